What follows belongs to an exercise in optimizing a design on an open flow for small area; a production flow would make more cautious choices. At most, simulation tests tie the RTL to the original design; equivalence was not proved. Order is by start time. A run may have started before the one above it ended, and the first run may already hold edits. Not every run is shown, and edits may drop behaviour that the tests do not exercise. The RTL of runs 2 to 4 was laid out without a check of its function. The flow treats the clock pin as an ideal source, which a real chip does not have. Power figures rest on the tool's default switching activity, not on a simulated workload.

<file path="design.v">
package regfile_pkg;
  localparam int unsigned DEF_DATA_W = 32;
  localparam int unsigned DEF_ADDR_W = 5;
  typedef logic [DEF_ADDR_W-1:0] reg_addr_t;
  typedef logic [DEF_DATA_W-1:0] reg_data_t;
  localparam reg_addr_t REG_ZERO = '0;
endpackage
module regfile_rdport
#(
  parameter int unsigned DATA_W = regfile_pkg::DEF_DATA_W,
  parameter int unsigned ADDR_W = regfile_pkg::DEF_ADDR_W
) (
  input  logic [(2**ADDR_W)-1:0][DATA_W-1:0] mem,
  input  logic [(2**ADDR_W)-1:0]             busy,
  input  logic [ADDR_W-1:0]                  raddr,
  output logic [DATA_W-1:0]                  rdata,
  output logic                               rbusy
);
  logic isZero;
  always_comb begin
    isZero = (raddr == ADDR_W'(regfile_pkg::REG_ZERO));
    rdata  = isZero ? '0 : mem[raddr];
    rbusy  = isZero ? 1'b0 : busy[raddr];
  end
endmodule
module regfile_sb
#(
  parameter int unsigned DATA_W = regfile_pkg::DEF_DATA_W,
  parameter int unsigned ADDR_W = regfile_pkg::DEF_ADDR_W,
  parameter int unsigned NUM_RD = 2,
  parameter int unsigned CNT_W  = ADDR_W + 1
) (
  input  logic                     clk,
  input  logic                     rst,
  input  logic                     we,
  input  logic [ADDR_W-1:0]        waddr,
  input  logic [DATA_W-1:0]        wdata,
  input  logic [NUM_RD*ADDR_W-1:0] raddr,
  output logic [NUM_RD*DATA_W-1:0] rdata,
  output logic [NUM_RD-1:0]        rbusy,
  input  logic                     issue_valid,
  input  logic [ADDR_W-1:0]        issue_dst,
  input  logic                     flush,
  output logic [CNT_W-1:0]         pend_cnt,
  output logic                     any_busy
);
  localparam int unsigned DEPTH = 2**ADDR_W;
  logic [DEPTH-1:0][DATA_W-1:0] memQ;
  logic [DEPTH-1:0]             busyQ, busyD;
  logic [CNT_W-1:0]             cntQ, cntD;
  logic                         wrHit, setHit;
  assign wrHit  = we && (waddr != ADDR_W'(regfile_pkg::REG_ZERO));
  assign setHit = issue_valid && (issue_dst != ADDR_W'(regfile_pkg::REG_ZERO));
  always_comb begin
    busyD = busyQ;
    if (flush) begin
      busyD = '0;
    end else begin
      if (wrHit)  busyD[waddr]     = 1'b0;
      if (setHit) busyD[issue_dst] = 1'b1;
    end
  end
  always_comb begin
    cntD = cntQ;
    if (flush) begin
      cntD = '0;
    end else begin
      if (setHit && !busyQ[issue_dst]) cntD = cntD + CNT_W'(1);
      if (wrHit && busyQ[waddr] && !(setHit && (issue_dst == waddr))) cntD = cntD - CNT_W'(1);
    end
  end
  always_ff @(posedge clk) begin
    if (rst) begin
      memQ  <= '0;
      busyQ <= '0;
      cntQ  <= '0;
    end else begin
      if (wrHit) memQ[waddr] <= wdata;
      busyQ <= busyD;
      cntQ  <= cntD;
    end
  end
  assign pend_cnt = cntQ;
  assign any_busy = (cntQ != '0);
  for (genvar i = 0; i < NUM_RD; i++) begin : g_rd
    regfile_rdport #(
      .DATA_W(DATA_W),
      .ADDR_W(ADDR_W)
    ) u_rdport (
      .mem    (memQ),
      .busy   (busyQ),
      .raddr  (raddr[i*ADDR_W +: ADDR_W]),
      .rdata  (rdata[i*DATA_W +: DATA_W]),
      .rbusy  (rbusy[i])
    );
  end
endmodule
</file>
<file path="run.sh">
#!/bin/bash
# synth_recipe.tcl (not shown) runs the flow's synth.tcl, then flattens the netlist and writes it again
# the make line also repeats each setting of config.mk as NAME=value (left out here)
make -C /OpenROAD-flow-scripts/flow DESIGN_CONFIG=/design/flow/config.mk WORK_HOME=/design/flow/orfs CLKGATE_MAP_FILE= SYNTH_SCRIPT=/design/flow/synth_recipe.tcl finish
</file>
<file path="config.mk">
export PLATFORM = sky130hd
export DESIGN_NAME = regfile_sb
export DESIGN_NICKNAME = regfile_sb
export VERILOG_FILES = /design/flow/design.v
export SDC_FILE = /design/flow/constraint.sdc
export NUM_CORES = 4
export LEC_CHECK = 0
export CAP_MARGIN = 20
export CORE_MARGIN = 2
export CORE_UTILIZATION = 40
export SLEW_MARGIN = 20
</file>
<file path="constraint.sdc">
create_clock -name core_clock -period 7.0 [get_ports {clk}]
set_input_delay 1.4000 -clock core_clock [delete_from_list [all_inputs] [get_ports {clk}]]
set_output_delay 1.4000 -clock core_clock [all_outputs]
set_load 0.01 [all_outputs]
</file>
==> results of run 1 <==
[tightest hold or removal path: stages (launching register included)]
cell	delay, ps
dfxtp_1	320
nand2_1	50
a21oi_1	50
[power by group through the flow]
stage               Sequential [mW]  Clock (mW)  Combinational [mW]
floorplan                      6.25           0               0.712
global placement               6.26           0                1.10
detailed placement             6.27           0                1.11
CTS                            6.13        6.44                1.11
global route                   6.14        6.67                1.17
finish                         6.13        6.41                1.13
[cells in the final DEF, fill, tap and decap left out, types with 36 or more instances in the layout]
cell type / Yosys / final
buf_4: 10 / 149
nor2_1: 264 / 251
clkdlybuf4s50_1: 0 / 111
nand2_1: 1820 / 1796
mux2i_1: 167 / 167
nor2b_1: 39 / 39
mux4_2: 676 / 676
clkbuf_16: 0 / 114
clkbuf_8: 0 / 36
a21oi_1: 913 / 913
dfxtp_1: 1062 / 1062
[logic make-up after synthesis]
logic type / share of synthesized area
adder cells (fa/ha/maj): 0.002068
buffers and inverters: 0.04362
flip-flops: 0.3905
XOR/XNOR: 0.003470
multiplexers: 0.3110
AND/OR/NAND/NOR: 0.1573
AO/OA/AOI/OAI: 0.09213
[flip-flops by register name (all words and copies together) (netlist names)]
signal,count
busyQ,32
cntQ,6
memQ,1024
[Yosys cell counts (all sizes together) (12+ instances only)]
cell type and instances:
o21ai 24, xor2 12, a22oi 21, mux4 676
a21oi 914, clkbuf 424, nor2b 39, nor3 25
buf 162, nand3 14, nand2 1821, dfxtp 1062
mux2i 167, nor2 264
[worst max-delay path by stage]
stage             start        end  cells past startpoint  slack, ps
6_report       raddr[5]  rdata[32]                      7        880
5_1_grt        raddr[5]  rdata[32]                      7        830
4_1_cts        raddr[5]  rdata[32]                      7        900
3_5_place_dp   raddr[5]  rdata[32]                      7        910
3_3_place_gp   raddr[5]  rdata[32]                      7        940
2_1_floorplan  raddr[0]   rbusy[0]                      8       1930
[area by class of cell]
| class | instances | area (sq um) |
|---|---|---|
| fillers | 12590 | 73720 |
| multi-input cells | 4053 | 31080 |
| flip-flops and latches | 1062 | 21260 |
| clock buffers | 166 | 3408 |
| repair buffers | 308 | 3028 |
| well taps | 1781 | 2228 |
| clock inverters | 40 | 524.3 |
| inverters | 10 | 37.54 |
| diodes | 5 | 12.51 |
[per-layer routing]
| layer | track usage | vias up |
|---|---|---|
| met2 | 0.4374 | 3031 |
| met4 | 0.1198 | 10 |
| met5 | 0 | - |
| met3 | 0.07820 | 583 |
| met1 | 0.4090 | 23120 |
| li1 | - | 19760 |
[stage by stage]
step	setup WS (ps)	hold slack (ps)	cells	utilization
floorplan	1929	442.9	5711	-
global placement	940.3	448.1	7213	0.4261
detailed placement	911.5	457.1	7213	0.4260
CTS	904.5	465.5	7419	0.4550
global route	834.9	481.5	7420	0.4550
finish	883.8	464.3	7425	0.4551
==> results.ini, run 1 <==
[run_status]
status=no timing/DRC/antenna violations

[worst_setup_path]
timing.rr.end=cntQ[4]$_SDFF_PP0_
crit_path_start_kind=input pin
reg2regPathDepth=9
critPathBufInv=3
path_cells=buf_8 -> buf_12 -> mux4_2 -> mux4_2 -> mux2i_1 -> nor2_1 -> clkdlybuf4s50_1
crit_path_frequent_cell=mux4_2
cp_slowest_cell=mux2i_1
slowest_delay_ps=680
worst_setup_path_end_kind=output pin
rr_startpoint=busyQ[16]$_SDFF_PP0_
crit_type=in -> out
rrSetupSlack_ps=4350
arrival_ps=4720
cp_top_family=multiplexers
crit_required_ps=5600
path_max_fanout=55

[timing]
setup_tns_ps=0
tightest_slew_ps=1183
max_clock_freq_mhz=163.5
slew_viol_final=0
fin_skew_ps=10.73
hold_violations=0
timing.final.crit_share=0.8737
finalCriticalPeriod_ps=6116
setup_violations=0
rsz0062_at_grt=no
max-slew-margin-rel=0.2094

[pwr]
power.density_nw_per_um2=222.0
p_sw_frac=0.2541
fin_total_pwr_mw=13.67
intPower_mw=10.20
p_sw_mw=3.473
clkPwrFrac=0.469
vdd_ir_drop_max_uv=221.9
leakagePower_nw=20.11
pwr-share-seq=0.449
power_frac_comb=0.083

[logic_synthesis]
syn_area_sq_um=54440
synth_cell_type_count=52
synth-edff-count=0
synth_largest_area_cell=dfxtp_1
yosysTopAreaCellShare=0.3905
synth_cells=5711
yosysWarningCount=2
seq_area_frac_synth=0.3905
synth-main-ff-cell=dfxtp_1
synth.area.top_cells=dfxtp_1 39%, mux4_2 28%, nand2_1 13%
async_reset_ff_frac=0
avgSynthCellArea_sq_um=9.533
synth_seq_cells=1062

[finish]
syn2layout_area_growth_pct=13.10
fin_nets=5614
drive_gt1_frac=0.2015
final_cell_area_sq_um=61580

[clock_network]
clockBufferDepth=3
cts_made_buffers=113
ctsRootBufferMaster=clkbuf_16
clk_latency_ps=740
ctsResizeCount=0
clock-sinks=1062
cts_htree_levels=3
cts-hold-fix-buffers=0
post_cts_buffers=0
cts_tree=built
clk_pin_slew_ps=60

[detailed_routing]
drc_errors=0
drtAntennaViolNets=0
drt_pass1_iterations=6
top_layer=met5
wl_met2_um=90810
met3_length_um=28060
drt_iter0_drc=6762
post_drt_via_cell_ratio=6.264
detail_route.wl_per_cell_um=28.22
drt-met1-wl_um=81070
drt_wl_total_um=209500
vias=46510

[floorplanning]
die_w_um=372.9
die_h_um=372.9
io_pins=130
design.core.area_sq_um=135300
num_rows=135
die-area_sq_um=139100
start_util=0.4024

[placement]
portBuffers=129
hpwlAfterDp_um=124200
place_congestion=0.8921
placed_cell_area_sq_um=57630

[grt]
track_usage=0.2953
grt.overflow.total=0
antenna_found_initial=9
grt_pass1_vias=44300
grt_max_degree=210
grt_pass1_wl_um=306000

[hold_path]
min-delay-path-class=reg -> reg
holdPathEnd=memQ[892]$_SDFFE_PP0P_
hp-start=memQ[892]$_SDFFE_PP0P_
whs_path_depth=2

[job]
cap_violations=0

==> inputs of run 2 (changes only) <==
--- a/design.v
+++ b/design.v
@@ -12,4 +12,4 @@
 ) (
-  input  logic [(2**ADDR_W)-1:0][DATA_W-1:0] mem,
-  input  logic [(2**ADDR_W)-1:0]             busy,
+  input  logic [(2**ADDR_W)-1:1][DATA_W-1:0] mem,
+  input  logic [(2**ADDR_W)-1:1]             busy,
   input  logic [ADDR_W-1:0]                  raddr,
@@ -18,7 +18,9 @@
 );
-  logic isZero;
   always_comb begin
-    isZero = (raddr == ADDR_W'(regfile_pkg::REG_ZERO));
-    rdata  = isZero ? '0 : mem[raddr];
-    rbusy  = isZero ? 1'b0 : busy[raddr];
+    rdata = '0;
+    rbusy = 1'b0;
+    for (int r = 1; r < 2**ADDR_W; r++) begin
+      rdata = rdata | ({DATA_W{raddr == ADDR_W'(r)}} & mem[r]);
+      rbusy = rbusy | ((raddr == ADDR_W'(r)) & busy[r]);
+    end
   end
@@ -47,4 +49,6 @@
   localparam int unsigned DEPTH = 2**ADDR_W;
-  logic [DEPTH-1:0][DATA_W-1:0] memQ;
-  logic [DEPTH-1:0]             busyQ, busyD;
+  logic [DEPTH-1:1][DATA_W-1:0] memQ;
+  logic [DEPTH-1:1]             busyQ, busyD;
+  logic [DEPTH-1:1]             rowEn;
+  logic [DATA_W-1:0]            rowData;
   logic [CNT_W-1:0]             cntQ, cntD;
@@ -53,2 +57,9 @@
   assign setHit = issue_valid && (issue_dst != ADDR_W'(regfile_pkg::REG_ZERO));
+  assign rowData = rst ? '0 : wdata;
+  for (genvar r = 1; r < DEPTH; r++) begin : g_row
+    assign rowEn[r] = rst || (we && (waddr == ADDR_W'(r)));
+    always_ff @(posedge clk) begin
+      if (rowEn[r]) memQ[r] <= rowData;
+    end
+  end
   always_comb begin
@@ -58,4 +69,6 @@
     end else begin
-      if (wrHit)  busyD[waddr]     = 1'b0;
-      if (setHit) busyD[issue_dst] = 1'b1;
+      for (int r = 1; r < DEPTH; r++) begin
+        if (we && (waddr == ADDR_W'(r)))              busyD[r] = 1'b0;
+        if (issue_valid && (issue_dst == ADDR_W'(r))) busyD[r] = 1'b1;
+      end
     end
@@ -73,3 +86,2 @@
     if (rst) begin
-      memQ  <= '0;
       busyQ <= '0;
@@ -77,3 +89,2 @@
     end else begin
-      if (wrHit) memQ[waddr] <= wdata;
       busyQ <= busyD;
==> run 2 against run 1 <==
Net effect:
- cell area decreased by 14%
- first-iteration DRC count up 31%
- setup slack got worse by 460 ps
- flip-flop and latch count decreased by 33
- global-route usage increased by 8.8 points
- critical endpoint is now rdata[55]
- clock power shrank 9.0%
- sequential share of layout area increased by 23 points
- still clean on timing, DRC and antenna
- maximum frequency shrank 6.9%
- register-to-register slack worse by 280 ps
==> results.ini, run 2 <==
[worst_setup_path]
cp_slowest_cell=nand2b_1  ; was mux2i_1
slowest_delay_ps=680  ; about the same
crit_required_ps=5600  ; about the same
crit_type=in -> out  ; unchanged
path_cells=clkdlybuf4s50_1 -> nand2b_1 -> nor2_4 -> buf_12 -> a22o_1 -> a221oi_1 -> nand4_1 -> or3_1 -> clkdlybuf4s50_1  ; was buf_8 -> buf_12 -> mux4_2 -> mux4_2 -> mux2i_1 -> nor2_1 -> clkdlybuf4s50_1
crit_path_frequent_cell=clkdlybuf4s50_1  ; was mux4_2
arrival_ps=5170  ; was 4720 ps
crit_path_start_kind=input pin  ; unchanged
worst_setup_path_end_kind=output pin  ; unchanged
path_max_fanout=27  ; was 55

[detailed_routing]
post_drt_via_cell_ratio=7.969  ; was 6.264
drtAntennaViolNets=0  ; unchanged
detail_route.wl_per_cell_um=47.02  ; was 28.22 um
drc_errors=0  ; unchanged
vias=37590  ; was 46,510
drt_iter0_drc=8880  ; was 6,762
drt_pass1_iterations=12  ; was 6
drt_wl_total_um=221800  ; was 209,500 um

[grt]
met2_usage=0.5372  ; was 0.4374
met3_usage=0.1633  ; was 0.07820
grt_pass1_wl_um=295400  ; was 306,000 um
met1_usage=0.4956  ; was 0.4090
grt_pass1_vias=35240  ; was 44,300
grt.overflow.total=0  ; unchanged
track_usage=0.3838  ; was 0.2953
antenna_found_initial=5  ; was 9
grt_max_degree=48  ; was 210
busiest_layer=met2  ; unchanged

[timing]
hold_violations=0  ; unchanged
setup_tns_ps=0  ; unchanged
hold_slack_ps=564.4  ; was 464.3 ps
slew_viol_final=0  ; unchanged
timing.final.crit_share=0.9390  ; was 0.8737
finalCriticalPeriod_ps=6573  ; was 6116 ps
rsz0062_at_grt=no  ; unchanged
setup_violations=0  ; unchanged
tightest_slew_ps=1324  ; was 1183 ps
max-slew-margin-rel=0.1153  ; was 0.2094
max_clock_freq_mhz=152.1  ; was 163.5 MHz
fin_skew_ps=8.060  ; was 10.73 ps

[floorplanning]
die_w_um=335.7  ; was 372.9 um
die_h_um=335.7  ; was 372.9 um
num_rows=121  ; was 135
io_pins=130  ; unchanged
design.core.area_sq_um=109000  ; was 135,300 sq um
start_util=0.4036  ; was 0.4024
die-area_sq_um=112700  ; was 139,100 sq um

[finish]
final_cell_area_sq_um=52810  ; was 61,580 sq um
fin_cells=4717  ; was 7,425
fin_nets=3279  ; was 5,614
largest_register=memQ  ; unchanged
reg_top3=memQ: 992 flops, busyQ: 31 flops, cntQ: 6 flops  ; was memQ: 1024 flops, busyQ: 32 flops, cntQ: 6 flops
syn2layout_area_growth_pct=20.03  ; was 13.10%
final_cell_mix=992 x edfxtp_1, 602 x a22oi_1, 180 x buf_4, 162 x a221oi_1, 161 x a22o_1  ; was 1,796 x nand2_1, 1,062 x dfxtp_1, 913 x a21oi_1, 676 x mux4_2, 251 x nor2_1
drive_gt1_frac=0.1580  ; was 0.2015
largest_reg_flops=992  ; was 1,024
fill_cells=9224  ; was 12,590
final_common_cell=edfxtp_1  ; was nand2_1

[logic_synthesis]
synth_cells=2971  ; was 5,711
yosysTopAreaCellShare=0.6770  ; was 0.3905
synth_largest_area_cell=edfxtp_1  ; was dfxtp_1
avgSynthCellArea_sq_um=14.81  ; was 9.533 sq um
synth_seq_cells=1029  ; was 1,062
synth.top_cells.by_count=992 x edfxtp_1, 602 x a22oi_1, 208 x clkbuf_1, 162 x a221oi_1, 161 x a22o_1  ; was 1,820 x nand2_1, 1,062 x dfxtp_1, 913 x a21oi_1, 676 x mux4_2, 424 x clkbuf_1
synth.area.top_cells=edfxtp_1 68%, a22oi_1 10%, a221oi_1 3.2%  ; was dfxtp_1 39%, mux4_2 28%, nand2_1 13%
synth_cell_type_count=67  ; was 52
yosysMostFrequentCell=edfxtp_1  ; was nand2_1
syn_area_sq_um=44000  ; was 54,440 sq um
synth-main-ff-cell=edfxtp_1  ; was dfxtp_1
async_reset_ff_frac=0  ; unchanged
seq_area_frac_synth=0.6939  ; was 0.3905
yosysWarningCount=2  ; unchanged
synth-edff-count=992  ; was 0

[placement]
placed_cell_area_sq_um=49240  ; was 57,630 sq um
place_congestion=0.9900  ; was 0.8921
portBuffers=129  ; unchanged
dp.cells=4512  ; was 7,213
hpwlAfterDp_um=125200  ; was 124,200 um

[clock_network]
ctsRootBufferMaster=clkbuf_16  ; unchanged
clk_latency_ps=720  ; was 740 ps
clock-sinks=1029  ; was 1,062
post_cts_buffers=0  ; unchanged
cts_made_buffers=106  ; was 113
cts-hold-fix-buffers=0  ; unchanged
clockBufferDepth=3  ; unchanged
clk_pin_slew_ps=60  ; about the same
ctsResizeCount=0  ; unchanged
cts_htree_levels=3  ; unchanged
cts_tree=built  ; unchanged

[pwr]
vdd_ir_drop_max_uv=193.6  ; was 221.9 uV
leakagePower_nw=17.27  ; was 20.11 nW
power.density_nw_per_um2=281.6  ; was 222.0 nW/um^2

[run_status]
status=no timing/DRC/antenna violations  ; unchanged

[job]
cap_violations=0  ; unchanged

[hold_path]
min-delay-path-class=reg -> reg  ; unchanged

==> run 2: cell count changes after synthesis, moves of 71 or more <==
cell / before / now
nand2_1: 1820 / 46
dfxtp_1: 1062 / 37
edfxtp_1: 0 / 992
a21oi_1: 913 / 35
mux4_2: 676 / 10
a22oi_1: 21 / 602
clkbuf_1: 424 / 208
nor2_1: 264 / 76
a221oi_1: 0 / 162
a22o_1: 0 / 161
mux2i_1: 167 / 10
nand3_1: 14 / 157
nand4_1: 2 / 100
buf_2: 74 / 3
==> run 2: per-stage QoR <==
stage	utilization	setup slack, ps	power [mW]
floorplan	-	2519	8.175
global placement	0.4506	595.3	9.057
detailed placement	0.4517	604.9	9.064
CTS	0.4839	595.3	14.75
global route	0.4844	438.5	15.11
finish	0.4845	427.2	14.87
==> run 2: report_power, final <==
group / internal, mW / total [mW] / leakage [nW] / switching, mW
Clock: 3.31 / 5.83 / 1.70 / 2.52
Combinational: 0.434 / 1.37 / 5.68 / 0.938
Sequential: 7.34 / 7.67 / 9.89 / 0.336
==> run 2: final cells by class <==
type,instances,area (sq um),area share
clock inverters,71,735.7,0.01393
diodes,5,12.51,0.0002369
clock buffers,126,2770,0.05245
inverters,10,37.54,0.0007107
well taps,1414,1769,0.03350
repair buffers,355,3587,0.06792
multi-input cells,1707,13370,0.2532
flip-flops and latches,1029,30530,0.5781
==> run 2: path summary, 6_finish.rpt <==
path	endpoint	start	slack, ps	depth (start not counted)
worst max-delay path	rdata[55]	raddr[5]	430	9
worst max register to register	cntQ[4]$_SDFF_PP0_	busyQ[15]$_SDFFE_PP0P_	4070	10
worst min register to register	busyQ[23]$_SDFFE_PP0P_	busyQ[23]$_SDFFE_PP0P_	560	2
worst min-delay path	busyQ[23]$_SDFFE_PP0P_	busyQ[23]$_SDFFE_PP0P_	560	2
==> run 2: per-layer routing <==
metal,wire [um],share of wire
met1,74530,0.34
met2,88450,0.40
met3,40820,0.18
met4,17960,0.081
met5,27,0.00012
==> run 2: cell families (layout without fill, tap and decap cells) <==
family | after synthesis | in the layout | share of synthesized area
and+or+nand+nor | 542 | 542 | 0.06794
adders and majority gates | 13 | 13 | 0.003697
xor gates and xnor gates | 16 | 16 | 0.004380
DFF | 1029 | 1029 | 0.6939
buffers and inverters | 235 | 562 | 0.02090
AOI/OAI and AO/OA | 1108 | 1108 | 0.1989
other | 0 | 5 | 0
muxes | 28 | 28 | 0.01029
==> run 2: worst max-delay path: cells and delay by family <==
| family | cells | cell delay, ps |
|---|---|---|
| AOI/OAI and AO/OA | 2 | 770 |
| and+or+nand+nor | 4 | 1630 |
| buffers and inverters | 3 | 1350 |
==> inputs of run 3 (changes only) <==
--- a/design.v
+++ b/design.v
@@ -7,2 +7,9 @@
 endpackage
+module regfile_aoi3 (
+  input  logic [2:0] s,
+  input  logic [2:0] d,
+  output logic       y_n
+);
+  assign y_n = !(|(s & d));
+endmodule
 module regfile_rdport
@@ -14,3 +21,3 @@
   input  logic [(2**ADDR_W)-1:1]             busy,
-  input  logic [ADDR_W-1:0]                  raddr,
+  input  logic [(2**ADDR_W)-1:1]             sel,
   output logic [DATA_W-1:0]                  rdata,
@@ -18,9 +25,42 @@
 );
+  localparam int unsigned NREG = 2**ADDR_W - 1;
+  localparam int unsigned NGRP = (NREG + 2) / 3;
+  logic [DATA_W:0][NGRP*3-1:0] col;
+  logic [NGRP*3-1:0]           selX;
+  logic [DATA_W:0]             out;
   always_comb begin
-    rdata = '0;
-    rbusy = 1'b0;
-    for (int r = 1; r < 2**ADDR_W; r++) begin
-      rdata = rdata | ({DATA_W{raddr == ADDR_W'(r)}} & mem[r]);
-      rbusy = rbusy | ((raddr == ADDR_W'(r)) & busy[r]);
+    col  = '0;
+    selX = '0;
+    for (int r = 1; r <= NREG; r++) begin
+      selX[r-1] = sel[r];
+      for (int b = 0; b < DATA_W; b++) col[b][r-1] = mem[r][b];
+      col[DATA_W][r-1] = busy[r];
     end
+  end
+  for (genvar b = 0; b <= DATA_W; b++) begin : g_bit
+    logic [NGRP-1:0] grp_n;
+    for (genvar g = 0; g < NGRP; g++) begin : g_grp
+      regfile_aoi3 u_aoi (
+        .s   (selX[3*g +: 3]),
+        .d   (col[b][3*g +: 3]),
+        .y_n (grp_n[g])
+      );
+    end
+    assign out[b] = !(&grp_n);
+  end
+  assign rdata = out[DATA_W-1:0];
+  assign rbusy = out[DATA_W];
+endmodule
+module regfile_row
+#(
+  parameter int unsigned DATA_W = regfile_pkg::DEF_DATA_W
+) (
+  input  logic              clk,
+  input  logic              load,
+  input  logic              hold,
+  input  logic [DATA_W-1:0] d,
+  output logic [DATA_W-1:0] q
+);
+  always_ff @(posedge clk) begin
+    q <= ({DATA_W{load}} & d) | ({DATA_W{hold}} & q);
   end
@@ -51,3 +91,3 @@
   logic [DEPTH-1:1]             busyQ, busyD;
-  logic [DEPTH-1:1]             rowEn;
+  logic [DEPTH-1:1]             rowEn, rowHold;
   logic [DATA_W-1:0]            rowData;
@@ -59,6 +99,11 @@
   for (genvar r = 1; r < DEPTH; r++) begin : g_row
-    assign rowEn[r] = rst || (we && (waddr == ADDR_W'(r)));
-    always_ff @(posedge clk) begin
-      if (rowEn[r]) memQ[r] <= rowData;
-    end
+    assign rowEn[r]   = rst || (we && (waddr == ADDR_W'(r)));
+    assign rowHold[r] = !rowEn[r];
+    regfile_row #(.DATA_W(DATA_W)) u_row (
+      .clk  (clk),
+      .load (rowEn[r]),
+      .hold (rowHold[r]),
+      .d    (rowData),
+      .q    (memQ[r])
+    );
   end
@@ -96,2 +141,6 @@
   for (genvar i = 0; i < NUM_RD; i++) begin : g_rd
+    logic [DEPTH-1:1] sel;
+    for (genvar r = 1; r < DEPTH; r++) begin : g_sel
+      assign sel[r] = (raddr[i*ADDR_W +: ADDR_W] == ADDR_W'(r));
+    end
     regfile_rdport #(
@@ -102,3 +151,3 @@
       .busy   (busyQ),
-      .raddr  (raddr[i*ADDR_W +: ADDR_W]),
+      .sel    (sel),
       .rdata  (rdata[i*DATA_W +: DATA_W]),
--- a/config.mk
+++ b/config.mk
@@ -11 +11,2 @@
 export SLEW_MARGIN = 20
+export SYNTH_HIERARCHICAL = 1
==> run 3 against run 2 <==
Net effect:
- still clean on timing, DRC and antenna
- flip-flop and latch count did not move
- area after synthesis is 1.1% lower
- clock skew increased by 2.4 ps
- maximum frequency rose by 2.3%
- first-iteration DRC count rose by 15%
- hold slack lost 70 ps
- clock power grew 3%
- global-route usage fell by 4.8 points
- final cell count up 21%
- core utilization is 1.5 points lower
- sequential power fell by 12%
- largest cell class is now multi-input combinational cells
- highest routed layer is now met4
==> results.ini, run 3 <==
[detailed_routing]
drc_errors=0  ; unchanged
drtAntennaViolNets=0  ; unchanged
drt_iter0_drc=10220  ; was 8,880
vias=42220  ; was 37,590
drt_wl_total_um=196100  ; was 221,800 um
detail_route.wl_per_cell_um=34.49  ; was 47.02 um
post_drt_via_cell_ratio=7.427  ; was 7.969
drt_pass1_iterations=15  ; was 12

[pwr]
fin_total_pwr_mw=14.50  ; was 14.87 mW
vdd_ir_drop_max_uv=236.2  ; was 193.6 uV
p_sw_frac=0.2727  ; was 0.2551
intPower_mw=10.55  ; was 11.08 mW
pwr-share-seq=0.465  ; was 0.516
power_frac_comb=0.120  ; was 0.092
power.density_nw_per_um2=285.1  ; was 281.6 nW/um^2
clkPwrFrac=0.414  ; was 0.392
p_sw_mw=3.955  ; was 3.793 mW
leakagePower_nw=19.51  ; was 17.27 nW

[finish]
fin_nets=4254  ; was 3,279
regArea_sq_um=20600  ; was 30,530 sq um
largest_register=g_row.u_row.q  ; was memQ
drive_gt1_frac=0.1304  ; was 0.1580
final_cell_area_sq_um=50870  ; was 52,810 sq um
final_common_cell=dfxtp_1  ; was edfxtp_1
final_cell_mix=1,029 x dfxtp_1, 930 x a22o_1, 726 x a222oi_1, 264 x conb_1, 163 x buf_4  ; was 992 x edfxtp_1, 602 x a22oi_1, 180 x buf_4, 162 x a221oi_1, 161 x a22o_1
largest_reg_flops=992  ; unchanged
fill_cells=9891  ; was 9,224
syn2layout_area_growth_pct=16.89  ; was 20.03%
reg_top3=g_row.u_row.q: 992 flops, busyQ: 31 flops, cntQ: 6 flops  ; was memQ: 992 flops, busyQ: 31 flops, cntQ: 6 flops
multi_input_area_sq_um=21930  ; was 13,370 sq um
fin_util=0.4693  ; was 0.4845

[grt]
track_usage=0.3362  ; was 0.3838
grt_max_degree=41  ; was 48
grt.overflow.total=0  ; unchanged
grt_pass1_vias=40300  ; was 35,240
grt_pass1_wl_um=281600  ; was 295,400 um
antenna_found_initial=5  ; unchanged

[logic_synthesis]
seq_area_frac_synth=0.4733  ; was 0.6939
synth-main-ff-cell=dfxtp_1  ; was edfxtp_1
synth_cells=3740  ; was 2,971
yosysMostFrequentCell=dfxtp_1  ; was edfxtp_1
async_reset_ff_frac=0  ; unchanged
syn_area_sq_um=43520  ; was 44,000 sq um
yosysTopAreaCellShare=0.4733  ; was 0.6770
yosysWarningCount=9  ; was 2
synth_seq_cells=1029  ; unchanged
synth_cell_type_count=62  ; was 67
synth-edff-count=0  ; was 992
synth.area.top_cells=dfxtp_1 47%, a22o_1 19%, a222oi_1 17%  ; was edfxtp_1 68%, a22oi_1 10%, a221oi_1 3.2%
synth_largest_area_cell=dfxtp_1  ; was edfxtp_1
avgSynthCellArea_sq_um=11.64  ; was 14.81 sq um
synth.top_cells.by_count=1,029 x dfxtp_1, 930 x a22o_1, 726 x a222oi_1, 189 x buf_6, 132 x nand4_1  ; was 992 x edfxtp_1, 602 x a22oi_1, 208 x clkbuf_1, 162 x a221oi_1, 161 x a22o_1

[clock_network]
cts_htree_levels=3  ; unchanged
cts_made_buffers=106  ; unchanged
clk_pin_slew_ps=60  ; about the same
cts-hold-fix-buffers=0  ; unchanged
ctsResizeCount=0  ; unchanged
post_cts_buffers=0  ; unchanged
clockBufferDepth=3  ; unchanged
clock-sinks=1029  ; unchanged
ctsRootBufferMaster=clkbuf_16  ; unchanged
cts_tree=built  ; unchanged
clk_latency_ps=690  ; was 720 ps

[timing]
timing.final.crit_share=0.9178  ; was 0.9390
tightest_slew_ps=1179  ; was 1324 ps
hold_violations=0  ; unchanged
setup_violations=0  ; unchanged
fin_skew_ps=10.43  ; was 8.060 ps
finalCriticalPeriod_ps=6424  ; was 6573 ps
max_clock_freq_mhz=155.7  ; was 152.1 MHz
setup_tns_ps=0  ; unchanged
slew_viol_final=0  ; unchanged
rsz0062_at_grt=no  ; unchanged
max-slew-margin-rel=0.2142  ; was 0.1153

[worst_setup_path]
crit_required_ps=5600  ; about the same
crit_path_start_kind=input pin  ; unchanged
arrival_ps=5020  ; was 5170 ps
critPathBufInv=3  ; unchanged
rrSetupSlack_ps=3780  ; was 4070 ps
worst_setup_path_end_kind=output pin  ; unchanged
slowest_delay_ps=760  ; was 680 ps
path_max_fanout=20  ; was 27
cp_top_family=simple AND/OR/NAND/NOR gates  ; unchanged
crit_type=in -> out  ; unchanged
path_cells=clkdlybuf4s50_1 -> or3_1 -> nor2_4 -> buf_4 -> a222oi_1 -> nand4_1 -> or3_1 -> clkdlybuf4s50_1  ; was clkdlybuf4s50_1 -> nand2b_1 -> nor2_4 -> buf_12 -> a22o_1 -> a221oi_1 -> nand4_1 -> or3_1 -> clkdlybuf4s50_1
cp_slowest_cell=nor2_4  ; was nand2b_1

[placement]
placed_cell_area_sq_um=47180  ; was 49,240 sq um
place_congestion=0.9644  ; was 0.9900
hpwlAfterDp_um=113200  ; was 125,200 um
portBuffers=129  ; unchanged

[floorplanning]
die-area_sq_um=111500  ; was 112,700 sq um
io_pins=130  ; unchanged
die_h_um=333.9  ; was 335.7 um
num_rows=121  ; unchanged
start_util=0.4015  ; was 0.4036
design.core.area_sq_um=108400  ; was 109,000 sq um
die_w_um=333.9  ; was 335.7 um

[job]
cap_violations=0  ; unchanged

[hold_path]
min-delay-path-class=reg -> reg  ; unchanged

[run_status]
status=no timing/DRC/antenna violations  ; unchanged

## run 3: stage by stage
stage / hold WS, ps / setup slack [ps] / instances
6_report: 494.0 / 575.5 / 5685
5_1_grt: 507.7 / 563.7 / 5684
4_1_cts: 496.4 / 736.3 / 5683
3_5_place_dp: 476.5 / 748.6 / 5489
3_3_place_gp: 472.5 / 762.2 / 5489
2_1_floorplan: 459.9 / 1486 / 4002
## run 3: worst paths after layout
check                               start                            to  cells past startpoint
min          g_row[14].u_row.q[9]$_DFF_P_  g_row[14].u_row.q[9]$_DFF_P_                      1
max                              raddr[0]                      rdata[7]                      8
min reg2reg  g_row[14].u_row.q[9]$_DFF_P_  g_row[14].u_row.q[9]$_DFF_P_                      1
max reg2reg         busyQ[8]$_SDFFE_PP0P_            cntQ[4]$_SDFF_PP0_                     12
## run 3: power groups by stage
stage / combinational [mW] / clock (mW) / sequential [mW]
6_report: 1.75 / 6.01 / 6.75
5_1_grt: 1.81 / 6.27 / 6.80
4_1_cts: 1.68 / 6.03 / 6.72
3_5_place_dp: 1.67 / 0 / 6.84
3_3_place_gp: 1.65 / 0 / 6.84
2_1_floorplan: 1.07 / 0 / 6.73
## run 3: final cells by class
| class | instances | area share |
|---|---|---|
| diodes | 1 | 0.00004919 |
| clock buffers | 157 | 0.06188 |
| clock inverters | 37 | 0.01023 |
| inverters | 39 | 0.002878 |
| multi-input cells | 2705 | 0.4312 |
| flip-flops and latches | 1029 | 0.4049 |
| well taps | 1414 | 0.03478 |
| repair buffers | 303 | 0.05411 |
## run 3: cell families after synthesis
kind of cell	count (synthesis)	synth area share
flops	1029	0.4733
compound gates	1820	0.3826
simple gates	566	0.07164
other cells	2	0.0001726
buf+inv	268	0.05666
mux	28	0.008682
fa+ha+maj	13	0.003737
xor+xnor	14	0.003163
## run 3: routing by layer
metal / GRT usage / routed length (um)
met1: 0.4512 / 74900
met2: 0.4645 / 77690
met3: 0.1081 / 29900
met4: 0.2063 / 13610
met5: 0.0004342 / 0
## run 3: per-module statistics from Yosys, one instance, submodules excluded, a selection
| module | flops+latches | cells inside | times used | area [sq um] |
|---|---|---|---|---|
| regfile_sb | 37 | 578 | 1 | 3959 |
| regfile_aoi3 | 0 | 1 | 726 | 10.01 |
==> inputs of run 4 (changes only) <==
--- a/design.v
+++ b/design.v
@@ -91,17 +91,13 @@
   logic [DEPTH-1:1]             busyQ, busyD;
-  logic [DEPTH-1:1]             rowEn, rowHold;
-  logic [DATA_W-1:0]            rowData;
+  logic [DEPTH-1:1]             wrSel, isSel;
   logic [CNT_W-1:0]             cntQ, cntD;
-  logic                         wrHit, setHit;
-  assign wrHit  = we && (waddr != ADDR_W'(regfile_pkg::REG_ZERO));
-  assign setHit = issue_valid && (issue_dst != ADDR_W'(regfile_pkg::REG_ZERO));
-  assign rowData = rst ? '0 : wdata;
+  logic                         inc, dec;
   for (genvar r = 1; r < DEPTH; r++) begin : g_row
-    assign rowEn[r]   = rst || (we && (waddr == ADDR_W'(r)));
-    assign rowHold[r] = !rowEn[r];
+    assign wrSel[r] = we && (waddr == ADDR_W'(r));
+    assign isSel[r] = issue_valid && (issue_dst == ADDR_W'(r));
     regfile_row #(.DATA_W(DATA_W)) u_row (
       .clk  (clk),
-      .load (rowEn[r]),
-      .hold (rowHold[r]),
-      .d    (rowData),
+      .load (!rst && wrSel[r]),
+      .hold (!rst && !wrSel[r]),
+      .d    (wdata),
       .q    (memQ[r])
@@ -110,20 +106,14 @@
   always_comb begin
-    busyD = busyQ;
-    if (flush) begin
-      busyD = '0;
-    end else begin
-      for (int r = 1; r < DEPTH; r++) begin
-        if (we && (waddr == ADDR_W'(r)))              busyD[r] = 1'b0;
-        if (issue_valid && (issue_dst == ADDR_W'(r))) busyD[r] = 1'b1;
-      end
+    busyD = '0;
+    inc   = 1'b0;
+    dec   = 1'b0;
+    for (int r = 1; r < DEPTH; r++) begin
+      busyD[r] = !flush && (isSel[r] || (busyQ[r] && !wrSel[r]));
+      inc = inc || (isSel[r] && !busyQ[r]);
+      dec = dec || (wrSel[r] && busyQ[r] && !isSel[r]);
     end
-  end
-  always_comb begin
-    cntD = cntQ;
-    if (flush) begin
-      cntD = '0;
-    end else begin
-      if (setHit && !busyQ[issue_dst]) cntD = cntD + CNT_W'(1);
-      if (wrHit && busyQ[waddr] && !(setHit && (issue_dst == waddr))) cntD = cntD - CNT_W'(1);
-    end
+    if (flush)    cntD = '0;
+    else if (inc && !dec) cntD = cntQ + CNT_W'(1);
+    else if (dec && !inc) cntD = cntQ - CNT_W'(1);
+    else          cntD = cntQ;
   end
--- a/config.mk
+++ b/config.mk
@@ -9,3 +9,5 @@
 export CORE_MARGIN = 2
-export CORE_UTILIZATION = 40
+export CORE_UTILIZATION = 60
+export CTS_BUF_LIST = sky130_fd_sc_hd__clkbuf_4 sky130_fd_sc_hd__clkbuf_8
+export PLACE_DENSITY = 0.7
 export SLEW_MARGIN = 20
==> run 4 against run 3 <==
Net effect:
- flip-flop and latch count is the same
- global-route usage increased by 20 points
- clock power down 5.3%
- synthesized cell count decreased by 1.0%
- die area down 34%
- sequential share of layout area rose by 0.19 points
- largest cell class unchanged
==> results.ini, run 4 <==
[run_status]
status=no timing/DRC/antenna violations  ; unchanged

[timing]
timing.final.crit_share=0.9636  ; was 0.9178
rsz0062_at_grt=no  ; unchanged
finalCriticalPeriod_ps=6745  ; was 6424 ps
hold_violations=0  ; unchanged
fin_skew_ps=31.87  ; was 10.43 ps
max-slew-margin-rel=0.1040  ; was 0.2142
max_clock_freq_mhz=148.3  ; was 155.7 MHz
setup_violations=0  ; unchanged
slew_viol_final=0  ; unchanged
setup_slack_ps=254.8  ; was 575.5 ps
setup_tns_ps=0  ; unchanged
tightest_slew_ps=1341  ; was 1179 ps

[finish]
reg_top3=g_row.u_row.q: 992 flops, busyQ: 31 flops, cntQ: 6 flops  ; unchanged
drive_gt1_frac=0.1579  ; was 0.1304
final_common_cell=dfxtp_1  ; unchanged
final_cell_mix=1,029 x dfxtp_1, 931 x a22o_1, 726 x a222oi_1, 264 x conb_1, 208 x clkbuf_8  ; was 1,029 x dfxtp_1, 930 x a22o_1, 726 x a222oi_1, 264 x conb_1, 163 x buf_4
syn2layout_area_growth_pct=17.68  ; was 16.89%
largest_reg_flops=992  ; unchanged
multi_input_area_sq_um=22030  ; was 21,930 sq um
regArea_sq_um=20600  ; unchanged
final_cell_area_sq_um=50640  ; was 50,870 sq um
fin_nets=4263  ; was 4,254
largest_register=g_row.u_row.q  ; unchanged
fin_cells=5303  ; was 5,685
fill_cells=5198  ; was 9,891

[worst_setup_path]
crit_required_ps=5600  ; about the same
arrival_ps=5350  ; was 5020 ps
path_max_fanout=25  ; was 20
worst_setup_path_end_kind=output pin  ; unchanged
crit_type=in -> out  ; unchanged
crit_path_start_kind=input pin  ; unchanged

[grt]
grt_pass1_wl_um=295200  ; was 281,600 um
grt_pass1_vias=43970  ; was 40,300
grt_max_degree=42  ; was 41
busiest_layer=met2  ; unchanged
grt.overflow.total=0  ; unchanged
met1_usage=0.6365  ; was 0.4512
antenna_found_initial=10  ; was 5
met2_usage=0.7526  ; was 0.4645
track_usage=0.5354  ; was 0.3362
met3_usage=0.2369  ; was 0.1081

[logic_synthesis]
avgSynthCellArea_sq_um=11.63  ; was 11.64 sq um
async_reset_ff_frac=0  ; unchanged
yosysMostFrequentCell=dfxtp_1  ; unchanged
syn_area_sq_um=43030  ; was 43,520 sq um
synth_largest_area_cell=dfxtp_1  ; unchanged
synth_seq_cells=1029  ; unchanged
synth-edff-count=0  ; unchanged
synth.area.top_cells=dfxtp_1 48%, a22o_1 19%, a222oi_1 17%  ; was dfxtp_1 47%, a22o_1 19%, a222oi_1 17%
yosysWarningCount=9  ; unchanged
synth_cell_type_count=66  ; was 62
synth.top_cells.by_count=1,029 x dfxtp_1, 931 x a22o_1, 726 x a222oi_1, 190 x buf_6, 143 x nand4_1  ; was 1,029 x dfxtp_1, 930 x a22o_1, 726 x a222oi_1, 189 x buf_6, 132 x nand4_1
seq_area_frac_synth=0.4787  ; was 0.4733
yosysTopAreaCellShare=0.4787  ; was 0.4733
synth_cells=3701  ; was 3,740
synth-main-ff-cell=dfxtp_1  ; unchanged

[floorplanning]
start_util=0.6040  ; was 0.4015
io_pins=130  ; unchanged
num_rows=98  ; was 121
die_w_um=271.8  ; was 333.9 um
die_h_um=271.8  ; was 333.9 um
die-area_sq_um=73880  ; was 111,500 sq um
design.core.area_sq_um=71240  ; was 108,400 sq um

[pwr]
clkPwrFrac=0.450  ; was 0.414
pwr-share-seq=0.471  ; was 0.465
p_sw_mw=3.372  ; was 3.955 mW
power.density_nw_per_um2=249.5  ; was 285.1 nW/um^2
power_frac_comb=0.079  ; was 0.120
fin_total_pwr_mw=12.64  ; was 14.50 mW
vdd_ir_drop_max_uv=219.3  ; was 236.2 uV
intPower_mw=9.264  ; was 10.55 mW
p_sw_frac=0.2668  ; was 0.2727
leakagePower_nw=18.49  ; was 19.51 nW

[clock_network]
cts-hold-fix-buffers=0  ; unchanged
clk_latency_ps=860  ; was 690 ps
clock-sinks=1029  ; unchanged
clockBufferDepth=3  ; unchanged
clk_pin_slew_ps=60  ; about the same
ctsResizeCount=0  ; unchanged
ctsRootBufferMaster=clkbuf_8  ; was clkbuf_16
post_cts_buffers=0  ; unchanged
cts_made_buffers=164  ; was 106
cts_tree=built  ; unchanged
cts_htree_levels=4  ; was 3

[detailed_routing]
vias=45870  ; was 42,220
detail_route.wl_per_cell_um=38.95  ; was 34.49 um
post_drt_via_cell_ratio=8.650  ; was 7.427
drc_errors=0  ; unchanged
drt_iter0_drc=12140  ; was 10,220
drtAntennaViolNets=0  ; unchanged
drt_wl_total_um=206600  ; was 196,100 um
drt_pass1_iterations=17  ; was 15

[placement]
hpwlAfterDp_um=120000  ; was 113,200 um
place_congestion=0.9936  ; was 0.9644
dp.cells=4971  ; was 5,489
portBuffers=129  ; unchanged
placed_cell_area_sq_um=46640  ; was 47,180 sq um
dp_worst_setup_slack_ps=692.3  ; was 748.6 ps

[job]
cap_violations=0  ; unchanged

[hold_path]
min-delay-path-class=reg -> reg  ; unchanged

## run 4: changes by cell type after synthesis, sizes merged, moves of 8 or more
| cell | delta |
|---|---|
| inv | -32 |
| a22oi | +16 |
| a211oi | +8 |
| nand4 | +11 |
| or2 | -31 |
| a31oi | +14 |
| mux2i | -15 |
| ha | -8 |
| and3 | -10 |
| nor2 | +48 |
| nor2b | -35 |
| buf | +15 |
| o21ai | -33 |
| nand2 | +20 |
## run 4: power groups by stage
stage	clock, mW	sequential (mW)	combinational [mW]
2_1_floorplan	0	6.06	0.418
6_report	5.69	5.95	0.999
4_1_cts	5.65	5.94	0.907
3_5_place_dp	0	6.07	0.904
5_1_grt	5.92	5.95	0.990
3_3_place_gp	0	6.07	0.882
## run 4: modules after synthesis, one instance, submodules excluded, excerpt
module	flops+latches	copies in the design
regfile_sb	37	1
regfile_aoi3	0	726
## run 4: final timing paths
path | from | to | slack (ps) | depth (start not counted)
worst max register to register | busyQ[11]$_SDFF_PP0_ | cntQ[5]$_SDFFE_PP0P_ | 3550 | 13
worst min-delay path | g_row[7].u_row.q[18]$_DFF_P_ | g_row[7].u_row.q[18]$_DFF_P_ | 500 | 1
worst min register to register | g_row[7].u_row.q[18]$_DFF_P_ | g_row[7].u_row.q[18]$_DFF_P_ | 500 | 1
worst max-delay path | raddr[5] | rdata[57] | 250 | 8
## run 4: routing by layer
| metal | wire length [um] | share of wire |
|---|---|---|
| met5 | 90 | 0.00044 |
| met4 | 21470 | 0.10 |
| met3 | 37700 | 0.18 |
| met2 | 81500 | 0.39 |
| met1 | 65810 | 0.32 |
## run 4: layout make-up
| cell class | instances | share of cell area |
|---|---|---|
| well taps | 950 | 0.02347 |
| diodes | 16 | 0.0007906 |
| flip-flops and latches | 1029 | 0.4068 |
| clock inverters | 53 | 0.009339 |
| inverters | 7 | 0.0005189 |
| multi-input cells | 2690 | 0.4350 |
| repair buffers | 308 | 0.06135 |
| clock buffers | 250 | 0.06276 |
## run 4: kinds of logic after synthesis
logic type	count (synthesis)	synth area share
fa+ha+maj	6	0.001919
mux	5	0.001192
compound gates	1823	0.3890
other cells	2	0.0001745
simple gates	588	0.07324
xor+xnor	4	0.0008143
buf+inv	244	0.05498
flops	1029	0.4787
## run 4: worst max-delay path: stages
cell and delay (ps):
clkdlybuf4s50_1 590, or3_1 580, nor2_4 870, buf_4 390, a222oi_1 120, nand4_1 520
or3_1 280, clkdlybuf4s50_1 560
## run 4: through the flow
stage	util	hold slack [ps]
after floorplan	-	459.7
after global placement	0.6514	472.7
after detailed placement	0.6547	477.8
after CTS	0.7060	497.0
after global routing	0.7104	509.5
final	0.7108	501.1
==> inputs of run 5 (changes only) <==
--- a/design.v
+++ b/design.v
@@ -26,9 +26,7 @@
   localparam int unsigned NREG = 2**ADDR_W - 1;
-  localparam int unsigned NGRP = (NREG + 2) / 3;
-  logic [DATA_W:0][NGRP*3-1:0] col;
-  logic [NGRP*3-1:0]           selX;
-  logic [DATA_W:0]             out;
+  localparam int unsigned NGRP = NREG / 3;
+  logic [DATA_W:0][NREG-1:0] col;
+  logic [NREG-1:0]           selX;
+  logic [DATA_W:0]           out;
   always_comb begin
-    col  = '0;
-    selX = '0;
     for (int r = 1; r <= NREG; r++) begin
@@ -41,2 +39,3 @@
     logic [NGRP-1:0] grp_n;
+    logic            rest;
     for (genvar g = 0; g < NGRP; g++) begin : g_grp
@@ -48,3 +47,7 @@
     end
-    assign out[b] = !(&grp_n);
+    always_comb begin
+      rest = 1'b0;
+      for (int r = 3*NGRP; r < NREG; r++) rest = rest | (selX[r] & col[b][r]);
+    end
+    assign out[b] = !(&grp_n) || rest;
   end
==> flow/run.sh (new file) <==
#!/bin/bash
# The standard layout, with two changes passed to ORFS through its own
# variables: the port buffers are the smallest buffer cell, and clock tree
# synthesis uses larger sink clusters and inserts no dummy loads.
set -euo pipefail
export BUFFER_PORTS_ARGS="-buffer_cell sky130_fd_sc_hd__buf_1"
export CTS_ARGS="-sink_clustering_enable -repair_clock_nets -dont_use_dummy_load -sink_clustering_size 30 -sink_clustering_max_diameter 100"
bash standard.sh > standard.log 2>&1
==> standard.sh (new file) <==
#!/bin/bash
# synth_recipe.tcl (not shown) runs the flow's synth.tcl, then flattens the netlist and writes it again
# the make line also repeats each setting of config.mk as NAME=value (left out here)
make -C /OpenROAD-flow-scripts/flow DESIGN_CONFIG=/design/flow/config.mk WORK_HOME=/design/flow/orfs CLKGATE_MAP_FILE= SYNTH_SCRIPT=/design/flow/synth_recipe.tcl "${@:-finish}"
--- a/config.mk
+++ b/config.mk
@@ -10,3 +10,2 @@
 export CORE_UTILIZATION = 60
-export CTS_BUF_LIST = sky130_fd_sc_hd__clkbuf_4 sky130_fd_sc_hd__clkbuf_8
 export PLACE_DENSITY = 0.7
removed: run.sh
==> run 5 against run 4 <==
Net effect:
- still clean
- cell area is 9.8% lower
- critical path depth unchanged
- combinational power decreased by 23%
- global-route usage decreased by 0.81 points
- count of clock-buffer cells in the layout is 209 lower
- sequential share of layout area grew 4.4 points
- die area is 0.76% lower
- largest cell class unchanged
- largest power group unchanged
==> results.ini, run 5 <==
[finish]
reg_top3=g_row.u_row.q: 992 flops, busyQ: 31 flops, cntQ: 6 flops  ; unchanged
final_common_cell=dfxtp_1  ; unchanged
final_cell_area_sq_um=45660  ; was 50,640 sq um
final_cell_mix=1,029 x dfxtp_1, 931 x a22o_1, 660 x a222oi_1, 162 x buf_4, 143 x nand4_1  ; was 1,029 x dfxtp_1, 931 x a22o_1, 726 x a222oi_1, 264 x conb_1, 208 x clkbuf_8
fin_nets=3815  ; was 4,263
largest_reg_flops=992  ; unchanged
largest_register=g_row.u_row.q  ; unchanged
drive_gt1_frac=0.1136  ; was 0.1579
syn2layout_area_growth_pct=6.930  ; was 17.68%
fin_cells=4693  ; was 5,303

[timing]
finalCriticalPeriod_ps=6153  ; was 6745 ps
max_clock_freq_mhz=162.5  ; was 148.3 MHz
setup_violations=0  ; unchanged
setup_tns_ps=0  ; unchanged
hold_violations=0  ; unchanged
setup_slack_ps=846.6  ; was 254.8 ps
max-slew-margin-rel=0.1621  ; was 0.1040
tightest_slew_ps=1254  ; was 1341 ps
timing.final.crit_share=0.8791  ; was 0.9636
rsz0062_at_grt=no  ; unchanged
slew_viol_final=0  ; unchanged
fin_skew_ps=50.98  ; was 31.87 ps

[logic_synthesis]
yosys-mux-area-fraction=0.001201  ; was 0.001192
yosysWarningCount=9  ; unchanged
seq_area_frac_synth=0.4824  ; was 0.4787
synth-main-ff-cell=dfxtp_1  ; unchanged
async_reset_ff_frac=0  ; unchanged
synth_seq_cells=1029  ; unchanged
yosysMostFrequentCell=dfxtp_1  ; unchanged
synth.top_cells.by_count=1,029 x dfxtp_1, 931 x a22o_1, 660 x a222oi_1, 198 x buf_6, 143 x nand4_1  ; was 1,029 x dfxtp_1, 931 x a22o_1, 726 x a222oi_1, 190 x buf_6, 143 x nand4_1
yosysTopAreaCellShare=0.4824  ; was 0.4787
synth_cell_type_count=66  ; unchanged
synth-edff-count=0  ; unchanged
avgSynthCellArea_sq_um=11.73  ; was 11.63 sq um
synth-compound-area-share=0.3939  ; was 0.3890
synth_comb_area_leader=compound AO/OA/AOI/OAI gates  ; unchanged
synth-xor-area-share=0.0008204  ; was 0.0008141
synth.area.top_cells=dfxtp_1 48%, a22o_1 19%, a222oi_1 15%  ; was dfxtp_1 48%, a22o_1 19%, a222oi_1 17%
synth_cells=3641  ; was 3,701
synthAdderAreaFrac=0.001934  ; was 0.001919
synth-simple-area-share=0.06221  ; was 0.07324
synth_largest_area_cell=dfxtp_1  ; unchanged
syn_area_sq_um=42700  ; was 43,030 sq um

[pwr]
power.density_nw_per_um2=211.4  ; was 249.5 nW/um^2
leakagePower_nw=16.31  ; was 18.49 nW
vdd_ir_drop_max_uv=256.4  ; was 219.3 uV

[worst_setup_path]
path_max_fanout=21  ; was 25
timing.rr.end=cntQ[5]$_SDFFE_PP0P_  ; unchanged
rr_startpoint=busyQ[11]$_SDFF_PP0_  ; unchanged
arrival_ps=4750  ; was 5350 ps
reg2regPathDepth=13  ; unchanged
rrSetupSlack_ps=3450  ; was 3550 ps
crit_type=in -> out  ; unchanged
crit_path_start_kind=input pin  ; unchanged
worst_setup_path_end_kind=output pin  ; unchanged
crit_required_ps=5600  ; about the same

[grt]
antenna_found_initial=5  ; was 10
grt_pass1_wl_um=287500  ; was 295,200 um
grt_max_degree=38  ; was 42
grt.overflow.total=0  ; unchanged
grt_pass1_vias=40970  ; was 43,970
track_usage=0.5274  ; was 0.5354

[detailed_routing]
post_drt_via_cell_ratio=9.276  ; was 8.650
detail_route.wl_per_cell_um=43.36  ; was 38.95 um
drt_pass1_iterations=17  ; unchanged
drtAntennaViolNets=0  ; unchanged
drt_iter0_drc=12080  ; was 12,140
drc_errors=0  ; unchanged
vias=43530  ; was 45,870
drt_wl_total_um=203500  ; was 206,600 um

[job]
cap_violations=0  ; unchanged

[clock_network]
clk_latency_ps=660  ; was 860 ps
ctsRootBufferMaster=clkbuf_16  ; was clkbuf_8
clockBufferDepth=3  ; unchanged
clk_pin_slew_ps=120  ; was 60 ps
post_cts_buffers=0  ; unchanged
clock-sinks=1029  ; unchanged
cts_made_buffers=41  ; was 164
cts_tree=built  ; unchanged
cts-hold-fix-buffers=0  ; unchanged
ctsResizeCount=0  ; unchanged
cts_htree_levels=2  ; was 4

[placement]
place_congestion=1.014  ; was 0.9936
dp_worst_setup_slack_ps=1216  ; was 692.3 ps
hpwlAfterDp_um=119400  ; was 120,000 um
portBuffers=129  ; unchanged
placed_cell_area_sq_um=44490  ; was 46,640 sq um
dp.cells=4643  ; was 4,971

[run_status]
status=no timing/DRC/antenna violations  ; unchanged

[hold_path]
hp-start=g_row[26].u_row.q[13]$_DFF_P_  ; was g_row[7].u_row.q[18]$_DFF_P_
min-delay-path-class=reg -> reg  ; unchanged
whs_path_depth=1  ; unchanged
holdPathEnd=g_row[26].u_row.q[13]$_DFF_P_  ; was g_row[7].u_row.q[18]$_DFF_P_

[floorplanning]
die-area_sq_um=73320  ; was 73,880 sq um
design.core.area_sq_um=70270  ; was 71,240 sq um
start_util=0.6077  ; was 0.6040
die_w_um=270.8  ; was 271.8 um
num_rows=97  ; was 98
io_pins=130  ; unchanged
die_h_um=270.8  ; was 271.8 um

-- run 5: changes by cell type in the layout (fill, tap and decap cells not counted), sizes merged --
cell,delta
nand2,+66
inv,-9
conb,-264
or3,-66
a2111o,+66
a222oi,-66
clkbuf,-207
clkdlybuf4s50,-125
buf,+128
diode,-13
bufinv,-4
nand3,-66
clkinv,-39
clkinvlp,-1
-- run 5: kinds of logic (layout without fill, tap and decap cells) --
group,Yosys count,in the layout
buffers and inverters,252,361
flip-flops,1029,1029
XOR/XNOR,4,4
AO/OA/AOI/OAI,1823,1823
adder cells (fa/ha/maj),6,6
AND/OR/NAND/NOR,522,522
other,0,3
multiplexers,5,5
-- run 5: per-stage QoR --
| step | hold WS, ps | util | power, mW |
|---|---|---|---|
| after floorplan | 459.7 | - | 6.396 |
| after global placement | 472.2 | 0.6300 | 6.745 |
| after detailed placement | 476.2 | 0.6331 | 6.770 |
| after CTS | 508.1 | 0.6477 | 9.541 |
| after global routing | 522.7 | 0.6497 | 9.797 |
| final | 510.0 | 0.6498 | 9.653 |
-- run 5: worst max path at each step --
stage,endpoint,start,slack [ps]
6_report,rdata[47],raddr[8],850
3_5_place_dp,rdata[62],raddr[5],1220
5_1_grt,rdata[47],raddr[8],1010
4_1_cts,rdata[62],raddr[5],1210
2_1_floorplan,rdata[0],raddr[4],1490
3_3_place_gp,rdata[62],raddr[5],1300
-- run 5: modules after synthesis (local to each module, per instance), excerpt --
module | flops+latches | area, sq um
regfile_sb | 37 | 3468
regfile_aoi3 | 0 | 10.01
-- run 5: worst max-delay path: stages --
cell and delay (ps):
buf_1 230, nand2b_1 640, nor2_4 320, buf_4 320, a222oi_1 760, nand4_1 480, a2111o_1 440, buf_1 140
-- run 5: area by class of cell --
class | instances | area [sq um]
fill | 5514 | 24610
multi-input combinational | 2360 | 20620
sequential | 1029 | 20600
timing repair buffer | 313 | 2201
tap | 940 | 1176
clock buffer | 41 | 1026
inverter | 7 | 26.28
antenna | 3 | 7.507
-- run 5: report_power, final --
| group | switching (mW) | internal (mW) | total [mW] |
|---|---|---|---|
| Clock | 1.88 | 1.06 | 2.95 |
| Sequential | 0.0425 | 5.90 | 5.94 |
| Combinational | 0.617 | 0.148 | 0.765 |
| Total | 2.54 | 7.11 | 9.65 |
-- run 5: routing by layer --
layer	GRT usage	up-vias	wire [um]	part of all wire
met1	0.6518	20730	66240	0.33
met5	0.01118	-	218	0.0011
met4	0.3693	14	19100	0.094
met3	0.2279	1281	38410	0.19
met2	0.7337	5098	79540	0.39
li1	-	16410	-	-
==> inputs of run 6 (changes only) <==
--- a/flow/run.sh
+++ b/flow/run.sh
@@ -6,3 +6,3 @@
 export BUFFER_PORTS_ARGS="-buffer_cell sky130_fd_sc_hd__buf_1"
-export CTS_ARGS="-sink_clustering_enable -repair_clock_nets -dont_use_dummy_load -sink_clustering_size 30 -sink_clustering_max_diameter 100"
+export CTS_ARGS="-sink_clustering_enable -repair_clock_nets -dont_use_dummy_load -sink_clustering_size 24 -sink_clustering_max_diameter 80"
 bash standard.sh > standard.log 2>&1
==> run 6 against run 5 <==
Net effect:
- count of clock-buffer cells in the layout up 9
- wire length increased by 0.11%
- sequential power barely moved
- maximum frequency grew 1.4%
- clock skew increased by 14 ps
- setup slack better by 85 ps
- via count grew 0.31%
- clock power up 8.1%
- critical path depth unchanged
- critical path type unchanged
- largest power group unchanged
- highest routed layer unchanged
==> results.ini, run 6 <==
[clock_network]
ctsResizeCount=0  ; unchanged
cts-hold-fix-buffers=0  ; unchanged
cts_made_buffers=50  ; was 41
post_cts_buffers=0  ; unchanged
clockBufferDepth=3  ; unchanged
clk_latency_ps=670  ; was 660 ps
cts_tree=built  ; unchanged
clk_pin_slew_ps=80  ; was 120 ps
cts_htree_levels=2  ; unchanged
ctsRootBufferMaster=clkbuf_16  ; unchanged
clock-sinks=1029  ; unchanged

[detailed_routing]
drt_pass1_iterations=17  ; unchanged
vias=43660  ; was 43,530
post_drt_via_cell_ratio=9.272  ; was 9.276
drtAntennaViolNets=0  ; unchanged
drt_wl_total_um=203700  ; was 203,500 um
drt_iter0_drc=11990  ; was 12,080
drc_errors=0  ; unchanged
detail_route.wl_per_cell_um=43.27  ; was 43.36 um

[placement]
hpwlAfterDp_um=119400  ; unchanged
place_congestion=1.014  ; unchanged
placed_cell_area_sq_um=44490  ; unchanged
portBuffers=129  ; unchanged

[timing]
hold_violations=0  ; unchanged
setup_tns_ps=0  ; unchanged
finalCriticalPeriod_ps=6068  ; was 6153 ps
max-slew-margin-rel=0.1261  ; was 0.1621
timing.final.crit_share=0.8669  ; was 0.8791
slew_viol_final=0  ; unchanged
setup_violations=0  ; unchanged
rsz0062_at_grt=no  ; unchanged
tightest_slew_ps=1311  ; was 1254 ps
fin_skew_ps=65.35  ; was 50.98 ps
hold_slack_ps=504.2  ; was 510.0 ps
max_clock_freq_mhz=164.8  ; was 162.5 MHz

[finish]
final_common_cell=dfxtp_1  ; unchanged
largest_register=g_row.u_row.q  ; unchanged
syn2layout_area_growth_pct=7.615  ; was 6.930%
drive_gt1_frac=0.1162  ; was 0.1136
fin_nets=3826  ; was 3,815
largest_reg_flops=992  ; unchanged
fill_cells=5480  ; was 5,514
reg_top3=g_row.u_row.q: 992 flops, busyQ: 31 flops, cntQ: 6 flops  ; unchanged
final_cell_mix=1,029 x dfxtp_1, 931 x a22o_1, 660 x a222oi_1, 162 x buf_4, 143 x nand4_1  ; unchanged
final_cell_area_sq_um=45950  ; was 45,660 sq um

[logic_synthesis]
async_reset_ff_frac=0  ; unchanged
synth_largest_area_cell=dfxtp_1  ; unchanged
yosysTopAreaCellShare=0.4824  ; unchanged
syn_area_sq_um=42700  ; unchanged
yosysMostFrequentCell=dfxtp_1  ; unchanged
synth_cell_type_count=66  ; unchanged
synth.area.top_cells=dfxtp_1 48%, a22o_1 19%, a222oi_1 15%  ; unchanged
synth_seq_cells=1029  ; unchanged
synth-edff-count=0  ; unchanged
synth_cells=3641  ; unchanged
seq_area_frac_synth=0.4824  ; unchanged
avgSynthCellArea_sq_um=11.73  ; unchanged
synth-main-ff-cell=dfxtp_1  ; unchanged
yosysWarningCount=9  ; unchanged
synth.top_cells.by_count=1,029 x dfxtp_1, 931 x a22o_1, 660 x a222oi_1, 198 x buf_6, 143 x nand4_1  ; unchanged

[floorplanning]
die_h_um=270.8  ; unchanged
io_pins=130  ; unchanged
design.core.area_sq_um=70270  ; unchanged
die_w_um=270.8  ; unchanged
start_util=0.6077  ; unchanged
num_rows=97  ; unchanged
die-area_sq_um=73320  ; unchanged

[pwr]
power.density_nw_per_um2=215.3  ; was 211.4 nW/um^2
vdd_ir_drop_max_uv=230.4  ; was 256.4 uV
leakagePower_nw=16.44  ; was 16.31 nW

[grt]
grt_max_degree=38  ; unchanged
grt.overflow.total=0  ; unchanged
grt_pass1_vias=41270  ; was 40,970
track_usage=0.5272  ; was 0.5274
antenna_found_initial=7  ; was 5
grt_pass1_wl_um=287800  ; was 287,500 um

[run_status]
status=no timing/DRC/antenna violations  ; unchanged

[worst_setup_path]
slowest_delay_ps=820  ; was 760 ps
cp_slowest_cell=nor2_4  ; was a222oi_1
arrival_ps=4670  ; was 4750 ps
path_max_fanout=20  ; was 21
crit_type=in -> out  ; unchanged
crit_required_ps=5600  ; about the same
crit_path_start_kind=input pin  ; unchanged
path_cells=buf_1 -> nand3b_1 -> nor2_4 -> buf_4 -> a222oi_1 -> nand4_1 -> a2111o_1 -> buf_1  ; was buf_1 -> nand2b_1 -> nor2_4 -> buf_4 -> a222oi_1 -> nand4_1 -> a2111o_1 -> buf_1
crit_path_frequent_cell=buf_1  ; unchanged
worst_setup_path_end_kind=output pin  ; unchanged

[job]
cap_violations=0  ; unchanged

[hold_path]
min-delay-path-class=reg -> reg  ; unchanged

==> run 6: cell types whose count changed in the layout (fill, tap and decap cells not counted) <==
cell | previous run | this run
buf_16 | 8 | 10
diode_2 | 3 | 8
clkbuf_16 | 41 | 50
==> run 6: cells by family (layout without fill, tap and decap cells) <==
family / count (synthesis) / count (layout) / synth area share
AO/OA/AOI/OAI: 1823 / 1823 / 0.3939
XOR/XNOR: 4 / 4 / 0.0008206
adder cells (fa/ha/maj): 6 / 6 / 0.001934
buffers and inverters: 252 / 372 / 0.05752
flip-flops: 1029 / 1029 / 0.4824
multiplexers: 5 / 5 / 0.001201
other: 0 / 8 / 0
AND/OR/NAND/NOR: 522 / 522 / 0.06221
==> run 6: Yosys stat by module, one instance, submodules excluded, a selection <==
module        cell area, sq um  cells inside  flops+latches  copies in the design
regfile_sb                3468           539             37                     1
regfile_aoi3             10.01             1              0                   660
==> run 6: cell type report <==
class / instances / area [sq um] / share of cell area
diodes: 8 / 20.02 / 0.0004356
clock buffers: 50 / 1251 / 0.02723
inverters: 7 / 26.28 / 0.0005718
multi-input cells: 2360 / 20620 / 0.4488
flip-flops and latches: 1029 / 20600 / 0.4483
well taps: 940 / 1176 / 0.02559
repair buffers: 315 / 2256 / 0.04909
==> run 6: worst max-delay path, delay by kind of cell <==
kind	cells	cell delay, ps
AO/OA/AOI/OAI	2	460
buffers and inverters	3	1270
AND/OR/NAND/NOR	3	1510
==> run 6: metrics by stage <==
stage	worst slack [ps]	power, mW	cells	util
finish	931.6	9.895	4709	0.6539
global route	962.9	10.06	4701	0.6537
CTS	1206	9.782	4693	0.6509
detailed placement	1216	6.770	4643	0.6331
global placement	1297	6.745	4634	0.6300
floorplan	1486	6.396	3641	-
==> run 6: report_power, final <==
part	total [mW]	switching (mW)	internal [mW]
Sequential	5.94	0.0425	5.90
Clock	3.19	1.92	1.28
Combinational	0.765	0.617	0.148
Total	9.90	2.57	7.32
==> run 6: path summary, 6_finish.rpt <==
check	from	endpoint	slack [ps]	cells after the start
max reg2reg	busyQ[11]$_SDFF_PP0_	cntQ[5]$_SDFFE_PP0P_	3450	13
max	raddr[5]	rdata[38]	930	8
min reg2reg	g_row[23].u_row.q[15]$_DFF_P_	g_row[23].u_row.q[15]$_DFF_P_	500	1
min	g_row[23].u_row.q[15]$_DFF_P_	g_row[23].u_row.q[15]$_DFF_P_	500	1
==> run 6: routing by layer <==
metal | GRT usage | vias up | part of all wire
met3 | 0.2394 | 1300 | 0.19
li1 | - | 16460 | -
met4 | 0.3691 | 12 | 0.094
met5 | 0.007895 | - | 0.00066
met2 | 0.7336 | 5039 | 0.39
met1 | 0.6442 | 20860 | 0.33
==> inputs of run 7 (changes only) <==
--- a/config.mk
+++ b/config.mk
@@ -7,7 +7,6 @@
 export LEC_CHECK = 0
-export CAP_MARGIN = 20
+export CAP_MARGIN = 0
 export CORE_MARGIN = 2
-export CORE_UTILIZATION = 60
-export PLACE_DENSITY = 0.7
-export SLEW_MARGIN = 20
+export CORE_UTILIZATION = 40
+export SLEW_MARGIN = 0
 export SYNTH_HIERARCHICAL = 1
==> run 7 against run 6 <==
Net effect:
- final cell count increased by 8.8%
- clock skew fell by 31 ps
- sequential power is essentially flat
- die area rose by 49%
- first-iteration DRC count decreased by 13%
- still clean
- setup slack worse by 120 ps
- flip-flop and latch count did not move
- register-to-register slack better by 70 ps
- combinational power fell by 6.0%
- non-clock buffer count shrank 30
- maximum frequency decreased by 2.0%
- cell area is essentially flat
==> results.ini, run 7 <==
[detailed_routing]
detail_route.wl_per_cell_um=38.30  ; was 43.27 um
drc_errors=0  ; unchanged
drt_pass1_iterations=15  ; was 17
vias=41010  ; was 43,660
drtAntennaViolNets=0  ; unchanged
drt_iter0_drc=10390  ; was 11,990
post_drt_via_cell_ratio=8.005  ; was 9.272
drt_wl_total_um=196200  ; was 203,700 um

[grt]
busiest_layer=met2  ; unchanged
grt_pass1_vias=38210  ; was 41,270
grt_pass1_wl_um=277800  ; was 287,800 um
met2_usage=0.4735  ; was 0.7336
grt.overflow.total=0  ; unchanged
met1_usage=0.4676  ; was 0.6442
antenna_found_initial=7  ; unchanged
grt_max_degree=38  ; unchanged
met3_usage=0.1132  ; was 0.2394
track_usage=0.3419  ; was 0.5272

[run_status]
status=no timing/DRC/antenna violations  ; unchanged

[finish]
syn2layout_area_growth_pct=7.580  ; was 7.615%
fin_cells=5123  ; was 4,709
largest_register=g_row.u_row.q  ; unchanged
drive_gt1_frac=0.1117  ; was 0.1162
num_antenna_cells=0  ; was 8
fin_nets=3797  ; was 3,826
reg_top3=g_row.u_row.q: 992 flops, busyQ: 31 flops, cntQ: 6 flops  ; unchanged
final_cell_area_sq_um=45940  ; was 45,950 sq um
largest_reg_flops=992  ; unchanged
fill_cells=9889  ; was 5,480
final_cell_mix=1,029 x dfxtp_1, 931 x a22o_1, 660 x a222oi_1, 156 x buf_4, 143 x nand4_1  ; was 1,029 x dfxtp_1, 931 x a22o_1, 660 x a222oi_1, 162 x buf_4, 143 x nand4_1
final_common_cell=dfxtp_1  ; unchanged

[floorplanning]
design.core.area_sq_um=105600  ; was 70,270 sq um
num_rows=119  ; was 97
die_w_um=330.7  ; was 270.8 um
io_pins=130  ; unchanged
die-area_sq_um=109400  ; was 73,320 sq um
die_h_um=330.7  ; was 270.8 um
start_util=0.4045  ; was 0.6077

[clock_network]
cts_tree=built  ; unchanged
clock-sinks=1029  ; unchanged
ctsResizeCount=0  ; unchanged
clockBufferDepth=3  ; unchanged
cts_made_buffers=51  ; was 50
ctsRootBufferMaster=clkbuf_16  ; unchanged
post_cts_buffers=0  ; unchanged
cts-hold-fix-buffers=0  ; unchanged
clk_pin_slew_ps=90  ; was 80 ps
clk_latency_ps=650  ; was 670 ps
cts_htree_levels=2  ; unchanged

[worst_setup_path]
crit_required_ps=5600  ; about the same
path_max_fanout=21  ; was 20
arrival_ps=4790  ; was 4670 ps
crit_path_start_kind=input pin  ; unchanged
crit_type=in -> out  ; unchanged
worst_setup_path_end_kind=output pin  ; unchanged

[logic_synthesis]
seq_area_frac_synth=0.4824  ; unchanged
async_reset_ff_frac=0  ; unchanged
yosysMostFrequentCell=dfxtp_1  ; unchanged
synth-main-ff-cell=dfxtp_1  ; unchanged
synth_largest_area_cell=dfxtp_1  ; unchanged
avgSynthCellArea_sq_um=11.73  ; unchanged
synth_cell_type_count=66  ; unchanged
synth.top_cells.by_count=1,029 x dfxtp_1, 931 x a22o_1, 660 x a222oi_1, 198 x buf_6, 143 x nand4_1  ; unchanged
yosysTopAreaCellShare=0.4824  ; unchanged
synth.area.top_cells=dfxtp_1 48%, a22o_1 19%, a222oi_1 15%  ; unchanged
synth-edff-count=0  ; unchanged
syn_area_sq_um=42700  ; unchanged
synth_cells=3641  ; unchanged
synth_seq_cells=1029  ; unchanged
yosysWarningCount=9  ; unchanged

[timing]
slew_viol_final=0  ; unchanged
timing.final.crit_share=0.8847  ; was 0.8669
max-slew-margin-rel=0.07915  ; was 0.1261
hold_violations=0  ; unchanged
fin_skew_ps=34.13  ; was 65.35 ps
setup_violations=0  ; unchanged
tightest_slew_ps=1378  ; was 1311 ps
finalCriticalPeriod_ps=6193  ; was 6068 ps
setup_tns_ps=0  ; unchanged
rsz0062_at_grt=no  ; unchanged
max_clock_freq_mhz=161.5  ; was 164.8 MHz

[placement]
placed_cell_area_sq_um=44660  ; was 44,490 sq um
hpwlAfterDp_um=112700  ; was 119,400 um
portBuffers=129  ; unchanged
dp.cells=5072  ; was 4,643
place_congestion=0.9912  ; was 1.014

[pwr]
fin_total_pwr_mw=9.921  ; was 9.895 mW
intPower_mw=7.333  ; was 7.320 mW
power_frac_comb=0.072  ; was 0.077
vdd_ir_drop_max_uv=237.4  ; was 230.4 uV
pwr-share-seq=0.599  ; was 0.600
clkPwrFrac=0.329  ; was 0.323
p_sw_frac=0.2609  ; was 0.2602
power.density_nw_per_um2=216.0  ; was 215.3 nW/um^2
leakagePower_nw=16.22  ; was 16.44 nW
p_sw_mw=2.588  ; was 2.575 mW

[hold_path]
min-delay-path-class=reg -> reg  ; unchanged

[job]
cap_violations=0  ; unchanged

run 7: power groups by stage:
stage	clock (mW)	sequential, mW	combinational, mW
6_report	3.26	5.94	0.719
5_1_grt	3.45	5.94	0.724
4_1_cts	3.26	5.93	0.681
3_5_place_dp	0	6.07	0.680
3_3_place_gp	0	6.07	0.678
2_1_floorplan	0	6.06	0.335
run 7: critical path, cell delays in order:
cell      delay (ps)
buf_1            760
nand3b_1         460
nor2_4           890
buf_4            410
a222oi_1         130
nand4_1          250
a2111o_1         260
buf_1            200
run 7: Yosys stat by module (local to each module, per instance), a selection:
module,copies in the design,flops+latches,cell area [sq um]
regfile_sb,1,37,3468
regfile_aoi3,660,0,10.01
run 7: area by class of cell:
| type | instances | area, sq um | area share |
|---|---|---|---|
| Multi-Input combinational cell | 2360 | 20620 | 0.4489 |
| Sequential cell | 1029 | 20600 | 0.4484 |
| Tap cell | 1391 | 1740 | 0.03789 |
| Timing Repair Buffer | 285 | 1672 | 0.03639 |
| Clock buffer | 51 | 1276 | 0.02778 |
| Inverter | 7 | 26.28 | 0.0005720 |
run 7: logic make-up (layout without fill, tap and decap cells):
family,after synthesis,after routing,share of synthesized area
multiplexers,5,5,0.001201
flip-flops,1029,1029,0.4824
AO/OA/AOI/OAI,1823,1823,0.3939
AND/OR/NAND/NOR,522,522,0.06221
adder cells (fa/ha/maj),6,6,0.001934
XOR/XNOR,4,4,0.0008206
buffers and inverters,252,343,0.05752
run 7: metrics by stage:
stage	setup WS (ps)	hold slack [ps]	utilization
finish	807.4	501.8	0.4352
global route	898.7	515.5	0.4352
CTS	1046	501.9	0.4352
detailed placement	1057	476.7	0.4231
global placement	1081	472.7	0.4231
floorplan	1486	459.7	-
run 7: layer usage:
| metal | part of all wire | routed length [um] |
|---|---|---|
| met4 | 0.062 | 12220 |
| met1 | 0.38 | 74080 |
| met3 | 0.17 | 32390 |
| met2 | 0.39 | 77470 |
| met5 | 0.00023 | 46 |
run 7: final timing paths:
| kind | startpoint | to | slack, ps | cells past startpoint |
|---|---|---|---|---|
| worst max-delay path | raddr[5] | rdata[41] | 810 | 8 |
| worst min-delay path | g_row[20].u_row.q[4]$_DFF_P_ | g_row[20].u_row.q[4]$_DFF_P_ | 500 | 1 |
| worst max register to register | busyQ[11]$_SDFF_PP0_ | cntQ[5]$_SDFFE_PP0P_ | 3520 | 13 |
| worst min register to register | g_row[20].u_row.q[4]$_DFF_P_ | g_row[20].u_row.q[4]$_DFF_P_ | 500 | 1 |
==> inputs of run 8 (changes only) <==
==> flow/run.sh (replaced) <==
#!/bin/bash
# The standard layout, with three changes passed to ORFS through its own
# variables: the port buffers are the smallest buffer cell, clock tree
# synthesis uses larger sink clusters and inserts no dummy loads, and after
# global routing gates off the critical paths are downsized.
set -euo pipefail
export BUFFER_PORTS_ARGS="-buffer_cell sky130_fd_sc_hd__buf_1"
export CTS_ARGS="-sink_clustering_enable -repair_clock_nets -dont_use_dummy_load -sink_clustering_size 24 -sink_clustering_max_diameter 80"
export RECOVER_POWER=100
bash standard.sh > standard.log 2>&1
--- a/config.mk
+++ b/config.mk
@@ -7,6 +7,6 @@
 export LEC_CHECK = 0
-export CAP_MARGIN = 0
+export CAP_MARGIN = 20
 export CORE_MARGIN = 2
 export CORE_UTILIZATION = 40
-export SLEW_MARGIN = 0
+export SLEW_MARGIN = 20
 export SYNTH_HIERARCHICAL = 1
==> run 8 against run 7 <==
Net effect:
- now fails the layout checks on capacitance limit, slew limit
- non-clock buffer count up 10
- final cell count up 0.23%
- sequential share of layout area about the same
- first-iteration DRC count down 5.2%
- setup slack worse by 490 ps
- cell area about the same
- sequential power about the same
- hold slack better by 1.7 ps
- combinational power about the same
- synthesized cell count unchanged
- critical endpoint is now rdata[45]
==> results.ini, run 8 <==
[finish]
fin_cells=5135  ; was 5,123
final_cell_mix=1,029 x dfxtp_1, 931 x a22o_1, 660 x a222oi_1, 143 x nand4_1, 137 x nand2_1  ; was 1,029 x dfxtp_1, 931 x a22o_1, 660 x a222oi_1, 156 x buf_4, 143 x nand4_1
largest_register=g_row.u_row.q  ; unchanged
reg_top3=g_row.u_row.q: 992 flops, busyQ: 31 flops, cntQ: 6 flops  ; unchanged
final_cell_area_sq_um=45940  ; about the same
syn2layout_area_growth_pct=7.586  ; was 7.580%
largest_reg_flops=992  ; unchanged
final_common_cell=dfxtp_1  ; unchanged
fin_nets=3807  ; was 3,797
drive_gt1_frac=0.1077  ; was 0.1117

[pwr]
p_sw_frac=0.2600  ; was 0.2609
pwr-share-seq=0.599  ; about the same
vdd_ir_drop_max_uv=164.5  ; was 237.4 uV
power_frac_comb=0.073  ; was 0.072
leakagePower_nw=16.22  ; unchanged
p_sw_mw=2.577  ; was 2.588 mW
intPower_mw=7.336  ; was 7.333 mW
clkPwrFrac=0.328  ; was 0.329
power.density_nw_per_um2=215.8  ; was 216.0 nW/um^2

[logic_synthesis]
async_reset_ff_frac=0  ; unchanged
synth_cell_type_count=66  ; unchanged
synth_seq_cells=1029  ; unchanged
yosysMostFrequentCell=dfxtp_1  ; unchanged
avgSynthCellArea_sq_um=11.73  ; unchanged
syn_area_sq_um=42700  ; unchanged
synth-edff-count=0  ; unchanged
yosysTopAreaCellShare=0.4824  ; unchanged
yosysWarningCount=9  ; unchanged
seq_area_frac_synth=0.4824  ; unchanged
synth_largest_area_cell=dfxtp_1  ; unchanged
synth-main-ff-cell=dfxtp_1  ; unchanged
synth.top_cells.by_count=1,029 x dfxtp_1, 931 x a22o_1, 660 x a222oi_1, 198 x buf_6, 143 x nand4_1  ; unchanged
synth.area.top_cells=dfxtp_1 48%, a22o_1 19%, a222oi_1 15%  ; unchanged
synth_cells=3641  ; unchanged

[placement]
dp_worst_setup_slack_ps=1039  ; was 1057 ps
hpwlAfterDp_um=113800  ; was 112,700 um
placed_cell_area_sq_um=44810  ; was 44,660 sq um
place_congestion=0.9912  ; unchanged
portBuffers=129  ; unchanged
dp.cells=5078  ; was 5,072

[worst_setup_path]
critPathBufInv=3  ; unchanged
path_cells=buf_1 -> nand2_1 -> nor2_2 -> buf_4 -> a222oi_1 -> nand4_1 -> a2111o_1 -> buf_1  ; was buf_1 -> nand3b_1 -> nor2_4 -> buf_4 -> a222oi_1 -> nand4_1 -> a2111o_1 -> buf_1
crit_path_frequent_cell=buf_1  ; unchanged
crit_type=in -> out  ; unchanged
crit_path_start_kind=input pin  ; unchanged
reg2regPathDepth=13  ; unchanged
worst-path-stages=8  ; unchanged
path_max_fanout=19  ; was 21
slowest_delay_ps=1390  ; was 890 ps
worst_setup_path_end_kind=output pin  ; unchanged
crit_required_ps=5600  ; about the same
cp_slowest_cell=nor2_2  ; was nor2_4
arrival_ps=5290  ; was 4790 ps
cp_top_family=simple AND/OR/NAND/NOR gates  ; unchanged

[timing]
finalCriticalPeriod_ps=6685  ; was 6193 ps
tightest_slew_ps=3699  ; was 1378 ps
setup_slack_ps=314.7  ; was 807.4 ps
max-slew-margin-rel=-1.466  ; was 0.07915
hold_violations=0  ; unchanged
slew_viol_final=651  ; was 0
setup_violations=0  ; unchanged
timing.final.crit_share=0.9550  ; was 0.8847
setup_tns_ps=0  ; unchanged
max_clock_freq_mhz=149.6  ; was 161.5 MHz
hold_slack_ps=503.4  ; was 501.8 ps
fin_skew_ps=43.47  ; was 34.13 ps
rsz0062_at_grt=no  ; unchanged

[clock_network]
post_cts_buffers=0  ; unchanged
cts_made_buffers=51  ; unchanged
clk_latency_ps=640  ; was 650 ps
ctsRootBufferMaster=clkbuf_16  ; unchanged
clock-sinks=1029  ; unchanged
ctsResizeCount=0  ; unchanged
cts_htree_levels=2  ; unchanged
cts_tree=built  ; unchanged
cts-hold-fix-buffers=0  ; unchanged
clockBufferDepth=3  ; unchanged
clk_pin_slew_ps=100  ; was 90 ps

[grt]
grt_max_degree=38  ; unchanged
grt.overflow.total=0  ; unchanged
grt_pass1_vias=38290  ; was 38,210
track_usage=0.3420  ; was 0.3419
grt_pass1_wl_um=278300  ; was 277,800 um
antenna_found_initial=11  ; was 7

[floorplanning]
num_rows=119  ; unchanged
io_pins=130  ; unchanged
die-area_sq_um=109400  ; unchanged
start_util=0.4045  ; unchanged
die_w_um=330.7  ; unchanged
design.core.area_sq_um=105600  ; unchanged
die_h_um=330.7  ; unchanged

[hold_path]
min-delay-path-class=reg -> reg  ; unchanged
whs_path_depth=1  ; unchanged

[detailed_routing]
vias=41160  ; was 41,010
drt_pass1_iterations=14  ; was 15
detail_route.wl_per_cell_um=38.23  ; was 38.30 um
drt_wl_total_um=196300  ; was 196,200 um
drt_iter0_drc=9851  ; was 10,390
post_drt_via_cell_ratio=8.015  ; was 8.005
drc_errors=0  ; unchanged
drtAntennaViolNets=0  ; unchanged

[run_status]
status=finished with violations  ; was no timing/DRC/antenna violations
so.violations=capacitance limit, slew limit

[job]
cap_violations=24  ; was 0

-- run 8: cell counts after synthesis --
Identical to the previous run, type by type.
-- run 8: logic make-up after synthesis --
group / count (synthesis) / synth area share
xor+xnor: 4 / 0.0008206
flops: 1029 / 0.4824
fa+ha+maj: 6 / 0.001934
simple gates: 522 / 0.06221
compound gates: 1823 / 0.3939
buf+inv: 252 / 0.05752
mux: 5 / 0.001201
-- run 8: routing by layer --
| layer | vias to the layer above | share of wire | global-route usage |
|---|---|---|---|
| met3 | 704 | 0.16 | 0.1104 |
| met4 | 8 | 0.064 | 0.1849 |
| met1 | 20120 | 0.38 | 0.4702 |
| met2 | 3919 | 0.39 | 0.4700 |
| li1 | 16410 | - | - |
| met5 | - | 0.00024 | 0.003043 |
-- run 8: final timing paths --
| path | endpoint | start | slack (ps) |
|---|---|---|---|
| min | g_row[5].u_row.q[4]$_DFF_P_ | g_row[5].u_row.q[4]$_DFF_P_ | 500 |
| max reg2reg | cntQ[5]$_SDFFE_PP0P_ | busyQ[11]$_SDFF_PP0_ | 3490 |
| min reg2reg | g_row[5].u_row.q[4]$_DFF_P_ | g_row[5].u_row.q[4]$_DFF_P_ | 500 |
| max | rdata[45] | raddr[5] | 310 |
-- run 8: through the flow --
step | utilization | total power [mW]
6_report | 0.4352 | 9.913
5_1_grt | 0.4352 | 10.12
4_1_cts | 0.4366 | 9.886
3_5_place_dp | 0.4245 | 6.753
3_3_place_gp | 0.4231 | 6.748
2_1_floorplan | - | 6.396
-- run 8: power groups by stage --
stage	logic, mW	clock network (mW)	registers [mW]
2_1_floorplan	0.335	0	6.06
3_3_place_gp	0.678	0	6.07
3_5_place_dp	0.683	0	6.07
4_1_cts	0.683	3.27	5.93
5_1_grt	0.725	3.45	5.94
6_report	0.720	3.26	5.94
-- run 8: final cells by class --
cell class / count / area (sq um)
Fill cell: 9886 / 59620
Sequential cell: 1029 / 20600
Clock buffer: 51 / 1276
Multi-Input combinational cell: 2360 / 20530
Inverter: 7 / 26.28
Timing Repair Buffer: 295 / 1767
Antenna cell: 2 / 5.005
Tap cell: 1391 / 1740
-- run 8: modules after synthesis, one instance, submodules excluded, a selection --
module,area (sq um),cells
regfile_sb,3468,539
regfile_aoi3,10.01,1
==> inputs of run 9 (changes only) <==
==> flow/run.sh (replaced) <==
#!/bin/bash
# The standard layout, with three changes passed to ORFS through its own
# variables: the port buffers are the smallest buffer cell; clock tree
# synthesis uses larger sink clusters and inserts no dummy loads; and after
# clock tree synthesis flow/downsize.tcl gives each combinational cell the
# smallest drive strength that keeps timing and the slew and capacitance
# limits.
set -euo pipefail
export BUFFER_PORTS_ARGS="-buffer_cell sky130_fd_sc_hd__buf_1"
export CTS_ARGS="-sink_clustering_enable -repair_clock_nets -dont_use_dummy_load -sink_clustering_size 24 -sink_clustering_max_diameter 80"
export POST_CTS_TCL="$PWD/flow/downsize.tcl"
bash standard.sh > standard.log 2>&1
==> flow/downsize.tcl (new file) <==
# Area recovery: give each combinational cell the smallest drive strength of
# its own function that keeps setup slack above a margin and adds no max-slew
# or max-capacitance violation. Clock-tree cells and registers are left alone.
proc ds_area { m } { return [get_property [get_lib_cells $m] area] }
proc ds_ok { margin } {
  if { [sta::worst_slack_cmd max] < $margin } { return 0 }
  if { [sta::max_slew_violation_count] > 0 } { return 0 }
  if { [sta::max_capacitance_violation_count] > 0 } { return 0 }
  return 1
}
set ds_margin [expr 0.25e-9]
set ds_lib sky130_fd_sc_hd__
set ds_before 0.0
set ds_after 0.0
set ds_count 0
foreach inst [get_cells *] {
  set name [get_full_name $inst]
  set m [get_property $inst ref_name]
  if { ![regexp "^${ds_lib}(\[a-z0-9]+)_(\[0-9]+)\$" $m -> base size] } { continue }
  if { [regexp {^(df|edf|sdf|dl|clk|tap|fill|decap|conb|diode|lpflow)} $base] } { continue }
  if { [regexp {^clk} $name] } { continue }
  set cands {}
  foreach s {0 1 2 4 6 8 12 16} {
    if { $s >= $size } { break }
    set c ${ds_lib}${base}_$s
    if { [llength [get_lib_cells -quiet $c]] > 0 } { lappend cands $c }
  }
  if { [llength $cands] == 0 } { continue }
  set a0 [ds_area $m]
  foreach c $cands {
    replace_cell $name $c
    if { [ds_ok $ds_margin] } {
      set ds_before [expr $ds_before + $a0]
      set ds_after [expr $ds_after + [ds_area $c]]
      incr ds_count
      set m ""
      break
    }
  }
  if { $m ne "" } { replace_cell $name $m }
}
puts "downsize: $ds_count cells, area $ds_before -> $ds_after"
==> run 9 against run 8 <==
Net effect:
- now clean on timing, DRC and antenna
- synthesized cell count stayed put
- critical endpoint unchanged
- flip-flop and latch count did not move
- via count rose by 0.31%
- combinational power fell by 5.4%
- highest routed layer unchanged
- non-clock buffer count is 14 higher
- count of clock-buffer cells in the layout stayed put
- cell area is 1.7% lower
- maximum frequency down 2.4%
- core utilization shrank 0.74 points
- area after synthesis stayed put
- critical path type unchanged
- register-to-register slack got worse by 30 ps
- critical path depth is the same
==> results.ini, run 9 <==
[detailed_routing]
post_drt_via_cell_ratio=8.016  ; was 8.015
drt_iter0_drc=10170  ; was 9,851
drt_pass1_iterations=15  ; was 14
drc_errors=0  ; unchanged
detail_route.wl_per_cell_um=38.20  ; was 38.23 um
vias=41280  ; was 41,160
drt_wl_total_um=196700  ; was 196,300 um
drtAntennaViolNets=0  ; unchanged

[clock_network]
cts_tree=built  ; unchanged
clk_latency_ps=630  ; was 640 ps
clock-sinks=1029  ; unchanged
clk_pin_slew_ps=90  ; was 100 ps

[timing]
max_clock_freq_mhz=146.0  ; was 149.6 MHz
hold_violations=0  ; unchanged
setup_violations=0  ; unchanged
finalCriticalPeriod_ps=6850  ; was 6685 ps
slew_viol_final=0  ; was 651
fin_skew_ps=38.96  ; was 43.47 ps
max-slew-margin-rel=0.1172  ; was -1.466
timing.final.crit_share=0.9786  ; was 0.9550
rsz0062_at_grt=no  ; unchanged
setup_tns_ps=0  ; unchanged
tightest_slew_ps=1324  ; was 3699 ps

[placement]
place_congestion=0.9912  ; unchanged
hpwlAfterDp_um=113800  ; unchanged
portBuffers=129  ; unchanged
dp.cells=5078  ; unchanged

[finish]
drive_gt1_frac=0.06337  ; was 0.1077
fill_cells=10080  ; was 9,886
final_cell_mix=1,029 x dfxtp_1, 993 x a22o_1, 660 x a222oi_1, 179 x buf_1, 143 x nand4_1  ; was 1,029 x dfxtp_1, 931 x a22o_1, 660 x a222oi_1, 143 x nand4_1, 137 x nand2_1
final_common_cell=dfxtp_1  ; unchanged
regArea_sq_um=20600  ; unchanged
largest_reg_flops=992  ; unchanged
fin_cells=5150  ; was 5,135
reg_top3=g_row.u_row.q: 992 flops, busyQ: 31 flops, cntQ: 6 flops  ; unchanged
largest_register=g_row.u_row.q  ; unchanged
multi_input_area_sq_um=19890  ; was 20,530 sq um
fin_util=0.4278  ; was 0.4352
fin_nets=3821  ; was 3,807
syn2layout_area_growth_pct=5.755  ; was 7.586%

[worst_setup_path]
crit_path_start_kind=input pin  ; unchanged
path_cells=buf_1 -> nand3b_1 -> nor2_2 -> buf_1 -> a222oi_1 -> nand4_1 -> a2111o_1 -> buf_1  ; was buf_1 -> nand2_1 -> nor2_2 -> buf_4 -> a222oi_1 -> nand4_1 -> a2111o_1 -> buf_1
crit_type=in -> out  ; unchanged
arrival_ps=5450  ; was 5290 ps
path_max_fanout=17  ; was 19
slowest_delay_ps=960  ; was 1390 ps
crit_path_frequent_cell=buf_1  ; unchanged
crit_required_ps=5600  ; about the same
cp_slowest_cell=nor2_2  ; unchanged
worst_setup_path_end_kind=output pin  ; unchanged

[logic_synthesis]
synth.top_cells.by_count=1,029 x dfxtp_1, 931 x a22o_1, 660 x a222oi_1, 198 x buf_6, 143 x nand4_1  ; unchanged
synth-edff-count=0  ; unchanged
synth_cells=3641  ; unchanged
yosysWarningCount=9  ; unchanged
seq_area_frac_synth=0.4824  ; unchanged
yosysMostFrequentCell=dfxtp_1  ; unchanged
avgSynthCellArea_sq_um=11.73  ; unchanged
syn_area_sq_um=42700  ; unchanged
synth_cell_type_count=66  ; unchanged
synth.area.top_cells=dfxtp_1 48%, a22o_1 19%, a222oi_1 15%  ; unchanged
yosysTopAreaCellShare=0.4824  ; unchanged
synth-main-ff-cell=dfxtp_1  ; unchanged
async_reset_ff_frac=0  ; unchanged
synth_largest_area_cell=dfxtp_1  ; unchanged
synth_seq_cells=1029  ; unchanged

[grt]
grt_pass1_wl_um=278300  ; about the same
grt_pass1_vias=38280  ; was 38,290
antenna_found_initial=10  ; was 11
grt.overflow.total=0  ; unchanged
track_usage=0.3418  ; was 0.3420
grt_max_degree=38  ; unchanged

[floorplanning]
die_h_um=330.7  ; unchanged
num_rows=119  ; unchanged
design.core.area_sq_um=105600  ; unchanged
die_w_um=330.7  ; unchanged
start_util=0.4045  ; unchanged
io_pins=130  ; unchanged
die-area_sq_um=109400  ; unchanged

[pwr]
vdd_ir_drop_max_uv=162.2  ; was 164.5 uV
power.density_nw_per_um2=218.5  ; was 215.8 nW/um^2
leakagePower_nw=16.01  ; was 16.22 nW

[hold_path]
min-delay-path-class=reg -> reg  ; unchanged

[run_status]
status=no timing/DRC/antenna violations  ; was finished with violations

[job]
cap_violations=0  ; was 24

==> run 9: cells by family (layout without fill, tap and decap cells) <==
group	Yosys count	count (layout)	synth area share
other	0	3	0
muxes	5	5	0.001201
buffers and inverters	252	367	0.05752
and+or+nand+nor	522	522	0.06221
adders and majority gates	6	6	0.001934
xor gates and xnor gates	4	4	0.0008206
AOI/OAI and AO/OA	1823	1823	0.3939
DFF	1029	1029	0.4824
==> run 9: per-module statistics from Yosys (local to each module, per instance), excerpt <==
module        flops+latches  copies in the design  cells inside  cell area (sq um)
regfile_aoi3              0                   660             1              10.01
regfile_sb               37                     1           539               3468
==> run 9: per-stage QoR <==
step	power [mW]	instance area [sq um]	setup slack (ps)	hold WS, ps
floorplan	6.396	42700	1486	459.7
global route	10.08	45150	157.5	514.9
detailed placement	6.753	44810	1039	476.7
finish	9.869	45160	150.1	502.2
global placement	6.748	44660	1081	472.7
==> run 9: worst max-delay path, delay by kind of cell <==
kind / cells / cell delay [ps]
AO/OA/AOI/OAI: 2 / 490
buffers and inverters: 3 / 1770
AND/OR/NAND/NOR: 3 / 1740
==> run 9: path summary, 6_finish.rpt <==
kind | cells past startpoint | start | slack (ps) | endpoint
hold / removal | 1 | g_row[17].u_row.q[29]$_DFF_P_ | 500 | g_row[17].u_row.q[29]$_DFF_P_
hold reg to reg | 1 | g_row[17].u_row.q[29]$_DFF_P_ | 500 | g_row[17].u_row.q[29]$_DFF_P_
setup / recovery | 8 | raddr[5] | 150 | rdata[45]
setup reg to reg | 13 | busyQ[11]$_SDFF_PP0_ | 3460 | cntQ[5]$_SDFFE_PP0P_
==> run 9: power by group <==
group / switching [mW] / internal, mW / total [mW]
clock network: 1.95 / 1.30 / 3.25
logic: 0.565 / 0.116 / 0.681
registers: 0.0413 / 5.90 / 5.94
==> run 9: per-layer routing <==
metal | share of wire | wire length [um] | up-vias | track usage
met4 | 0.063 | 12410 | 10 | 0.1844
met5 | 0.00082 | 162 | - | 0.003043
met3 | 0.16 | 31880 | 675 | 0.1097
met1 | 0.38 | 74610 | 20200 | 0.4695
li1 | - | - | 16440 | -
met2 | 0.39 | 77660 | 3957 | 0.4710
==> run 9: cell type report <==
cell class / instances / share of cell area
inverter: 7 / 0.0005818
clock buffer: 51 / 0.02826
tap: 1391 / 0.03854
timing repair buffer: 309 / 0.03583
antenna: 3 / 0.0001662
sequential: 1029 / 0.4562
multi-input combinational: 2360 / 0.4405
==> inputs of run 10 (changes only) <==
--- a/flow/downsize.tcl
+++ b/flow/downsize.tcl
@@ -10,3 +10,3 @@
 }
-set ds_margin [expr 0.25e-9]
+set ds_margin [expr 0.5e-9]
 set ds_lib sky130_fd_sc_hd__
==> run 10 against run 9 <==
Net effect:
- still clean
- sequential share of layout area unchanged
- maximum frequency unchanged
- global-route usage is the same
- power is the same
- first-iteration DRC count did not move
- flip-flop and latch count unchanged
- area after synthesis stayed put
- die area stayed put
- register-to-register slack is essentially flat
- hold slack did not move
- clock skew unchanged
- largest power group unchanged
==> results.ini, run 10 <==
[worst_setup_path]
path_cells=buf_1 -> nand3b_1 -> nor2_2 -> buf_1 -> a222oi_1 -> nand4_1 -> a2111o_1 -> buf_1  ; unchanged
slowest_delay_ps=960  ; about the same
arrival_ps=5450  ; about the same
crit_path_start_kind=input pin  ; unchanged
worst_setup_path_end_kind=output pin  ; unchanged
crit_type=in -> out  ; unchanged
crit_required_ps=5600  ; about the same
crit_path_frequent_cell=buf_1  ; unchanged
path_max_fanout=17  ; unchanged
cp_slowest_cell=nor2_2  ; unchanged

[floorplanning]
num_rows=119  ; unchanged
start_util=0.4045  ; unchanged
die-area_sq_um=109400  ; unchanged
io_pins=130  ; unchanged
die_h_um=330.7  ; unchanged
design.core.area_sq_um=105600  ; unchanged
die_w_um=330.7  ; unchanged

[detailed_routing]
post_drt_via_cell_ratio=8.016  ; unchanged
drtAntennaViolNets=0  ; unchanged
met3_length_um=31880  ; unchanged
drt_iter0_drc=10170  ; unchanged
drc_errors=0  ; unchanged
wl_met2_um=77660  ; unchanged
detail_route.wl_per_cell_um=38.20  ; unchanged
top_layer=met5  ; unchanged
drt_pass1_iterations=15  ; unchanged
drt-met1-wl_um=74610  ; unchanged
drt_wl_total_um=196700  ; unchanged
vias=41280  ; unchanged

[clock_network]
clock-sinks=1029  ; unchanged
clk_pin_slew_ps=90  ; about the same
cts_tree=built  ; unchanged
clk_latency_ps=630  ; about the same

[finish]
largest_register=g_row.u_row.q  ; unchanged
syn2layout_area_growth_pct=5.755  ; unchanged
reg_top3=g_row.u_row.q: 992 flops, busyQ: 31 flops, cntQ: 6 flops  ; unchanged
fin_cells=5150  ; unchanged
largest_reg_flops=992  ; unchanged
drive_gt1_frac=0.06337  ; unchanged
fin_util=0.4278  ; unchanged
fill_cells=10080  ; unchanged
final_common_cell=dfxtp_1  ; unchanged
final_cell_area_sq_um=45160  ; unchanged
final_cell_mix=1,029 x dfxtp_1, 993 x a22o_1, 660 x a222oi_1, 179 x buf_1, 143 x nand4_1  ; unchanged
fin_nets=3821  ; unchanged

[hold_path]
min-delay-path-class=reg -> reg  ; unchanged

[pwr]
vdd_ir_drop_max_uv=162.2  ; unchanged
fin_total_pwr_mw=9.869  ; unchanged
leakagePower_nw=16.01  ; unchanged
power.density_nw_per_um2=218.5  ; unchanged

[placement]
place_congestion=0.9912  ; unchanged
dp.cells=5078  ; unchanged
portBuffers=129  ; unchanged
hpwlAfterDp_um=113800  ; unchanged
placed_cell_area_sq_um=44810  ; unchanged

[logic_synthesis]
yosysTopAreaCellShare=0.4824  ; unchanged
synth-main-ff-cell=dfxtp_1  ; unchanged
synth_cell_type_count=66  ; unchanged
avgSynthCellArea_sq_um=11.73  ; unchanged
synth.area.top_cells=dfxtp_1 48%, a22o_1 19%, a222oi_1 15%  ; unchanged
yosysWarningCount=9  ; unchanged
syn_area_sq_um=42700  ; unchanged
seq_area_frac_synth=0.4824  ; unchanged
synth_cells=3641  ; unchanged
synth_seq_cells=1029  ; unchanged
synth.top_cells.by_count=1,029 x dfxtp_1, 931 x a22o_1, 660 x a222oi_1, 198 x buf_6, 143 x nand4_1  ; unchanged
synth_largest_area_cell=dfxtp_1  ; unchanged
yosysMostFrequentCell=dfxtp_1  ; unchanged
async_reset_ff_frac=0  ; unchanged
synth-edff-count=0  ; unchanged

[timing]
finalCriticalPeriod_ps=6850  ; unchanged
timing.final.crit_share=0.9786  ; unchanged
rsz0062_at_grt=no  ; unchanged
fin_skew_ps=38.96  ; unchanged
hold_violations=0  ; unchanged
setup_tns_ps=0  ; unchanged
tightest_slew_ps=1324  ; unchanged
setup_violations=0  ; unchanged
max-slew-margin-rel=0.1172  ; unchanged
max_clock_freq_mhz=146.0  ; unchanged
slew_viol_final=0  ; unchanged

[run_status]
status=no timing/DRC/antenna violations  ; unchanged

[grt]
track_usage=0.3418  ; unchanged
grt_pass1_vias=38280  ; unchanged
grt_max_degree=38  ; unchanged
antenna_found_initial=10  ; unchanged
grt.overflow.total=0  ; unchanged
grt_pass1_wl_um=278300  ; unchanged

[job]
cap_violations=0  ; unchanged

## run 10: cell counts after synthesis
Identical to the previous run, type by type.
## run 10: metrics by stage
step | hold WS, ps | setup WS [ps]
2_1_floorplan | 459.7 | 1486
3_3_place_gp | 472.7 | 1081
3_5_place_dp | 476.7 | 1039
5_1_grt | 514.9 | 157.5
6_report | 502.2 | 150.1
## run 10: per-layer routing
| layer | vias up | track usage |
|---|---|---|
| li1 | 16440 | - |
| met1 | 20200 | 0.4695 |
| met2 | 3957 | 0.4710 |
| met3 | 675 | 0.1097 |
| met4 | 10 | 0.1844 |
| met5 | - | 0.003043 |
## run 10: cell type report
class                   count  area, sq um  share of cell area
well taps                1391         1740             0.03854
diodes                      3        7.507           0.0001662
multi-input cells        2360        19890              0.4405
clock buffers              51         1276             0.02826
repair buffers            309         1618             0.03583
flip-flops and latches   1029        20600              0.4562
inverters                   7        26.28           0.0005818
## run 10: worst max-delay path, delay by kind of cell
kind | cells | cell delay, ps
simple gates | 3 | 1740
compound gates | 2 | 490
buf+inv | 3 | 1770
## run 10: kinds of logic after synthesis
family / Yosys count / share of synthesized area
multiplexers: 5 / 0.001201
buffers and inverters: 252 / 0.05752
flip-flops: 1029 / 0.4824
AND/OR/NAND/NOR: 522 / 0.06221
XOR/XNOR: 4 / 0.0008206
AO/OA/AOI/OAI: 1823 / 0.3939
adder cells (fa/ha/maj): 6 / 0.001934
## run 10: worst paths after layout
kind | from | endpoint | slack [ps] | cells after the start
max | raddr[5] | rdata[45] | 150 | 8
min | g_row[17].u_row.q[29]$_DFF_P_ | g_row[17].u_row.q[29]$_DFF_P_ | 500 | 1
max reg2reg | busyQ[11]$_SDFF_PP0_ | cntQ[5]$_SDFFE_PP0P_ | 3460 | 13
min reg2reg | g_row[17].u_row.q[29]$_DFF_P_ | g_row[17].u_row.q[29]$_DFF_P_ | 500 | 1
## run 10: modules after synthesis (local to each module, per instance), a selection
module	cells	cell area [sq um]	times used
regfile_aoi3	1	10.01	660
regfile_sb	539	3468	1
## run 10: where the power goes
| part | internal [mW] | switching (mW) | leakage [nW] |
|---|---|---|---|
| logic | 0.116 | 0.565 | 7.09 |
| registers | 5.90 | 0.0413 | 8.29 |
| clock network | 1.30 | 1.95 | 0.628 |
==> inputs of run 11 (changes only) <==
--- a/flow/run.sh
+++ b/flow/run.sh
@@ -6,3 +6,4 @@
 # smallest drive strength that keeps timing and the slew and capacitance
-# limits.
+# limits, and after the repairs that follow global routing it does so again
+# on global-route parasitics (flow/grt_hook.tcl).
 set -euo pipefail
@@ -11,2 +12,3 @@
 export POST_CTS_TCL="$PWD/flow/downsize.tcl"
+export PRE_GLOBAL_ROUTE_TCL="$PWD/flow/grt_hook.tcl"
 bash standard.sh > standard.log 2>&1
--- a/flow/downsize.tcl
+++ b/flow/downsize.tcl
@@ -4,2 +4,10 @@
 proc ds_area { m } { return [get_property [get_lib_cells $m] area] }
+if { ![info exists ds_slew_min] } { set ds_slew_min 0.0 }
+if { ![info exists ds_cap_min] } { set ds_cap_min 0.0 }
+if { ![info exists ds_margin] } { set ds_margin [expr 0.5e-9] }
+# Each bound is the given one or, where the design already falls short of
+# it, what the design has now: a change may not make any of them worse.
+set ds_margin [expr min($ds_margin, [sta::worst_slack_cmd max])]
+set ds_slew_min [expr min($ds_slew_min, [sta::max_slew_check_slack_limit])]
+set ds_cap_min [expr min($ds_cap_min, [sta::max_capacitance_check_slack_limit])]
 proc ds_ok { margin } {
@@ -8,5 +16,6 @@
   if { [sta::max_capacitance_violation_count] > 0 } { return 0 }
+  if { [sta::max_slew_check_slack_limit] < $::ds_slew_min } { return 0 }
+  if { [sta::max_capacitance_check_slack_limit] < $::ds_cap_min } { return 0 }
   return 1
 }
-set ds_margin [expr 0.5e-9]
 set ds_lib sky130_fd_sc_hd__
==> flow/grt_hook.tcl (new file) <==
# Sourced before global routing. ORFS calls recover_power_helper between an
# incremental global-route start and end, after its repairs with global-route
# parasitics; in its place, downsize again on those parasitics, keeping 10%
# headroom on slew and capacitance, so the rerouted nets follow the new cells.
set ::grt_hook_dir [file dirname [file normalize [info script]]]
proc recover_power_helper { } {
  set ::ds_slew_min 0.1
  set ::ds_cap_min 0.1
  set ::ds_margin [expr 0.5e-9]
  uplevel #0 [list source [file join $::grt_hook_dir downsize.tcl]]
}
--- a/config.mk
+++ b/config.mk
@@ -10,2 +10,3 @@
 export CORE_UTILIZATION = 40
+export SETUP_SLACK_MARGIN = 0.3
 export SLEW_MARGIN = 20
==> run 11 against run 10 <==
Net effect:
- the flow now stops in clock tree synthesis
- area after synthesis unchanged
- synthesized cell count unchanged
==> results.ini, run 11 <==
[logic_synthesis]
synth_largest_area_cell=dfxtp_1  ; unchanged
yosysTopAreaCellShare=0.4824  ; unchanged
synth-main-ff-cell=dfxtp_1  ; unchanged
async_reset_ff_frac=0  ; unchanged
syn_area_sq_um=42700  ; unchanged
avgSynthCellArea_sq_um=11.73  ; unchanged
seq_area_frac_synth=0.4824  ; unchanged
synth.area.top_cells=dfxtp_1 48%, a22o_1 19%, a222oi_1 15%  ; unchanged
synth-edff-count=0  ; unchanged
synth_seq_cells=1029  ; unchanged
yosysMostFrequentCell=dfxtp_1  ; unchanged
synth_cells=3641  ; unchanged
yosysWarningCount=9  ; unchanged
synth.top_cells.by_count=1,029 x dfxtp_1, 931 x a22o_1, 660 x a222oi_1, 198 x buf_6, 143 x nand4_1  ; unchanged
synth_cell_type_count=66  ; unchanged

[placement]
portBuffers=129  ; unchanged
hpwlAfterDp_um=113800  ; unchanged
dp.cells=5078  ; unchanged
place_congestion=0.9912  ; unchanged

[floorplanning]
io_pins=130  ; unchanged
start_util=0.4045  ; unchanged
die_w_um=330.7  ; unchanged
num_rows=119  ; unchanged
die_h_um=330.7  ; unchanged

[run_status]
status=did not finish  ; was no timing/DRC/antenna violations
error=Error: cts.tcl, 90 can't read "::ds_slew_min": no such variable
failing_step=clock tree synthesis

[clock_network]
clock-sinks=1029  ; unchanged

## run 11: cell counts after synthesis
Identical to the previous run, type by type.
## run 11: modules after synthesis (local to each module, per instance), excerpt
module | flops+latches | area (sq um) | cells inside | copies in the design
regfile_sb | 37 | 3468 | 539 | 1
regfile_aoi3 | 0 | 10.01 | 1 | 660
## run 11: how the worst max path moves through the flow
stage | from | cells past startpoint | to
3_3_place_gp | raddr[5] | 8 | rdata[41]
2_1_floorplan | raddr[4] | 6 | rdata[0]
3_5_place_dp | raddr[5] | 8 | rdata[41]
## run 11: through the flow
stage               power (mW)  setup slack (ps)    util  area (sq um)
detailed placement       6.753              1039  0.4245         44810
floorplan                6.396              1486       -         42700
global placement         6.748              1081  0.4231         44660
## run 11: cell families after synthesis
group           Yosys count  synth area share
flops                  1029            0.4824
mux                       5          0.001201
simple gates            522           0.06221
fa+ha+maj                 6          0.001934
xor+xnor                  4         0.0008206
buf+inv                 252           0.05752
compound gates         1823            0.3939
## run 11: power by group through the flow
stage / Sequential [mW] / Clock, mW / Combinational (mW)
2_1_floorplan: 6.06 / 0 / 0.335
3_3_place_gp: 6.07 / 0 / 0.678
3_5_place_dp: 6.07 / 0 / 0.683
==> inputs of run 12 (changes only) <==
--- a/flow/run.sh
+++ b/flow/run.sh
@@ -10,3 +10,3 @@
 export BUFFER_PORTS_ARGS="-buffer_cell sky130_fd_sc_hd__buf_1"
-export CTS_ARGS="-sink_clustering_enable -repair_clock_nets -dont_use_dummy_load -sink_clustering_size 24 -sink_clustering_max_diameter 80"
+export CTS_ARGS="-sink_clustering_enable -repair_clock_nets -dont_use_dummy_load -sink_clustering_size 28 -sink_clustering_max_diameter 85"
 export POST_CTS_TCL="$PWD/flow/downsize.tcl"
--- a/flow/downsize.tcl
+++ b/flow/downsize.tcl
@@ -4,10 +4,10 @@
 proc ds_area { m } { return [get_property [get_lib_cells $m] area] }
-if { ![info exists ds_slew_min] } { set ds_slew_min 0.0 }
-if { ![info exists ds_cap_min] } { set ds_cap_min 0.0 }
-if { ![info exists ds_margin] } { set ds_margin [expr 0.5e-9] }
+if { ![info exists ::ds_slew_min] } { set ::ds_slew_min 0.0 }
+if { ![info exists ::ds_cap_min] } { set ::ds_cap_min 0.0 }
+if { ![info exists ::ds_margin] } { set ::ds_margin [expr 0.5e-9] }
 # Each bound is the given one or, where the design already falls short of
 # it, what the design has now: a change may not make any of them worse.
-set ds_margin [expr min($ds_margin, [sta::worst_slack_cmd max])]
-set ds_slew_min [expr min($ds_slew_min, [sta::max_slew_check_slack_limit])]
-set ds_cap_min [expr min($ds_cap_min, [sta::max_capacitance_check_slack_limit])]
+set ::ds_margin [expr min($::ds_margin, [sta::worst_slack_cmd max])]
+set ::ds_slew_min [expr min($::ds_slew_min, [sta::max_slew_check_slack_limit])]
+set ::ds_cap_min [expr min($::ds_cap_min, [sta::max_capacitance_check_slack_limit])]
 proc ds_ok { margin } {
@@ -40,3 +40,3 @@
     replace_cell $name $c
-    if { [ds_ok $ds_margin] } {
+    if { [ds_ok $::ds_margin] } {
       set ds_before [expr $ds_before + $a0]
==> run 12 against run 11 <==
Net effect:
- the run now finishes clean
- area after synthesis did not move
- synthesized cell count did not move
==> results.ini, run 12 <==
[logic_synthesis]
avgSynthCellArea_sq_um=11.73  ; unchanged
synth_cells=3641  ; unchanged
synth-edff-count=0  ; unchanged
synth-main-ff-cell=dfxtp_1  ; unchanged
yosysTopAreaCellShare=0.4824  ; unchanged
yosys-mux-area-fraction=0.001201  ; unchanged
synth-compound-area-share=0.3939  ; unchanged
synth.top_cells.by_count=1,029 x dfxtp_1, 931 x a22o_1, 660 x a222oi_1, 198 x buf_6, 143 x nand4_1  ; unchanged
synthAdderAreaFrac=0.001934  ; unchanged
synth_comb_area_leader=compound AO/OA/AOI/OAI gates  ; unchanged
synth-simple-area-share=0.06221  ; unchanged
synth_cell_type_count=66  ; unchanged
syn_area_sq_um=42700  ; unchanged
seq_area_frac_synth=0.4824  ; unchanged
synth.area.top_cells=dfxtp_1 48%, a22o_1 19%, a222oi_1 15%  ; unchanged
synth-xor-area-share=0.0008204  ; unchanged
yosysMostFrequentCell=dfxtp_1  ; unchanged
synth_seq_cells=1029  ; unchanged
async_reset_ff_frac=0  ; unchanged
yosysWarningCount=9  ; unchanged
synth_largest_area_cell=dfxtp_1  ; unchanged

[pwr]
power.density_nw_per_um2=216.5
leakagePower_nw=15.85
p_sw_frac=0.2588
intPower_mw=7.165
p_sw_mw=2.501
clkPwrFrac=0.316
power_frac_comb=0.069
pwr-share-seq=0.614
vdd_ir_drop_max_uv=168.3

[job]
cap_violations=0

[placement]
dp_worst_setup_slack_ps=1039  ; unchanged
placed_cell_area_sq_um=44810  ; unchanged
hpwlAfterDp_um=113800  ; unchanged
place_congestion=0.9912  ; unchanged
portBuffers=129  ; unchanged

[floorplanning]
num_rows=119  ; unchanged
io_pins=130  ; unchanged
die_h_um=330.7  ; unchanged
die-area_sq_um=109400
start_util=0.4045  ; unchanged
design.core.area_sq_um=105600
die_w_um=330.7  ; unchanged

[worst_setup_path]
worst_setup_path_end_kind=output pin
cp_top_family=buffers and inverters
path_cells=buf_1 -> nand2_1 -> nor2_2 -> buf_1 -> a222oi_1 -> nand4_1 -> a2111o_1 -> buf_1
reg2regPathDepth=13
critPathBufInv=3
rr_startpoint=busyQ[18]$_SDFF_PP0_
path_max_fanout=18
cp-endpoint=rdata[45]
startpoint=raddr[5]
crit_path_start_kind=input pin
timing.rr.end=cntQ[5]$_SDFFE_PP0P_
worst-path-stages=8
crit_path_frequent_cell=buf_1
rrSetupSlack_ps=3530
crit_type=in -> out
arrival_ps=5400
cp_slowest_cell=nor2_2
slowest_delay_ps=1020
crit_required_ps=5600

[timing]
timing.final.crit_share=0.9716
max-slew-margin-rel=0.05997
setup_violations=0
setup_slack_ps=198.6
hold_violations=0
fin_skew_ps=42.94
hold_slack_ps=504.0
rsz0062_at_grt=no
slew_viol_final=0
max_clock_freq_mhz=147.0
setup_tns_ps=0
tightest_slew_ps=1405
finalCriticalPeriod_ps=6801

[detailed_routing]
drtAntennaViolNets=0
post_drt_via_cell_ratio=8.002
drt_iter0_drc=10000
vias=41190
drt_pass1_iterations=14
drt_wl_total_um=196000
drc_errors=0
detail_route.wl_per_cell_um=38.08

[hold_path]
min-delay-path-class=reg -> reg

[finish]
fin_util=0.4230
fin_nets=3817
final_cell_mix=1,029 x dfxtp_1, 993 x a22o_1, 660 x a222oi_1, 186 x buf_1, 143 x nand4_1
final_common_cell=dfxtp_1
syn2layout_area_growth_pct=4.562
reg_top3=g_row.u_row.q: 992 flops, busyQ: 31 flops, cntQ: 6 flops
fill_cells=10140
final_cell_area_sq_um=44650
largest_register=g_row.u_row.q
largest_reg_flops=992
drive_gt1_frac=0.05837

[run_status]
status=no timing/DRC/antenna violations  ; was did not finish

[clock_network]
clock-sinks=1029  ; unchanged
cts_tree=built
clk_latency_ps=620
clk_pin_slew_ps=90

[grt]
grt_pass1_vias=38320
grt.overflow.total=0
track_usage=0.3407
antenna_found_initial=8
grt_pass1_wl_um=277600
grt_max_degree=38

## run 12: Yosys stat by module (local to each module, per instance), a selection
module | copies in the design | area [sq um] | cells inside | flops+latches
regfile_aoi3 | 660 | 10.01 | 1 | 0
regfile_sb | 1 | 3468 | 539 | 37
## run 12: metal layers
layer / vias to the layer above / global-route usage / wire, um
met5: - / 0.005217 / 52
met4: 8 / 0.1777 / 12050
met3: 662 / 0.1060 / 31310
met2: 3955 / 0.4716 / 77780
met1: 20110 / 0.4705 / 74790
li1: 16450 / - / -
## run 12: cell type report
| type | count | area, sq um | area share |
|---|---|---|---|
| Antenna cell | 4 | 10.01 | 0.0002242 |
| Clock buffer | 45 | 1126 | 0.02522 |
| Inverter | 7 | 26.28 | 0.0005885 |
| Multi-Input combinational cell | 2360 | 19820 | 0.4439 |
| Sequential cell | 1029 | 20600 | 0.4614 |
| Tap cell | 1391 | 1740 | 0.03898 |
| Timing Repair Buffer | 311 | 1326 | 0.02970 |
## run 12: kinds of logic (layout without fill, tap and decap cells)
family	count (synthesis)	in the layout
adder cells (fa/ha/maj)	6	6
XOR/XNOR	4	4
AO/OA/AOI/OAI	1823	1823
other	0	4
flip-flops	1029	1029
AND/OR/NAND/NOR	522	522
multiplexers	5	5
buffers and inverters	252	363
## run 12: through the flow
stage / std cells / power [mW]
2_1_floorplan: 3641 / 6.396
3_3_place_gp: 5072 / 6.748
3_5_place_dp: 5078 / 6.753
5_1_grt: 5144 / 9.862
6_report: 5147 / 9.666
## run 12: worst min-delay path by stage
stage                                  start                            end  slack [ps]  cells after the start
2_1_floorplan   g_row[10].u_row.q[0]$_DFF_P_   g_row[10].u_row.q[0]$_DFF_P_         460                      1
3_3_place_gp   g_row[13].u_row.q[20]$_DFF_P_  g_row[13].u_row.q[20]$_DFF_P_         470                      1
3_5_place_dp     g_row[8].u_row.q[9]$_DFF_P_    g_row[8].u_row.q[9]$_DFF_P_         480                      1
5_1_grt         g_row[29].u_row.q[0]$_DFF_P_   g_row[29].u_row.q[0]$_DFF_P_         520                      1
6_report        g_row[11].u_row.q[9]$_DFF_P_   g_row[11].u_row.q[9]$_DFF_P_         500                      1
## run 12: power groups by stage
| stage | Sequential, mW | Clock (mW) | Combinational [mW] |
|---|---|---|---|
| finish | 5.94 | 3.06 | 0.669 |
| global placement | 6.07 | 0 | 0.678 |
| floorplan | 6.06 | 0 | 0.335 |
| detailed placement | 6.07 | 0 | 0.683 |
| global route | 5.95 | 3.24 | 0.674 |
==> inputs of run 13 (changes only) <==
--- a/flow/downsize.tcl
+++ b/flow/downsize.tcl
@@ -28,4 +28,10 @@
   if { ![regexp "^${ds_lib}(\[a-z0-9]+)_(\[0-9]+)\$" $m -> base size] } { continue }
-  if { [regexp {^(df|edf|sdf|dl|clk|tap|fill|decap|conb|diode|lpflow)} $base] } { continue }
+  if { [regexp {^(df|edf|sdf|dl|tap|fill|decap|conb|diode|lpflow)} $base] } { continue }
+  # Clock-tree cells (CTS names them clkbuf_* and clkload*, and they drive
+  # the clock net) stay as CTS sized them.
   if { [regexp {^clk} $name] } { continue }
+  if { [regexp {^clk} $base] } {
+    set outs [get_nets -quiet -of_objects [get_pins -of_objects $inst -filter "direction==output"]]
+    if { [llength $outs] == 0 || [regexp {clk} [get_full_name [lindex $outs 0]]] } { continue }
+  }
   set cands {}
==> flow/grt_hook.tcl (replaced) <==
# Sourced before global routing. ORFS calls recover_power_helper between an
# incremental global-route start and end, after its repairs with global-route
# parasitics; in its place, downsize again on those parasitics, keeping 5%
# headroom on slew and capacitance, so the rerouted nets follow the new cells.
set ::grt_hook_dir [file dirname [file normalize [info script]]]
proc recover_power_helper { } {
  set ::ds_slew_min 0.05
  set ::ds_cap_min 0.05
  set ::ds_margin [expr 0.5e-9]
  uplevel #0 [list source [file join $::grt_hook_dir downsize.tcl]]
}
==> run 13 against run 12 <==
Net effect:
- now fails the layout checks on capacitance limit, slew limit, setup timing
- setup slack got worse by 270 ps
- sequential share of layout area hardly changed
- first-iteration DRC count increased by 2.7%
- non-clock buffer count is the same
- clock power about the same
- combinational power about the same
- register-to-register slack got worse by 20 ps
- area after synthesis unchanged
- critical path type unchanged
- critical endpoint is now rdata[32]
- largest cell class unchanged
- largest power group unchanged
- highest routed layer unchanged
==> results.ini, run 13 <==
[logic_synthesis]
async_reset_ff_frac=0  ; unchanged
synth-xor-area-share=0.0008204  ; unchanged
synth_cell_type_count=66  ; unchanged
yosysMostFrequentCell=dfxtp_1  ; unchanged
synth-compound-area-share=0.3939  ; unchanged
yosys-mux-area-fraction=0.001201  ; unchanged
synth.top_cells.by_count=1,029 x dfxtp_1, 931 x a22o_1, 660 x a222oi_1, 198 x buf_6, 143 x nand4_1  ; unchanged
yosysWarningCount=9  ; unchanged
syn_area_sq_um=42700  ; unchanged
synth_cells=3641  ; unchanged
synth_seq_cells=1029  ; unchanged
avgSynthCellArea_sq_um=11.73  ; unchanged
synthAdderAreaFrac=0.001934  ; unchanged
synth_comb_area_leader=compound AO/OA/AOI/OAI gates  ; unchanged
synth-edff-count=0  ; unchanged
synth_largest_area_cell=dfxtp_1  ; unchanged
synth-main-ff-cell=dfxtp_1  ; unchanged
seq_area_frac_synth=0.4824  ; unchanged
synth-simple-area-share=0.06221  ; unchanged
synth.area.top_cells=dfxtp_1 48%, a22o_1 19%, a222oi_1 15%  ; unchanged
yosysTopAreaCellShare=0.4824  ; unchanged

[finish]
fin_nets=3817  ; unchanged
fill_cells=10140  ; about the same
final_cell_mix=1,029 x dfxtp_1, 993 x a22o_1, 660 x a222oi_1, 186 x buf_1, 143 x nand4_1  ; unchanged
final_cell_area_sq_um=44630  ; was 44,650 sq um
largest_register=g_row.u_row.q  ; unchanged
final_common_cell=dfxtp_1  ; unchanged
syn2layout_area_growth_pct=4.507  ; was 4.562%
regArea_sq_um=20600  ; unchanged
reg_top3=g_row.u_row.q: 992 flops, busyQ: 31 flops, cntQ: 6 flops  ; unchanged
drive_gt1_frac=0.05544  ; was 0.05837
fin_cells=5146  ; was 5,147
largest_reg_flops=992  ; unchanged
multi_input_area_sq_um=19820  ; about the same

[floorplanning]
design.core.area_sq_um=105600  ; unchanged
io_pins=130  ; unchanged
die_w_um=330.7  ; unchanged
die_h_um=330.7  ; unchanged
start_util=0.4045  ; unchanged
num_rows=119  ; unchanged
die-area_sq_um=109400  ; unchanged

[timing]
setup_violations=1  ; was 0
tightest_slew_ps=2096  ; was 1405 ps
setup_tns_ps=-74.44  ; was 0 ps
hold_violations=0  ; unchanged
fin_skew_ps=44.86  ; was 42.94 ps
timing.final.crit_share=1.011  ; was 0.9716
setup_slack_ps=-74.44  ; was 198.6 ps
finalCriticalPeriod_ps=7074  ; was 6801 ps
max-slew-margin-rel=-0.3974  ; was 0.05997
slew_viol_final=38  ; was 0
max_clock_freq_mhz=141.4  ; was 147.0 MHz

[grt]
grt.overflow.total=0  ; unchanged
grt_max_degree=38  ; unchanged
track_usage=0.3407  ; unchanged
antenna_found_initial=8  ; unchanged
grt_pass1_vias=38320  ; unchanged
grt_pass1_wl_um=277600  ; unchanged

[worst_setup_path]
path_max_fanout=17  ; was 18
crit_type=in -> out  ; unchanged
path_cells=buf_1 -> nand3b_1 -> nor2_2 -> clkbuf_1 -> a222oi_1 -> nand4_1 -> a2111o_1 -> buf_1  ; was buf_1 -> nand2_1 -> nor2_2 -> buf_1 -> a222oi_1 -> nand4_1 -> a2111o_1 -> buf_1
slowest_delay_ps=1160  ; was 1020 ps
crit_required_ps=5600  ; about the same
arrival_ps=5670  ; was 5400 ps
cp_slowest_cell=nor2_2  ; unchanged
worst_setup_path_end_kind=output pin  ; unchanged
crit_path_frequent_cell=buf_1  ; unchanged
crit_path_start_kind=input pin  ; unchanged

[clock_network]
clk_pin_slew_ps=90  ; about the same
clk_latency_ps=620  ; about the same
clock-sinks=1029  ; unchanged
cts_tree=built  ; unchanged

[detailed_routing]
detail_route.wl_per_cell_um=38.11  ; was 38.08 um
vias=41150  ; was 41,190
drt_pass1_iterations=14  ; unchanged
post_drt_via_cell_ratio=7.997  ; was 8.002
drtAntennaViolNets=0  ; unchanged
drc_errors=0  ; unchanged
drt_iter0_drc=10270  ; was 10,000
drt_wl_total_um=196100  ; was 196,000 um

[pwr]
power.density_nw_per_um2=216.8  ; was 216.5 nW/um^2
fin_total_pwr_mw=9.677  ; was 9.666 mW
vdd_ir_drop_max_uv=168.6  ; was 168.3 uV
leakagePower_nw=15.81  ; was 15.85 nW

[placement]
portBuffers=129  ; unchanged
dp.cells=5078  ; unchanged
hpwlAfterDp_um=113800  ; unchanged
placed_cell_area_sq_um=44810  ; unchanged
place_congestion=0.9912  ; unchanged

[job]
cap_violations=1  ; was 0

[hold_path]
min-delay-path-class=reg -> reg  ; unchanged

[run_status]
status=finished with violations  ; was no timing/DRC/antenna violations
so.violations=capacitance limit, slew limit, setup timing

==> run 13: changes by cell type in the layout (fill, tap and decap cells not counted), sizes merged <==
cell,delta
diode,-1
==> run 13: logic make-up (layout without fill, tap and decap cells) <==
logic type	after synthesis	in the layout
AO/OA/AOI/OAI	1823	1823
flip-flops	1029	1029
AND/OR/NAND/NOR	522	522
buffers and inverters	252	363
adder cells (fa/ha/maj)	6	6
multiplexers	5	5
XOR/XNOR	4	4
other	0	3
==> run 13: where the power goes <==
group | switching [mW] | internal (mW)
Sequential | 0.0412 | 5.90
Combinational | 0.560 | 0.109
Clock | 1.91 | 1.16
Total | 2.51 | 7.17
==> run 13: area by class of cell <==
cell class / count / share of cell area
Sequential cell: 1029 / 0.4616
Multi-Input combinational cell: 2360 / 0.4440
Tap cell: 1391 / 0.03900
Timing Repair Buffer: 311 / 0.02936
Clock buffer: 45 / 0.02523
Inverter: 7 / 0.0005888
Antenna cell: 3 / 0.0001682
==> run 13: Yosys stat by module, one instance, submodules excluded, a selection <==
module / flops+latches / cells inside
regfile_sb: 37 / 539
regfile_aoi3: 0 / 1
==> run 13: metrics by stage <==
step	worst slack [ps]	util	hold slack, ps
after floorplan	1486	-	459.7
after detailed placement	1039	0.4245	476.7
final	-74.44	0.4227	505.3
after global placement	1081	0.4231	472.7
after global routing	-21.29	0.4227	518.3
==> run 13: final timing paths <==
| check | start | endpoint | slack (ps) | depth (start not counted) |
|---|---|---|---|---|
| max | raddr[5] | rdata[32] | -70 | 8 |
| max reg2reg | busyQ[18]$_SDFF_PP0_ | cntQ[5]$_SDFFE_PP0P_ | 3510 | 13 |
| min | g_row[11].u_row.q[9]$_DFF_P_ | g_row[11].u_row.q[9]$_DFF_P_ | 510 | 1 |
| min reg2reg | g_row[11].u_row.q[9]$_DFF_P_ | g_row[11].u_row.q[9]$_DFF_P_ | 510 | 1 |
==> run 13: worst max-delay path, delay by kind of cell <==
kind / cells / cell delay, ps
simple gates: 3 / 1730
compound gates: 2 / 640
buf+inv: 3 / 1870
==> run 13: metal layers <==
| layer | wire length [um] | GRT usage | up-vias | part of all wire |
|---|---|---|---|---|
| met4 | 12240 | 0.1777 | 8 | 0.062 |
| li1 | - | - | 16420 | - |
| met1 | 75300 | 0.4705 | 20190 | 0.38 |
| met5 | 50 | 0.005217 | - | 0.00025 |
| met2 | 77780 | 0.4716 | 3846 | 0.40 |
| met3 | 30750 | 0.1060 | 690 | 0.16 |

[re-timing with driven ports]
In the flow no input, the clock included, has a driving cell. The finished layouts below were timed again as built, in two steps.
Step 1 assumes that a clkbuf_16 drives the clock port and a buf_2 every other input.
Step 2, shift: input delay + t, output delay - t, t = (earliest + latest rising clock arrival at the registers) / 2. This alone moves slack from input paths to output paths.
Slacks: ideal ports / drivers / drivers and shift; pairs: ideal ports / drivers.
run | t, ns | slack for setup (ns) | worst register clock-pin slew, ns | worst slew at a driven data input, ns
run 1 | 0.819 | 0.884 / 0.816 / 0.738 | 0.07 / 0.07 | 0.20
run 2 | 0.767 | 0.427 / 0.381 / 0.381 | 0.07 / 0.07 | 0.05
run 3 | 0.765 | 0.576 / 0.542 / 0.542 | 0.07 / 0.07 | 0.05
run 4 | 0.909 | 0.255 / 0.216 / 0.216 | 0.07 / 0.07 | 0.11
run 5 | 0.697 | 0.847 / 0.804 / 0.804 | 0.12 / 0.12 | 0.08
run 6 | 0.706 | 0.932 / 0.858 / 0.858 | 0.10 / 0.10 | 0.08
run 7 | 0.724 | 0.807 / 0.764 / 0.764 | 0.10 / 0.10 | 0.27
run 8 | 0.710 | 0.315 / 0.278 / -0.054 | 0.10 / 0.10 | 0.25
run 9 | 0.713 | 0.150 / 0.113 / 0.113 | 0.11 / 0.11 | 0.26
run 10 | 0.713 | 0.150 / 0.113 / 0.113 | 0.11 / 0.11 | 0.26
run 12 | 0.691 | 0.199 / 0.162 / 0.162 | 0.12 / 0.12 | 0.25
run 13 | 0.693 | -0.074 / -0.111 / -0.111 | 0.12 / 0.12 | 0.25
The setup slack of run 8, which loses most, moves by -0.037 ns with the drivers and by -0.369 ns with both steps.
